This is an optimization exercise on Yosys and OpenROAD, whose aim is small area, not a production implementation. The RTL was checked by simulation tests, not by an equivalence proof against the original design. Runs are listed by start time; runs that overlapped did not see each other's results, and the first one shown may already differ from the original design. Some runs may be left out. An edit can pass the tests and still lose a function that they never use.

**design.v**
```verilog
module j_acc_collector_mx_cell #(
  parameter int SRAM_DEPTH  = 1024,
  parameter int SRAM_ADDR_W = $clog2(SRAM_DEPTH)
) (
  input  logic                      clk,
  input  logic                      reset_n,
  input  logic                      collect_start,
  output logic                      collect_idle,
  input  logic [SRAM_ADDR_W*32-1:0] base_addr,
  input  logic [SRAM_ADDR_W-1:0]    img_size,
  input  logic [31:0]               serial_input,
  input  logic [31:0]               serial_en,
  input  logic [31:0]               serial_start,
  output logic                      sram_en,
  output logic                      sram_we,
  output logic [SRAM_ADDR_W-1:0]    sram_addr,
  output logic [31:0]               sram_wdata,
  output logic [31:0]               err_overflow,
  output logic [31:0]               err_frame
);
  localparam int NCH = 32;
  localparam int AW  = SRAM_ADDR_W;
  typedef enum logic [1:0] {S_IDLE = 2'd0, S_RUN = 2'd1, S_DONE = 2'd2} state_e;
  state_e         state_q;
  logic [4:0]     cnt_q   [NCH];    
  logic [30:0]    shift_q [NCH];    
  logic [31:0]    hold_q  [NCH];    
  logic [AW-1:0]  base_q  [NCH];    
  logic [AW-1:0]  img_q;
  logic [AW-1:0]  left_q  [NCH];    
  logic [NCH-1:0] done_q;           
  logic [NCH-1:0] pending_q;
  logic [NCH-1:0] err_ovf_q, err_frm_q;
  logic [4:0]     ptr_q;
  logic           gnt_vld_q, sram_we_q;
  logic [AW-1:0]  gnt_addr_q, sram_addr_q;
  logic [31:0]    gnt_data_q, sram_wdata_q;
  logic idle, run, start_ld;
  assign idle     = (state_q == S_IDLE);
  assign run      = (state_q == S_RUN);
  assign start_ld = idle & collect_start;
  logic [NCH-1:0] req, upper, m, gnt_lo, gnt_hi, gnt;
  logic           any_hi, any;
  logic [4:0]     gnt_idx;
  always_comb begin
    req = pending_q;
    for (int i = 0; i < NCH; i++) upper[i] = (5'(i) >= ptr_q);
    m = req & upper;
    gnt_lo = '0;
    gnt_hi = '0;
    for (int i = 0; i < NCH; i++) begin
      gnt_lo[i] = req[i] & ~|(req & ((NCH'(1) << i) - NCH'(1)));
      gnt_hi[i] = m[i] & ~|(m & ((NCH'(1) << i) - NCH'(1)));
    end
    any_hi = |m;
    any    = |req;
    gnt    = any_hi ? gnt_hi : gnt_lo;
    gnt_idx = '0;
    for (int i = 0; i < NCH; i++) gnt_idx = gnt_idx | (gnt[i] ? 5'(i) : 5'd0);
  end
  logic [31:0]   sel_data;
  logic [AW-1:0] sel_base, sel_left, sel_addr;
  logic          sel_last;
  always_comb begin
    sel_data = '0;
    sel_base = '0;
    sel_left = '0;
    for (int c = 0; c < NCH; c++) begin
      sel_data = sel_data | (hold_q[c] & {32{gnt[c]}});
      sel_base = sel_base | (base_q[c] & {AW{gnt[c]}});
      sel_left = sel_left | (left_q[c] & {AW{gnt[c]}});
    end
    sel_last = (sel_left == '0);
    sel_addr = sel_base + (img_q - sel_left);
  end
  logic [AW-1:0] left_nxt;
  assign left_nxt = start_ld ? img_size : sel_left - AW'(1);
  logic gnt_fire;
  assign gnt_fire = run & any;
  always_ff @(posedge clk or negedge reset_n) begin
    if (!reset_n) begin
      state_q   <= S_IDLE;
      err_ovf_q <= '0;
      err_frm_q <= '0;
      gnt_vld_q <= 1'b0;
      sram_we_q <= 1'b0;
    end else begin
      gnt_vld_q <= gnt_fire;
      sram_we_q <= gnt_vld_q;
      unique case (state_q)
        S_IDLE:  if (collect_start) state_q <= S_RUN;
        S_RUN:   if ((&done_q) && !gnt_vld_q) state_q <= S_DONE;
        default: state_q <= S_IDLE;
      endcase
      for (int c = 0; c < NCH; c++) begin
        if (start_ld) begin
          err_ovf_q[c] <= 1'b0;
          err_frm_q[c] <= 1'b0;
        end else if (run && serial_en[c]) begin
          if (serial_start[c] && cnt_q[c] != 5'd0) err_frm_q[c] <= 1'b1;
          if (!serial_start[c] && cnt_q[c] == 5'd31 && pending_q[c] && !gnt[c] &&
              left_q[c] != '0)
            err_ovf_q[c] <= 1'b1;
        end
      end
    end
  end
  always_ff @(posedge clk) begin
    gnt_data_q   <= sel_data;
    gnt_addr_q   <= sel_addr;
    sram_wdata_q <= gnt_data_q;
    sram_addr_q  <= gnt_addr_q;
    if (start_ld) img_q <= img_size;
    if (start_ld) ptr_q <= '0;
    else if (gnt_fire) ptr_q <= gnt_idx + 5'd1;
    for (int c = 0; c < NCH; c++) begin
      if (serial_en[c]) shift_q[c] <= {serial_input[c], shift_q[c][30:1]};
      if (start_ld) cnt_q[c] <= '0;
      else if (serial_en[c]) cnt_q[c] <= serial_start[c] ? 5'd1 : cnt_q[c] + 5'd1;
      if (serial_en[c] && !serial_start[c] && cnt_q[c] == 5'd31 && (!pending_q[c] || gnt[c]))
        hold_q[c] <= {serial_input[c], shift_q[c]};
      if (start_ld) base_q[c] <= base_addr[c*AW +: AW];
      if (start_ld || gnt[c]) left_q[c] <= left_nxt;
      if (start_ld) begin
        pending_q[c] <= 1'b0;
        done_q[c]    <= 1'b0;
      end else begin
        if (gnt[c]) done_q[c] <= sel_last;
        if (!pending_q[c] || gnt[c])
          pending_q[c] <= serial_en[c] && !serial_start[c] && cnt_q[c] == 5'd31 &&
                          !done_q[c] && !(gnt[c] && sel_last);
      end
    end
  end
  assign collect_idle = idle;
  assign sram_en      = sram_we_q;
  assign sram_we      = sram_we_q;
  assign sram_addr    = sram_addr_q;
  assign sram_wdata   = sram_wdata_q;
  assign err_overflow = err_ovf_q;
  assign err_frame    = err_frm_q;
endmodule
```
**run.sh**
```bash
#!/bin/bash
# synth_recipe.tcl (not shown) runs the flow's synth.tcl, then flattens the netlist and writes it again
# the make line also repeats each setting of config.mk as NAME=value (left out here)
make -C /OpenROAD-flow-scripts/flow DESIGN_CONFIG=/design/flow/config.mk WORK_HOME=/design/flow/orfs CLKGATE_MAP_FILE= SYNTH_SCRIPT=/design/flow/synth_recipe.tcl finish
```
**config.mk**
```make
export PLATFORM = sky130hd
export DESIGN_NAME = j_acc_collector_mx_cell
export DESIGN_NICKNAME = j_acc_collector_mx_cell
export VERILOG_FILES = /design/flow/design.v
export SDC_FILE = /design/flow/constraint.sdc
export NUM_CORES = 4
export LEC_CHECK = 0
export CAP_MARGIN = 40
export CORE_MARGIN = 2
export CORE_UTILIZATION = 28
export SLEW_MARGIN = 20
```
**constraint.sdc**
```tcl
create_clock -name core_clock -period 12.0 [get_ports {clk}]
set_input_delay 2.4000 -clock core_clock [delete_from_list [all_inputs] [get_ports {clk}]]
set_output_delay 2.4000 -clock core_clock [all_outputs]
set_load 0.01 [all_outputs]
```
==> results of run 1 <==
-- placed cells by master (no fill, tap or decap), types with 44 or more instances in the layout --
cell                              count
sky130_fd_sc_hd__edfxtp_1          2666
sky130_fd_sc_hd__nor2b_1             67
sky130_fd_sc_hd__nand2_1            320
sky130_fd_sc_hd__a22oi_1            319
sky130_fd_sc_hd__dfrtp_1             68
sky130_fd_sc_hd__clkbuf_1            76
sky130_fd_sc_hd__buf_4              264
sky130_fd_sc_hd__and3_1             101
sky130_fd_sc_hd__a221oi_1            97
sky130_fd_sc_hd__a22o_1              79
sky130_fd_sc_hd__nor3_1              50
sky130_fd_sc_hd__o21ai_0             91
sky130_fd_sc_hd__nor2_1             405
sky130_fd_sc_hd__nand4_1            132
sky130_fd_sc_hd__clkbuf_16          333
sky130_fd_sc_hd__nor4_1             101
sky130_fd_sc_hd__inv_1              111
sky130_fd_sc_hd__a21oi_1            191
sky130_fd_sc_hd__ha_1               108
sky130_fd_sc_hd__a31oi_1             47
sky130_fd_sc_hd__nand3_1            179
sky130_fd_sc_hd__a211oi_1            48
sky130_fd_sc_hd__dfxtp_1            313
sky130_fd_sc_hd__a222oi_1           201
sky130_fd_sc_hd__buf_2               45
sky130_fd_sc_hd__clkdlybuf4s50_1    504
sky130_fd_sc_hd__clkinv_2            44
-- worst min-delay path by stage --
stage                              from         endpoint  slack, ns
after global routing      gnt_data_q[7]  sram_wdata_q[7]       0.33
after CTS                 gnt_data_q[1]  sram_wdata_q[1]       0.32
after detailed placement  gnt_addr_q[0]   sram_addr_q[0]       0.31
after floorplan           gnt_addr_q[0]   sram_addr_q[0]       0.31
after global placement    gnt_data_q[8]  sram_wdata_q[8]       0.32
final                     gnt_data_q[1]  sram_wdata_q[1]       0.32
-- kinds of logic (layout without fill, tap and decap cells) --
kind of cell / count (synthesis) / count (layout)
adders and majority gates: 117 / 117
buffers and inverters: 440 / 1526
AOI/OAI and AO/OA: 1418 / 1418
muxes: 4 / 4
other: 0 / 42
and+or+nand+nor: 1574 / 1574
xor gates and xnor gates: 17 / 17
DFF: 3047 / 3047
-- layer usage --
layer  vias to the layer above  wire length [um]  global-route usage
met3                       999             33900              0.0401
met4                        26             37400               0.155
met5                         -               155                   0
met1                     36400            174000               0.272
met2                      3802            239000               0.402
li1                      28500                 -                   -
-- layout make-up --
cell class                 count  area, um2  share of cell area
sequential                  3047      88000               0.653
multi-input combinational   3130      21600               0.160
clock buffer                 425       8840              0.0655
timing repair buffer         833       7590              0.0563
tap                         5220       6530              0.0484
clock inverter               154       1740              0.0129
inverter                     114        435             0.00323
antenna                       42        105            0.000779
-- metrics by stage --
stage          hold slack, ns  cells
2_1_floorplan           0.310   6617
3_3_place_gp            0.316  12300
3_5_place_dp            0.314  12300
4_1_cts                 0.323  12900
5_1_grt                 0.332  12900
6_report                0.320  13000
-- sequential cells by signal, indices dropped and copies added, names as in the netlist, 160 cells and up --
| register | cells |
|---|---|
| hold_q | 1024 |
| cnt_q | 160 |
| shift_q | 992 |
| left_q | 320 |
| base_q | 320 |
-- worst max-delay path, cell delays in order, from the launching register on --
cell                       delay, ns
sky130_fd_sc_hd__dfxtp_1        0.45
sky130_fd_sc_hd__buf_4          0.46
sky130_fd_sc_hd__nand2_1        0.29
sky130_fd_sc_hd__o21ai_1        0.45
sky130_fd_sc_hd__nand4_1        0.56
sky130_fd_sc_hd__or4_1          0.85
sky130_fd_sc_hd__buf_16         0.24
sky130_fd_sc_hd__nor3_2         0.42
sky130_fd_sc_hd__or2_2          0.64
sky130_fd_sc_hd__buf_4          0.66
sky130_fd_sc_hd__a22o_1         0.26
sky130_fd_sc_hd__a221oi_2       0.12
sky130_fd_sc_hd__nand4_1        0.20
sky130_fd_sc_hd__nor3_1         0.10
sky130_fd_sc_hd__fa_1           0.54
sky130_fd_sc_hd__inv_1          0.06
sky130_fd_sc_hd__ha_1           0.31
sky130_fd_sc_hd__a21oi_1        0.24
sky130_fd_sc_hd__nor2b_1        0.09
sky130_fd_sc_hd__o21a_1         0.19
sky130_fd_sc_hd__o21ai_0        0.16
sky130_fd_sc_hd__nand2b_1       0.08
sky130_fd_sc_hd__a21oi_1        0.23
sky130_fd_sc_hd__xnor2_1        0.17
sky130_fd_sc_hd__xnor2_1        0.16
sky130_fd_sc_hd__xnor2_1        0.15
==> results.txt, run 1 <==
* Port buffer count at 537
* Basic-gate share of the synthesized area counting and, or, nand and nor cells at 0.0740
* Global placer's final weighted congestion at 1.01
* Sequential share of the synthesized area at 0.795
* Main flop type after synthesis: sky130_fd_sc_hd__edfxtp_1
* Most common cell in the netlist: sky130_fd_sc_hd__edfxtp_1
* F_max at around 120 MHz
* Die X-Extent at 633 um
* Initial DRC Count at 11100
* Floorplan row count at 230
* CORE AREA at slightly below 0.4 mm2
* Status: no timing/DRC/antenna violations
* Clock latency (worst-skew pair) at 0.94 ns
* Setup repair after global routing missed its margin: no
* CTS buffer count at roughly 320
* Gates resized, CTS repair at 0
* Initial standard-cell utilization of the core at 0.282
* Post-cts hold buffer count at 0
* Core occupancy in the finished layout at 0.343
* Number of I/O pins at 538
* Count of yosys warnings during synthesis at 6
* Multiplexer share of the synthesized area at 0.000384
* Number of distinct standard cells referenced by the synthesized netlist at between 100 and 150
* Global-route wire length before repair at roughly 630 mm
* TritonCTS clock tree: done
* Max-capacitance violation count at 0
* Pre-CTS worst setup slack at 3.91 ns
* Relative slew slack at 0.203
* Pin count of the biggest net entering global routing at between 150 and 200
* Share of the synthesized netlist area taken by xor and xnor gates at 0.00135
* Largest clock skew in the final design at roughly 0.074 ns
* Post-synthesis compound-gate area fraction at 0.0983
* CP Launch Point: ptr_q[4]
* Critical path data required time at 12.84 ns
* Cell area after placement at 0.124 mm2
* R2R Path Start: ptr_q[4]
* Synthesized area at between 0.1 and 0.15 mm2
* Adder-cell share of the synthesized area at 0.0138
* Async set-or-reset flop fraction in the synthesized netlist at 0.0223
* DRC viols at 0
* Clock sink total at 3047
* Number of fillers in the final layout at 37300
* Master cell of the clock root buffer: sky130_fd_sc_hd__clkbuf_16
* Count of endpoints failing setup in the final report at 0
* Antenna violation net count after detailed routing at 0
* Clk pin slew, worst setup/hold paths at ~0.060 ns
* Number of cells on the worst hold path at 0
* Number of nets at the end of the flow at 7996
* Final global-route overflow total at 0
* Proportion of layout cells with a drive suffix above 1 at 0.129
* Sum of routed wire length over all layers at ~480 mm
* Via count of the first global-routing pass at 69200
* Final design instance area without fill at 0.135 mm2
* CTS max path bufs at 4
* Crit path kind: flip-flop to flip-flop
* Fin Setup TNS at 0 ns
* Time the final worst path needs with I/O delays and setup at 8.25 ns
* Post-synthesis cell type with the largest combined area: sky130_fd_sc_hd__edfxtp_1
* Type of destination of the critical path: flip-flop
* Post-synth top cells: 2666 x sky130_fd_sc_hd__edfxtp_1, 407 x sky130_fd_sc_hd__nor2_1, 322 x sky130_fd_sc_hd__nand2_1, 319 x sky130_fd_sc_hd__a22oi_1, 313 x sky130_fd_sc_hd__dfxtp_1
* Tot GR Track Use at 0.235
* Number of enable-type register cells in the synthesized netlist at 2666
* Vias/cell at ~5.4
* Count of final max-slew check failures at 0
* Count of cells along the worst register-to-register path at 25
* Postcts setup bufs at 0
* Transition at the pin with the smallest max-transition slack at approximately 1.2 ns
* Cells taking the most area after synthesis: sky130_fd_sc_hd__edfxtp_1 72%, sky130_fd_sc_hd__dfxtp_1 5.7%, sky130_fd_sc_hd__a22oi_1 2.2%, sky130_fd_sc_hd__a222oi_1 1.8%, sky130_fd_sc_hd__dfrtp_1 1.5%
* Maximum fanout count along the critical path at 38
* Worst path arrival time at 9.09 ns
* Vias after detailed routing at between 60000 and 70000
* Max H-tree Level at 5
* Tightest Hold Check Type: flip-flop to flip-flop
* CP Launch Type: flip-flop
* Cells after synthesis at 6617
* End point of the critical path: gnt_addr_q[9]
* DP HPWL at 365 mm
* Worst setup margin at roughly 3.8 ns
* Main combinational cell family by area after synthesis: compound AO/OA/AOI/OAI gates
* Initial antenna violation count at 69
* Share of the cycle needed by the critical path after routing at 0.687
* Number of detailed-routing iterations run before antenna repair at 10
* Die ar. at around 0.40 mm2
* Flip-flop and latch count after synthesis at roughly 3000
* Worst r2r dst: gnt_addr_q[9]
* Final Hold Viols at 0
* R2r setup slk at approximately 3.8 ns
* Die span in y at 633 um
* Avg WL per Cell at 37.4 um
* Net count after synthesis at 7163
* Per-instance average area after synthesis at approximately 17 um2
* Post-synth top area share at 0.723
* Area growth, synth to finish at 21.9%
Power of run 1 is not shown: the default activity estimate is doubtful for this run.
==> run 2, diff against run 1 <==
--- a/design.v
+++ b/design.v
@@ -22,7 +22,7 @@
   localparam int AW  = SRAM_ADDR_W;
   typedef enum logic [1:0] {S_IDLE = 2'd0, S_RUN = 2'd1, S_DONE = 2'd2} state_e;
   state_e         state_q;
-  logic [4:0]     cnt_q   [NCH];    
+  logic [4:0]     cnt_q   [NCH];
   logic [30:0]    shift_q [NCH];    
   logic [31:0]    hold_q  [NCH];    
   logic [AW-1:0]  base_q  [NCH];    
@@ -35,6 +35,7 @@
   logic           gnt_vld_q, sram_we_q;
   logic [AW-1:0]  gnt_addr_q, sram_addr_q;
   logic [31:0]    gnt_data_q, sram_wdata_q;
+  localparam logic [4:0] CNT_LAST = 5'b10000;
   logic idle, run, start_ld;
   assign idle     = (state_q == S_IDLE);
   assign run      = (state_q == S_RUN);
@@ -98,7 +99,7 @@
           err_frm_q[c] <= 1'b0;
         end else if (run && serial_en[c]) begin
           if (serial_start[c] && cnt_q[c] != 5'd0) err_frm_q[c] <= 1'b1;
-          if (!serial_start[c] && cnt_q[c] == 5'd31 && pending_q[c] && !gnt[c] &&
+          if (!serial_start[c] && cnt_q[c] == CNT_LAST && pending_q[c] && !gnt[c] &&
               left_q[c] != '0)
             err_ovf_q[c] <= 1'b1;
         end
@@ -116,8 +117,8 @@
     for (int c = 0; c < NCH; c++) begin
       if (serial_en[c]) shift_q[c] <= {serial_input[c], shift_q[c][30:1]};
       if (start_ld) cnt_q[c] <= '0;
-      else if (serial_en[c]) cnt_q[c] <= serial_start[c] ? 5'd1 : cnt_q[c] + 5'd1;
-      if (serial_en[c] && !serial_start[c] && cnt_q[c] == 5'd31 && (!pending_q[c] || gnt[c]))
+      else if (serial_en[c]) cnt_q[c] <= serial_start[c] ? 5'd1 : {cnt_q[c][3:0], cnt_q[c][4] ^ cnt_q[c][2] ^ (cnt_q[c][3:0] == 4'd0)};
+      if (serial_en[c] && !serial_start[c] && cnt_q[c] == CNT_LAST && (!pending_q[c] || gnt[c]))
         hold_q[c] <= {serial_input[c], shift_q[c]};
       if (start_ld) base_q[c] <= base_addr[c*AW +: AW];
       if (start_ld || gnt[c]) left_q[c] <= left_nxt;
@@ -127,7 +128,7 @@
       end else begin
         if (gnt[c]) done_q[c] <= sel_last;
         if (!pending_q[c] || gnt[c])
-          pending_q[c] <= serial_en[c] && !serial_start[c] && cnt_q[c] == 5'd31 &&
+          pending_q[c] <= serial_en[c] && !serial_start[c] && cnt_q[c] == CNT_LAST &&
                           !done_q[c] && !(gnt[c] && sel_last);
       end
     end
--- a/config.mk
+++ b/config.mk
@@ -5,7 +5,10 @@
 export SDC_FILE = /design/flow/constraint.sdc
 export NUM_CORES = 4
 export LEC_CHECK = 0
-export CAP_MARGIN = 40
+export ABC_AREA = 1
+export CAP_MARGIN = 20
 export CORE_MARGIN = 2
-export CORE_UTILIZATION = 28
+export CORE_UTILIZATION = 50
+export CTS_BUF_LIST = sky130_fd_sc_hd__clkbuf_8
+export CTS_CLUSTER_SIZE = 30
 export SLEW_MARGIN = 20
==> run 2 against run 1 <==
Final cell count down 9.7%. Clock-buffer cell count up 86. Critical path type unchanged. First-iteration DRC count down 36%. Flip-flop and latch count is the same.
==> results.txt, run 2 <==
* Status: no timing/DRC/antenna violations
* Vias/cell at 5.60 (+4.2%)
* Most common cell in the netlist: sky130_fd_sc_hd__edfxtp_1
* Crit path kind: flip-flop to flip-flop
* Cell type group with the largest total delay on the critical path: simple AND/OR/NAND/NOR gates
* Top cell by count, worst path: sky130_fd_sc_hd__nand2_1
* DP HPWL at 227 mm (-38%)
* Number of distinct standard cells referenced by the synthesized netlist at 55 (-46%)
* Max reg flops at 1024 (unchanged)
* Die ar. at 0.223 mm2 (-44%)
* Master cell of the clock root buffer: sky130_fd_sc_hd__clkbuf_8
* Port buffer count at 537 (unchanged)
* Count of endpoints failing setup in the final report at 0 (unchanged)
* Post-cts hold buffer count at 0 (unchanged)
* Die span in y at 473 um (-25%)
* Floorplan row count at 171 (-26%)
* Pin count of the biggest net entering global routing at 137 (-29%)
* Post-synth top cells: 2666 x sky130_fd_sc_hd__edfxtp_1, 1486 x sky130_fd_sc_hd__nand2_1, 698 x sky130_fd_sc_hd__inv_1, 335 x sky130_fd_sc_hd__nand3_1, 313 x sky130_fd_sc_hd__dfxtp_1
* Share of the cycle needed by the critical path after routing at 0.590 (-0.0969)
* Global placer's final weighted congestion at 0.961 (-4.5%)
* Leading cell types in the layout, fill and taps excluded: 2666 x sky130_fd_sc_hd__edfxtp_1, 1460 x sky130_fd_sc_hd__nand2_1, 879 x sky130_fd_sc_hd__inv_1
* Global-route wire length before repair at 448 mm (-29%)
* Cell count after placement at 10800 (-12%)
* Max-capacitance violation count at 0 (unchanged)
* CTS max path bufs at 4 (unchanged)
* DRC viols at 0 (unchanged)
* Per-instance average area after synthesis at 14.6 um2 (-13%)
* Flip-flop and latch count after synthesis at 3047 (unchanged)
* Gates resized, CTS repair at 0 (unchanged)
* Maximum fanout count along the critical path at 45 (+18%)
* Setup repair after global routing missed its margin: no
* R2r setup slk at 4.92 ns (+1.16 ns)
* Worst setup margin at 4.92 ns (+1.16 ns)
* Tot GR Track Use at 0.280 (+0.0452)
* Count of yosys warnings during synthesis at 6 (unchanged)
* Crit path buffers/inverters at 4 (unchanged)
* Largest clock skew in the final design at 0.104 ns (+0.0298 ns)
* Synthesized area at 0.110 mm2 (-0.81%)
* Number of fillers in the final layout at 17000 (-54%)
* TritonCTS clock tree: done
* Tightest Hold Check Type: flip-flop to flip-flop
* Final cell count without fillers at 11700 (-9.7%)
* Time the final worst path needs with I/O delays and setup at 7.08 ns (-1.16 ns)
* Avg WL per Cell at 27.1 um (-27%)
* Postcts setup bufs at 0 (unchanged)
* CORE AREA at 0.218 mm2 (-45%)
* Antenna violation net count after detailed routing at 0 (unchanged)
* Via count of the first global-routing pass at 65700 (-5.0%)
* Area growth, synth to finish at 16.4%
* F_max at 141 MHz (+16%)
* Pre-CTS worst setup slack at 5.03 ns (+1.12 ns)
* Transition at the pin with the smallest max-transition slack at 1.17 ns (-0.0217 ns)
* CP Launch Type: flip-flop
* Clock sink total at 3047 (unchanged)
* Max H-tree Level at 5 (unchanged)
* Count of final max-slew check failures at 0 (unchanged)
* Critical path data required time at 12.92 ns (+0.08 ns)
* Final design instance area without fill at 0.128 mm2 (-5.2%)
* Critical-path cell with the highest stage delay: sky130_fd_sc_hd__nor4_1
* Most flop-heavy register: hold_q
* Type of destination of the critical path: flip-flop
* Proportion of layout cells with a drive suffix above 1 at 0.102 (-0.0268)
* Net count after synthesis at 7974 (+11%)
* Final global-route overflow total at 0 (unchanged)
* Cells after synthesis at 7524 (+14%)
* Fin Setup TNS at 0 ns (unchanged)
* Cells taking the most area after synthesis: sky130_fd_sc_hd__edfxtp_1 73%, sky130_fd_sc_hd__dfxtp_1 5.7%, sky130_fd_sc_hd__nand2_1 5.1%, sky130_fd_sc_hd__inv_1 2.4%, sky130_fd_sc_hd__dfrtp_1 1.6%
* Sequential share of the synthesized area at 0.802 (+0.00653)
* Main flop type after synthesis: sky130_fd_sc_hd__edfxtp_1
* Worst path arrival time at 8.00 ns (-1.09 ns)
* CTS buffer count at 479 (+48%)
* Initial antenna violation count at 28 (-59%)
* Number of enable-type register cells in the synthesized netlist at 2666 (unchanged)
* Clk pin slew, worst setup/hold paths at 0.06 ns (about the same)
* Cell area after placement at 0.119 mm2 (-4.4%)
* Initial DRC Count at 7089 (-36%)
* Clock latency (worst-skew pair) at 1.13 ns (+0.19 ns)
* Largest regs: hold_q (1024), shift_q (992)
* Initial standard-cell utilization of the core at 0.504 (+0.223)
* Vias after detailed routing at 65600 (-5.9%)
* Post-synth top area share at 0.729 (+0.00594)
* Final Hold Viols at 0 (unchanged)
* Number of nets at the end of the flow at 8885 (+11%)
* Number of detailed-routing iterations run before antenna repair at 6 (-4)
* Most common library cell in the layout ignoring fill and taps: sky130_fd_sc_hd__edfxtp_1
* Die X-Extent at 473 um (-25%)
* Post-synthesis cell type with the largest combined area: sky130_fd_sc_hd__edfxtp_1
* Relative slew slack at 0.212 (+0.00848)
* Stage delay of the slowest cell on the critical path at 0.90 ns (+0.05 ns)
* Number of I/O pins at 538 (unchanged)
* Async set-or-reset flop fraction in the synthesized netlist at 0.0223 (unchanged)
* Sum of routed wire length over all layers at 317 mm (-35%)
## run 2: kinds of logic (layout without fill, tap and decap cells)
kind of cell | after synthesis | count (layout) | share of synthesized area
AOI/OAI and AO/OA | 907 | 907 | 0.0559
xor gates and xnor gates | 13 | 13 | 0.00104
adders and majority gates | 21 | 21 | 0.00301
buffers and inverters | 958 | 2268 | 0.0349
DFF | 3047 | 3047 | 0.802
other | 0 | 20 | 0
and+or+nand+nor | 2578 | 2578 | 0.103
## run 2: per-stage QoR
| step | hold WS (ns) | utilization |
|---|---|---|
| floorplan | 0.310 | - |
| global placement | 0.312 | 0.545 |
| detailed placement | 0.312 | 0.546 |
| CTS | 0.315 | 0.587 |
| global route | 0.318 | 0.587 |
| finish | 0.316 | 0.587 |
## run 2: final timing paths
path | startpoint | endpoint | depth (start not counted)
setup / recovery | ptr_q[4] | gnt_addr_q[9] | 30
setup reg to reg | ptr_q[4] | gnt_addr_q[9] | 30
max in group asynchronous | reset_n | err_frm_q[1] | 2
hold / removal | gnt_data_q[13] | sram_wdata_q[13] | 0
hold reg to reg | gnt_data_q[13] | sram_wdata_q[13] | 0
min in group asynchronous | reset_n | err_frm_q[25] | 1
## run 2: layout make-up
type                       instances  area (um2)  share of cell area
clock inverter                   369        2000              0.0156
antenna                           20        50.0            0.000392
clock buffer                     511        7030              0.0550
timing repair buffer             680        6310              0.0493
sequential                      3047       88000               0.689
inverter                         708        2670              0.0209
multi-input combinational       3519       18200               0.142
tap                             2854        3570              0.0279
## run 2: layer usage
metal | up-vias | track usage | wire [um]
met3 | 587 | 0.0487 | 21800
met2 | 2731 | 0.459 | 153000
met4 | 2 | 0.138 | 16000
met5 | - | 0 | 18
li1 | 29300 | - | -
met1 | 32900 | 0.365 | 126000
Power of run 2 is not shown: the default activity estimate is doubtful for this run.
==> run 3, diff against run 2 <==
==> flow/run.sh (new file) <==
#!/bin/bash
# The standard ORFS layout, with two changes:
# * ports are buffered with the smallest buffer (buf_1) instead of the default choice;
# * the clock tree is built from clkbuf_8 cells in clusters of up to 30 sinks, without
#   dummy loads.
# Each tool's output goes to the ORFS logs under orfs/logs; make's own output goes to
# standard.log in this folder.
set -euo pipefail
cat >> config.mk <<'EOC'
export BUFFER_PORTS_ARGS = -buffer_cell sky130_fd_sc_hd__buf_1
export CTS_ARGS = -sink_clustering_enable -repair_clock_nets -dont_use_dummy_load -buf_list sky130_fd_sc_hd__clkbuf_8 -sink_clustering_size 30
EOC
bash standard.sh > standard.log 2>&1
==> standard.sh (new file) <==
#!/bin/bash
# synth_recipe.tcl (not shown) runs the flow's synth.tcl, then flattens the netlist and writes it again
# the make line also repeats each setting of config.mk as NAME=value (left out here)
make -C /OpenROAD-flow-scripts/flow DESIGN_CONFIG=/design/flow/config.mk WORK_HOME=/design/flow/orfs CLKGATE_MAP_FILE= SYNTH_SCRIPT=/design/flow/synth_recipe.tcl "${@:-finish}"
--- a/config.mk
+++ b/config.mk
@@ -9,6 +9,6 @@
 export CAP_MARGIN = 20
 export CORE_MARGIN = 2
 export CORE_UTILIZATION = 50
-export CTS_BUF_LIST = sky130_fd_sc_hd__clkbuf_8
-export CTS_CLUSTER_SIZE = 30
 export SLEW_MARGIN = 20
+export BUFFER_PORTS_ARGS = -buffer_cell sky130_fd_sc_hd__buf_1
+export CTS_ARGS = -sink_clustering_enable -repair_clock_nets -dont_use_dummy_load -buf_list sky130_fd_sc_hd__clkbuf_8 -sink_clustering_size 30
removed: run.sh
==> run 3 against run 2 <==
Clock-buffer cell count is 30 lower. Register-to-register slack gained 0.19 ns. Synthesized cell count stayed put. Fmax rose by 2.7%. Critical path depth grew 1. Sequential share of layout area is 3.2 points higher. First-iteration DRC count rose by 4.5%. Final cell count fell by 3.5%. Largest cell class unchanged. Highest routed layer unchanged.
==> results.txt, run 3 <==
* Status: no timing/DRC/antenna violations
* Main flop type after synthesis: sky130_fd_sc_hd__edfxtp_1
* Pin count of the biggest net entering global routing at 175 (+28%)
* Time the final worst path needs with I/O delays and setup at 6.90 ns (-0.187 ns)
* Vias after detailed routing at 65200 (-0.63%)
* Met1 routing resource usage after global routing at 0.363 (-0.00217)
* End point of the critical path: gnt_addr_q[9]
* Clock latency (worst-skew pair) at 1.14 ns (about the same)
* Post-synth top area share at 0.729 (unchanged)
* DP HPWL at 223 mm (-1.7%)
* Count of final max-slew check failures at 0 (unchanged)
* Crit path buffers/inverters at 3 (-1)
* Proportion of layout cells with a drive suffix above 1 at 0.0931 (-0.00921)
* Type of destination of the critical path: flip-flop
* Busiest layer in global routing: met2
* Flip-flop and latch area at 0.0880 mm2 (unchanged)
* Net count after synthesis at 7974 (unchanged)
* Stage delay of the slowest cell on the critical path at 0.79 ns (-0.11 ns)
* Max H-tree Level at 5 (unchanged)
* Final global-route overflow total at 0 (unchanged)
* Area growth, synth to finish at 11.3%
* Fraction of met2 tracks used by global routing at 0.458 (-0.000591)
* Count of endpoints failing setup in the final report at 0 (unchanged)
* Relative slew slack at 0.169 (-0.0432)
* CTS max path bufs at 4 (unchanged)
* Vias/cell at 5.77 (+2.9%)
* CP Launch Point: ptr_q[4]
* Per-instance average area after synthesis at 14.6 um2 (unchanged)
* CORE AREA at 0.218 mm2 (unchanged)
* Post-synthesis cell type with the largest combined area: sky130_fd_sc_hd__edfxtp_1
* Most common library cell in the layout ignoring fill and taps: sky130_fd_sc_hd__edfxtp_1
* Footprint of the multi-input gates at 0.0182 mm2 (about the same)
* Die ar. at 0.223 mm2 (unchanged)
* Global-route wire length before repair at 444 mm (-0.95%)
* Gates resized, CTS repair at 0 (unchanged)
* Number of fillers in the final layout at 17500 (+2.5%)
* Largest regs: hold_q (1024), shift_q (992)
* Worst r2r dst: gnt_addr_q[9]
* Master cell of the clock root buffer: sky130_fd_sc_hd__clkbuf_8
* Die span in y at 473 um (unchanged)
* Maximum fanout count along the critical path at 26 (-42%)
* Pre-CTS worst setup slack at 5.15 ns (+0.122 ns)
* Antenna violation net count after detailed routing at 0 (unchanged)
* Sequential share of the synthesized area at 0.802 (unchanged)
* Count of yosys warnings during synthesis at 6 (unchanged)
* Global placer's final weighted congestion at 0.986 (+2.7%)
* Post-synth top cells: 2666 x sky130_fd_sc_hd__edfxtp_1, 1486 x sky130_fd_sc_hd__nand2_1, 698 x sky130_fd_sc_hd__inv_1, 335 x sky130_fd_sc_hd__nand3_1, 313 x sky130_fd_sc_hd__dfxtp_1
* Number of distinct standard cells referenced by the synthesized netlist at 55 (unchanged)
* Number of nets at the end of the flow at 8882 (-0.034%)
* Die X-Extent at 473 um (unchanged)
* Count of cells along the worst register-to-register path at 31 (+3.3%)
* Initial standard-cell utilization of the core at 0.504 (unchanged)
* Avg WL per Cell at 27.7 um (+2.3%)
* Sum of routed wire length over all layers at 313 mm (-1.2%)
* R2r setup slk at 5.10 ns (+0.19 ns)
* Number of detailed-routing iterations run before antenna repair at 8 (+2)
* Met3 Usage GRT at 0.0454 (-0.00333)
* Number of enable-type register cells in the synthesized netlist at 2666 (unchanged)
* Number of logic stages on the critical path including buffering at 31 (+3.3%)
* Final Hold Viols at 0 (unchanged)
* Synthesized area at 0.110 mm2 (unchanged)
* TritonCTS clock tree: done
* Worst path arrival time at 7.83 ns (-0.17 ns)
* Initial antenna violation count at 22 (-21%)
* Max-capacitance violation count at 0 (unchanged)
* Crit path kind: flip-flop to flip-flop
* DRC viols at 0 (unchanged)
* Async set-or-reset flop fraction in the synthesized netlist at 0.0223 (unchanged)
* Tightest Hold Check Type: flip-flop to flip-flop
* Clk pin slew, worst setup/hold paths at 0.06 ns (about the same)
* Largest clock skew in the final design at 0.114 ns (+0.0105 ns)
* F_max at 145 MHz (+2.7%)
* Number of I/O pins at 538 (unchanged)
* Max reg flops at 1024 (unchanged)
* R2R Path Start: ptr_q[4]
* Port buffer count at 537 (unchanged)
* Initial DRC Count at 7405 (+4.5%)
* Post-cts hold buffer count at 0 (unchanged)
* Floorplan row count at 171 (unchanged)
* Leading cell types in the layout, fill and taps excluded: 2666 x sky130_fd_sc_hd__edfxtp_1, 1460 x sky130_fd_sc_hd__nand2_1, 697 x sky130_fd_sc_hd__inv_1
* Cells taking the most area after synthesis: sky130_fd_sc_hd__edfxtp_1 73%, sky130_fd_sc_hd__dfxtp_1 5.7%, sky130_fd_sc_hd__nand2_1 5.1%, sky130_fd_sc_hd__inv_1 2.4%, sky130_fd_sc_hd__dfrtp_1 1.6%
* Most flop-heavy register: hold_q
* Setup repair after global routing missed its margin: no
* CTS buffer count at 481 (+0.42%)
* Critical-path cell with the highest stage delay: sky130_fd_sc_hd__nor4_1
* Clock sink total at 3047 (unchanged)
* Fin Setup TNS at 0 ns (unchanged)
* Via count of the first global-routing pass at 65300 (-0.63%)
* CP Launch Type: flip-flop
* Top cell by count, worst path: sky130_fd_sc_hd__nand2_1
* Cells after synthesis at 7524 (unchanged)
* Critical path data required time at 12.94 ns (+0.02 ns)
* Tot GR Track Use at 0.277 (-0.00302)
* Transition at the pin with the smallest max-transition slack at 1.25 ns (+0.0739 ns)
* Flip-flop and latch count after synthesis at 3047 (unchanged)
* Most common cell in the netlist: sky130_fd_sc_hd__edfxtp_1
* Cell type group with the largest total delay on the critical path: simple AND/OR/NAND/NOR gates
* Share of the cycle needed by the critical path after routing at 0.575 (-0.0156)
* Postcts setup bufs at 0 (unchanged)
* Worst setup margin at 5.10 ns (+0.187 ns)
[run 3: per-stage QoR]
stage | std cells | instance area, um2 | utilization | hold slack [ns]
detailed placement | 10800 | 116000 | 0.531 | 0.312
finish | 11300 | 122000 | 0.562 | 0.311
floorplan | 7524 | 110000 | - | 0.310
CTS | 11300 | 122000 | 0.561 | 0.311
global placement | 10800 | 116000 | 0.531 | 0.313
global route | 11300 | 122000 | 0.562 | 0.323
[run 3: layer usage]
layer  wire [um]  vias up  share of wire
met2      152000     2879           0.49
met3       22500      602          0.072
li1            -    28900              -
met1      124000    32800           0.40
met5          16        -       0.000051
met4       14900        2          0.047
[run 3: cell families (layout without fill, tap and decap cells)]
kind of cell             count (synthesis)  after routing  share of synthesized area
buffers and inverters                  958           1864                     0.0349
adder cells (fa/ha/maj)                 21             21                    0.00301
AO/OA/AOI/OAI                          907            907                     0.0559
AND/OR/NAND/NOR                       2578           2578                      0.103
XOR/XNOR                                13             13                    0.00104
flip-flops                            3047           3047                      0.802
other                                    0             18                          0
[run 3: how the worst min path moves through the flow]
| stage | start | end | slack [ns] | cells after the start |
|---|---|---|---|---|
| finish | gnt_data_q[4] | sram_wdata_q[4] | 0.31 | 0 |
| global route | gnt_data_q[26] | sram_wdata_q[26] | 0.32 | 0 |
| CTS | gnt_data_q[26] | sram_wdata_q[26] | 0.31 | 0 |
| detailed placement | gnt_data_q[25] | sram_wdata_q[25] | 0.31 | 0 |
| global placement | gnt_data_q[17] | sram_wdata_q[17] | 0.31 | 0 |
| floorplan | gnt_addr_q[0] | sram_addr_q[0] | 0.31 | 0 |
[run 3: layout make-up]
| type | instances | share of cell area |
|---|---|---|
| inverters | 708 | 0.0218 |
| flip-flops and latches | 3047 | 0.720 |
| clock buffers | 481 | 0.0542 |
| diodes | 18 | 0.000369 |
| well taps | 2854 | 0.0292 |
| multi-input cells | 3519 | 0.149 |
| repair buffers | 675 | 0.0256 |
Power of run 3 is not shown: the default activity estimate is doubtful for this run.
==> run 4, diff against run 3 <==
==> flow/run.sh (replaced) <==
#!/bin/bash
# The standard ORFS layout, with two changes:
# * ports are buffered with the smallest buffer (buf_1) instead of the default choice;
# * the clock tree is built from clkbuf_8 cells, with leaf clusters of up to 14 sinks
#   within 50 um, and without dummy loads.
# Each tool's output goes to the ORFS logs under orfs/logs; make's own output goes to
# standard.log in this folder.
set -euo pipefail
cat >> config.mk <<'EOC'
export BUFFER_PORTS_ARGS = -buffer_cell sky130_fd_sc_hd__buf_1
export CTS_ARGS = -sink_clustering_enable -repair_clock_nets -dont_use_dummy_load -buf_list sky130_fd_sc_hd__clkbuf_8 -sink_clustering_size 14 -sink_clustering_max_diameter 50
EOC
bash standard.sh > standard.log 2>&1
--- a/config.mk
+++ b/config.mk
@@ -11,4 +11,4 @@
 export CORE_UTILIZATION = 50
 export SLEW_MARGIN = 20
 export BUFFER_PORTS_ARGS = -buffer_cell sky130_fd_sc_hd__buf_1
-export CTS_ARGS = -sink_clustering_enable -repair_clock_nets -dont_use_dummy_load -buf_list sky130_fd_sc_hd__clkbuf_8 -sink_clustering_size 30
+export CTS_ARGS = -sink_clustering_enable -repair_clock_nets -dont_use_dummy_load -buf_list sky130_fd_sc_hd__clkbuf_8 -sink_clustering_size 14 -sink_clustering_max_diameter 50
==> run 4 against run 3 <==
Worst hold slack better by 0.016 ns. Clock-buffer cell count is 170 lower. Register-to-register slack better by 0.04 ns. Fmax is 0.63% higher. Largest cell class unchanged.
==> results.txt, run 4 <==
* Count of endpoints failing setup in the final report at 0 (unchanged)
* Post-synthesis cell type with the largest combined area: sky130_fd_sc_hd__edfxtp_1
* Per-instance average area after synthesis at 14.6 um2 (unchanged)
* Share of the cycle needed by the critical path after routing at 0.571 (-0.00358)
* Largest regs: hold_q (1024), shift_q (992)
* Initial DRC Count at 7202 (-2.7%)
* Number of detailed-routing iterations run before antenna repair at 6 (-2)
* Master cell of the clock root buffer: sky130_fd_sc_hd__clkbuf_8
* Floorplan row count at 171 (unchanged)
* Largest clock skew in the final design at 0.102 ns (-0.0121 ns)
* Sum of routed wire length over all layers at 312 mm (-0.44%)
* Clock latency (worst-skew pair) at 1.10 ns (-0.04 ns)
* Time the final worst path needs with I/O delays and setup at 6.85 ns (-0.0430 ns)
* Tot GR Track Use at 0.276 (-0.00146)
* Vias/cell at 5.78 (+0.25%)
* Vias after detailed routing at 64400 (-1.3%)
* Fin Setup TNS at 0 ns (unchanged)
* Initial standard-cell utilization of the core at 0.504 (unchanged)
* Maximum fanout count along the critical path at 26 (unchanged)
* R2r setup slk at 5.15 ns (+0.04 ns)
* Worst r2r dst: gnt_addr_q[9]
* DRC viols at 0 (unchanged)
* Proportion of layout cells with a drive suffix above 1 at 0.0745 (-0.0187)
* Max H-tree Level at 5 (unchanged)
* Gates resized, CTS repair at 0 (unchanged)
* Avg WL per Cell at 28.0 um (+1.1%)
* Global-route wire length before repair at 440 mm (-0.80%)
* Global placer's final weighted congestion at 0.986 (unchanged)
* Pin count of the biggest net entering global routing at 175 (unchanged)
* Critical-path cell with the highest stage delay: sky130_fd_sc_hd__nor4_1
* Worst hold margin at 0.327 ns (+0.0161 ns)
* Postcts setup bufs at 0 (unchanged)
* Async set-or-reset flop fraction in the synthesized netlist at 0.0223 (unchanged)
* Initial antenna violation count at 21 (-4.5%)
* CP Launch Type: flip-flop
* CORE AREA at 0.218 mm2 (unchanged)
* Crit path kind: flip-flop to flip-flop
* Most common cell in the netlist: sky130_fd_sc_hd__edfxtp_1
* Die span in y at 473 um (unchanged)
* Endpoint, Worst Hold: sram_wdata_q[17]
* Final Hold Viols at 0 (unchanged)
* Tightest Hold Check Type: flip-flop to flip-flop
* Antenna violation net count after detailed routing at 0 (unchanged)
* Die X-Extent at 473 um (unchanged)
* Synthesized area at 0.110 mm2 (unchanged)
* Pre-CTS worst setup slack at 5.15 ns (unchanged)
* CTS max path bufs at 4 (unchanged)
* Setup repair after global routing missed its margin: no
* Worst path arrival time at 7.79 ns (-0.04 ns)
* Cell type group with the largest total delay on the critical path: simple AND/OR/NAND/NOR gates
* Number of I/O pins at 538 (unchanged)
* Type of destination of the critical path: flip-flop
* Cells after synthesis at 7524 (unchanged)
* CTS buffer count at 311 (-35%)
* F_max at 146 MHz (+0.63%)
* Area growth, synth to finish at 9.20%
* Flip-flop and latch count after synthesis at 3047 (unchanged)
* Final global-route overflow total at 0 (unchanged)
* Footprint of the multi-input gates at 0.0182 mm2 (unchanged)
* Post-synth top area share at 0.729 (unchanged)
* Number of fillers in the final layout at 17700 (+1.1%)
* Count of final max-slew check failures at 0 (unchanged)
* Port buffer count at 537 (unchanged)
* Most flop-heavy register: hold_q
* Crit path buffers/inverters at 3 (unchanged)
* Core occupancy in the finished layout at 0.551 (-0.0108)
* Most common library cell in the layout ignoring fill and taps: sky130_fd_sc_hd__edfxtp_1
* Relative slew slack at 0.202 (+0.0338)
* Die ar. at 0.223 mm2 (unchanged)
* Post-cts hold buffer count at 0 (unchanged)
* Cells taking the most area after synthesis: sky130_fd_sc_hd__edfxtp_1 73%, sky130_fd_sc_hd__dfxtp_1 5.7%, sky130_fd_sc_hd__nand2_1 5.1%, sky130_fd_sc_hd__inv_1 2.4%, sky130_fd_sc_hd__dfrtp_1 1.6%
* Number of enable-type register cells in the synthesized netlist at 2666 (unchanged)
* Net count after synthesis at 7974 (unchanged)
* Status: no timing/DRC/antenna violations
* Clock sink total at 3047 (unchanged)
* Main flop type after synthesis: sky130_fd_sc_hd__edfxtp_1
* Number of nets at the end of the flow at 8712 (-1.9%)
* Worst setup margin at 5.15 ns (+0.0430 ns)
* Worst hold path startpoint: gnt_data_q[17]
* Sequential share of the synthesized area at 0.802 (unchanged)
* DP HPWL at 223 mm (unchanged)
* Number of cells on the worst hold path at 0 (unchanged)
* Flip-flop and latch area at 0.0880 mm2 (unchanged)
* Critical path data required time at 12.94 ns (about the same)
* Count of yosys warnings during synthesis at 6 (unchanged)
* Number of distinct standard cells referenced by the synthesized netlist at 55 (unchanged)
* Via count of the first global-routing pass at 63900 (-2.1%)
* Clk pin slew, worst setup/hold paths at 0.09 ns (+0.03 ns)
* Max reg flops at 1024 (unchanged)
* Count of cells along the worst register-to-register path at 31 (unchanged)
* Top cell by count, worst path: sky130_fd_sc_hd__nand2_1
* Transition at the pin with the smallest max-transition slack at 1.20 ns (-0.0507 ns)
* Post-synth top cells: 2666 x sky130_fd_sc_hd__edfxtp_1, 1486 x sky130_fd_sc_hd__nand2_1, 698 x sky130_fd_sc_hd__inv_1, 335 x sky130_fd_sc_hd__nand3_1, 313 x sky130_fd_sc_hd__dfxtp_1
* TritonCTS clock tree: done
* R2R Path Start: ptr_q[4]
* Max-capacitance violation count at 0 (unchanged)
* Leading cell types in the layout, fill and taps excluded: 2666 x sky130_fd_sc_hd__edfxtp_1, 1460 x sky130_fd_sc_hd__nand2_1, 697 x sky130_fd_sc_hd__inv_1
* Stage delay of the slowest cell on the critical path at 0.76 ns (-0.03 ns)
run 4: cell counts after synthesis:
No cell type changed its count.
run 4: cell families (layout without fill, tap and decap cells):
family                   after synthesis  in the layout  synth area share
XOR/XNOR                              13             13           0.00104
AO/OA/AOI/OAI                        907            907            0.0559
adder cells (fa/ha/maj)               21             21           0.00301
flip-flops                          3047           3047             0.802
AND/OR/NAND/NOR                     2578           2578             0.103
other                                  0             16                 0
buffers and inverters                958           1694            0.0349
run 4: metrics by stage:
| stage | area (um2) | cells |
|---|---|---|
| 3_3_place_gp | 116000 | 10800 |
| 3_5_place_dp | 116000 | 10800 |
| 2_1_floorplan | 110000 | 7524 |
| 4_1_cts | 120000 | 11100 |
| 5_1_grt | 120000 | 11100 |
| 6_report | 120000 | 11100 |
run 4: worst max path at each step:
stage	start	endpoint	slack, ns	depth (start not counted)
after floorplan	collect_start	base_q[0][0]	4.36	3
after global placement	ptr_q[4]	gnt_addr_q[9]	5.22	31
after detailed placement	ptr_q[2]	gnt_addr_q[9]	5.15	31
after CTS	ptr_q[4]	gnt_addr_q[9]	5.15	31
after global routing	ptr_q[2]	gnt_addr_q[9]	4.67	33
final	ptr_q[4]	gnt_addr_q[9]	5.15	31
run 4: layout make-up:
type / count / share of cell area
antenna: 16 / 0.000334
multi-input combinational: 3519 / 0.151
clock buffer: 311 / 0.0357
tap: 2854 / 0.0298
sequential: 3047 / 0.734
inverter: 708 / 0.0223
timing repair buffer: 675 / 0.0261
run 4: per-layer routing:
layer	track usage	wire (um)
met5	0	23
met3	0.0422	21500
met1	0.364	124000
met4	0.123	15300
met2	0.456	151000
Power of run 4 is not shown: the default activity estimate is doubtful for this run.
==> run 5, diff against run 4 <==
--- a/config.mk
+++ b/config.mk
@@ -6,9 +6,9 @@
 export NUM_CORES = 4
 export LEC_CHECK = 0
 export ABC_AREA = 1
-export CAP_MARGIN = 20
+export CAP_MARGIN = 10
 export CORE_MARGIN = 2
-export CORE_UTILIZATION = 50
-export SLEW_MARGIN = 20
+export CORE_UTILIZATION = 62
+export SLEW_MARGIN = 10
 export BUFFER_PORTS_ARGS = -buffer_cell sky130_fd_sc_hd__buf_1
 export CTS_ARGS = -sink_clustering_enable -repair_clock_nets -dont_use_dummy_load -buf_list sky130_fd_sc_hd__clkbuf_8 -sink_clustering_size 14 -sink_clustering_max_diameter 50
==> run 5 against run 4 <==
Critical path depth up 1. Still clean on timing, DRC and antenna. Worst setup slack worse by 0.36 ns. Global-route usage is 5.2 points higher. Wire length is 4.2% lower. Via count grew 0.10%. Clock skew grew 0.012 ns. Non-clock buffer count fell by 12. First-iteration DRC count increased by 5.8%. Die area fell by 19%. Worst hold slack got worse by 0.018 ns. Largest cell class unchanged. Sequential share of layout area increased by 0.69 points. Fmax shrank 5.0%.
==> results.txt, run 5 <==
* Status: no timing/DRC/antenna violations
* Initial antenna violation count at 36 (+71%)
* Max reg flops at 1024 (unchanged)
* Global-route wire length before repair at 420 mm (-4.6%)
* DP HPWL at 213 mm (-4.3%)
* Post-synth top cells: 2666 x sky130_fd_sc_hd__edfxtp_1, 1486 x sky130_fd_sc_hd__nand2_1, 698 x sky130_fd_sc_hd__inv_1, 335 x sky130_fd_sc_hd__nand3_1, 313 x sky130_fd_sc_hd__dfxtp_1
* F_max at 139 MHz (-5.0%)
* Main flop type after synthesis: sky130_fd_sc_hd__edfxtp_1
* Core occupancy in the finished layout at 0.674 (+0.123)
* Postcts setup bufs at 0 (unchanged)
* Tot GR Track Use at 0.328 (+0.0522)
* Avg WL per Cell at 28.2 um (+0.64%)
* Max-capacitance violation count at 0 (unchanged)
* Via count of the first global-routing pass at 62800 (-1.6%)
* Vias/cell at 6.08 (+5.2%)
* Tightest Hold Check Type: flip-flop to flip-flop
* Async set-or-reset flop fraction in the synthesized netlist at 0.0223 (unchanged)
* Transition at the pin with the smallest max-transition slack at 1.26 ns (+0.0642 ns)
* Post-cts hold buffer count at 0 (unchanged)
* Cells taking the most area after synthesis: sky130_fd_sc_hd__edfxtp_1 73%, sky130_fd_sc_hd__dfxtp_1 5.7%, sky130_fd_sc_hd__nand2_1 5.1%, sky130_fd_sc_hd__inv_1 2.4%, sky130_fd_sc_hd__dfrtp_1 1.6%
* Antenna violation net count after detailed routing at 0 (unchanged)
* Worst hold path startpoint: gnt_addr_q[6]
* Clk pin slew, worst setup/hold paths at 0.09 ns (about the same)
* Top cell by count, worst path: sky130_fd_sc_hd__nand2_1
* TritonCTS clock tree: done
* Critical-path cell with the highest stage delay: sky130_fd_sc_hd__nor4_1
* Leading cell types in the layout, fill and taps excluded: 2666 x sky130_fd_sc_hd__edfxtp_1, 1460 x sky130_fd_sc_hd__nand2_1, 697 x sky130_fd_sc_hd__inv_1
* Number of enable-type register cells in the synthesized netlist at 2666 (unchanged)
* Gates resized, CTS repair at 0 (unchanged)
* Crit path kind: flip-flop to flip-flop
* Count of endpoints failing setup in the final report at 0 (unchanged)
* Count of yosys warnings during synthesis at 6 (unchanged)
* Final global-route overflow total at 0 (unchanged)
* Basic-gate share of the synthesized area counting and, or, nand and nor cells at 0.103 (unchanged)
* Type of destination of the critical path: flip-flop
* Per-instance average area after synthesis at 14.6 um2 (unchanged)
* Relative slew slack at 0.152 (-0.0505)
* Worst path arrival time at 8.14 ns (+0.35 ns)
* Initial standard-cell utilization of the core at 0.623 (+0.119)
* Most common cell in the netlist: sky130_fd_sc_hd__edfxtp_1
* Sum of routed wire length over all layers at 299 mm (-4.2%)
* R2R Path Start: ptr_q[4]
* DRC viols at 0 (unchanged)
* Number of fillers in the final layout at 12400 (-30%)
* Clock sink total at 3047 (unchanged)
* Initial DRC Count at 7621 (+5.8%)
* Most common library cell in the layout ignoring fill and taps: sky130_fd_sc_hd__edfxtp_1
* Fin Setup TNS at 0 ns (unchanged)
* Adder-cell share of the synthesized area at 0.00301 (unchanged)
* Floorplan row count at 154 (-9.9%)
* Final Hold Viols at 0 (unchanged)
* Post-synthesis cell type with the largest combined area: sky130_fd_sc_hd__edfxtp_1
* Die X-Extent at 425 um (-10%)
* Number of detailed-routing iterations run before antenna repair at 6 (unchanged)
* Synthesized area at 0.110 mm2 (unchanged)
* Stage delay of the slowest cell on the critical path at 0.97 ns (+0.21 ns)
* Clock latency (worst-skew pair) at 1.08 ns (-0.02 ns)
* Area growth, synth to finish at 8.18%
* Largest regs: hold_q (1024), shift_q (992)
* CTS buffer count at 284 (-8.7%)
* Flip-flop and latch count after synthesis at 3047 (unchanged)
* Max H-tree Level at 5 (unchanged)
* Number of I/O pins at 538 (unchanged)
* Number of distinct standard cells referenced by the synthesized netlist at 55 (unchanged)
* CP Launch Point: ptr_q[4]
* CTS max path bufs at 4 (unchanged)
* Number of cells on the worst hold path at 0 (unchanged)
* Net count after synthesis at 7974 (unchanged)
* Vias after detailed routing at 64400 (+0.10%)
* Time the final worst path needs with I/O delays and setup at 7.22 ns (+0.363 ns)
* Pin count of the biggest net entering global routing at 170 (-2.9%)
* Multiplexer share of the synthesized area at 0 (unchanged)
* Sequential share of the synthesized area at 0.802 (unchanged)
* Port buffer count at 537 (unchanged)
* Main combinational cell family by area after synthesis: simple AND/OR/NAND/NOR gates
* Master cell of the clock root buffer: sky130_fd_sc_hd__clkbuf_8
* Post-synthesis compound-gate area fraction at 0.0559 (unchanged)
* Count of cells along the worst register-to-register path at 32 (+3.2%)
* Post-synth top area share at 0.729 (unchanged)
* CORE AREA at 0.176 mm2 (-19%)
* Die span in y at 425 um (-10%)
* Count of final max-slew check failures at 0 (unchanged)
* Most flop-heavy register: hold_q
* Critical path data required time at 12.92 ns (-0.02 ns)
* Proportion of layout cells with a drive suffix above 1 at 0.0697 (-0.00476)
* Largest clock skew in the final design at 0.114 ns (+0.0119 ns)
* Share of the cycle needed by the critical path after routing at 0.601 (+0.0303)
* Cells after synthesis at 7524 (unchanged)
* CP Launch Type: flip-flop
* Share of the synthesized netlist area taken by xor and xnor gates at 0.00104 (unchanged)
* Global placer's final weighted congestion at 0.978 (-0.85%)
* Die ar. at 0.180 mm2 (-19%)
* Setup repair after global routing missed its margin: no
* Number of nets at the end of the flow at 8673 (-0.45%)
* Maximum fanout count along the critical path at 42 (+62%)
==> run 5: cell counts after synthesis <==
Identical to the previous run, type by type.
==> run 5: area by class of cell <==
class                           count  area (um2)  share of cell area
Sequential cell                  3047       88000               0.741
Tap cell                         2340        2930              0.0247
Multi-Input combinational cell   3519       18100               0.153
Antenna cell                       29        72.6            0.000611
Timing Repair Buffer              663        3020              0.0254
Clock buffer                      284        3910              0.0329
Inverter                          708        2670              0.0225
==> run 5: worst paths after layout <==
path / end / slack [ns]
max: gnt_addr_q[9] / 4.78
min: sram_addr_q[6] / 0.31
max reg2reg: gnt_addr_q[9] / 4.78
min reg2reg: sram_addr_q[6] / 0.31
max in group asynchronous: err_frm_q[22] / 9.54
min in group asynchronous: err_frm_q[2] / 1.29
==> run 5: kinds of logic (layout without fill, tap and decap cells) <==
| family | count (synthesis) | in the layout |
|---|---|---|
| AND/OR/NAND/NOR | 2578 | 2578 |
| adder cells (fa/ha/maj) | 21 | 21 |
| flip-flops | 3047 | 3047 |
| buffers and inverters | 958 | 1655 |
| XOR/XNOR | 13 | 13 |
| other | 0 | 29 |
| AO/OA/AOI/OAI | 907 | 907 |
==> run 5: worst max-delay path: cells and delay by family, from the launching register on <==
family / cells / cell delay (ns)
XOR/XNOR: 2 / 0.35
AO/OA/AOI/OAI: 8 / 1.77
adder cells (fa/ha/maj): 2 / 0.74
buffers and inverters: 4 / 0.71
AND/OR/NAND/NOR: 16 / 3.01
flip-flops: 1 / 0.52
==> run 5: metal layers <==
metal	global-route usage	share of wire
met5	0	0.000044
met4	0.173	0.059
met3	0.0502	0.073
met2	0.538	0.49
met1	0.429	0.38
==> run 5: per-stage QoR <==
step	worst slack (ns)	std cells	instance area (um2)	hold slack, ns
floorplan	4.36	7524	110000	0.310
global placement	5.06	10300	115000	0.312
detailed placement	4.97	10300	115000	0.312
CTS	5.01	10600	119000	0.313
global route	4.58	10600	119000	0.317
finish	4.78	10600	119000	0.309
Power of run 5 is not shown: the default activity estimate is doubtful for this run.
==> run 6, diff against run 5 <==
==> flow/run.sh (replaced) <==
#!/bin/bash
# The standard ORFS layout, with two changes:
# * ports are buffered with the smallest buffer (buf_1) instead of the default choice;
# * the clock tree is built from clkbuf_4 cells, with leaf clusters of up to 8 sinks
#   within 40 um, and without dummy loads.
# Each tool's output goes to the ORFS logs under orfs/logs; make's own output goes to
# standard.log in this folder.
set -euo pipefail
cat >> config.mk <<'EOC'
export BUFFER_PORTS_ARGS = -buffer_cell sky130_fd_sc_hd__buf_1
export CTS_ARGS = -sink_clustering_enable -repair_clock_nets -dont_use_dummy_load -buf_list sky130_fd_sc_hd__clkbuf_4 -sink_clustering_size 8 -sink_clustering_max_diameter 40
EOC
bash standard.sh > standard.log 2>&1
--- a/config.mk
+++ b/config.mk
@@ -11,4 +11,4 @@
 export CORE_UTILIZATION = 62
 export SLEW_MARGIN = 10
 export BUFFER_PORTS_ARGS = -buffer_cell sky130_fd_sc_hd__buf_1
-export CTS_ARGS = -sink_clustering_enable -repair_clock_nets -dont_use_dummy_load -buf_list sky130_fd_sc_hd__clkbuf_8 -sink_clustering_size 14 -sink_clustering_max_diameter 50
+export CTS_ARGS = -sink_clustering_enable -repair_clock_nets -dont_use_dummy_load -buf_list sky130_fd_sc_hd__clkbuf_4 -sink_clustering_size 8 -sink_clustering_max_diameter 40
==> run 6 against run 5 <==
Utilization fell by 0.24 points. Clock-buffer cell count rose by 175. Critical path depth did not move. Critical endpoint unchanged.
==> results.txt, run 6 <==
* Proportion of layout cells with a drive suffix above 1 at 0.0891 (+0.0194)
* Most common library cell in the layout ignoring fill and taps: sky130_fd_sc_hd__edfxtp_1
* Global placer's final weighted congestion at 0.978 (unchanged)
* Cells after synthesis at 7524 (unchanged)
* Per-instance average area after synthesis at 14.6 um2 (unchanged)
* Initial antenna violation count at 43 (+19%)
* Number of enable-type register cells in the synthesized netlist at 2666 (unchanged)
* Max H-tree Level at 5 (unchanged)
* Antenna violation net count after detailed routing at 0 (unchanged)
* Area growth, synth to finish at 7.79%
* Vias/cell at 6.06 (-0.32%)
* Async set-or-reset flop fraction in the synthesized netlist at 0.0223 (unchanged)
* Final Hold Viols at 0 (unchanged)
* Maximum fanout count along the critical path at 42 (unchanged)
* Die X-Extent at 425 um (unchanged)
* Setup repair after global routing missed its margin: no
* Number of distinct standard cells referenced by the synthesized netlist at 55 (unchanged)
* Status: no timing/DRC/antenna violations
* Initial DRC Count at 7723 (+1.3%)
* CTS max path bufs at 4 (unchanged)
* Main flop type after synthesis: sky130_fd_sc_hd__edfxtp_1
* Pin count of the biggest net entering global routing at 170 (unchanged)
* Largest clock skew in the final design at 0.122 ns (+0.00841 ns)
* Vias after detailed routing at 65400 (+1.4%)
* Most flop-heavy register: hold_q
* Clock sink total at 3047 (unchanged)
* Number of I/O pins at 538 (unchanged)
* Largest regs: hold_q (1024), shift_q (992)
* Port buffer count at 537 (unchanged)
* Transition at the pin with the smallest max-transition slack at 1.26 ns (+0.00140 ns)
* Gates resized, CTS repair at 0 (unchanged)
* Via count of the first global-routing pass at 64200 (+2.1%)
* Initial standard-cell utilization of the core at 0.623 (unchanged)
* Global-route wire length before repair at 424 mm (+1.0%)
* Stage delay of the slowest cell on the critical path at 0.91 ns (-0.06 ns)
* Fraction of met2 tracks used by global routing at 0.535 (-0.00247)
* TritonCTS clock tree: done
* CORE AREA at 0.176 mm2 (unchanged)
* Critical-path cell with the highest stage delay: sky130_fd_sc_hd__nor4_1
* Worst setup margin at 4.82 ns (+0.0320 ns)
* Count of final max-slew check failures at 0 (unchanged)
* Post-synth top area share at 0.729 (unchanged)
* R2r setup slk at 4.82 ns (+0.03 ns)
* Sum of routed wire length over all layers at 300 mm (+0.47%)
* Max-capacitance violation count at 0 (unchanged)
* DP HPWL at 213 mm (unchanged)
* Worst hold margin at 0.310 ns (+0.000656 ns)
* Number of detailed-routing iterations run before antenna repair at 7 (+1)
* Type of destination of the critical path: flip-flop
* Busiest layer in global routing: met2
* Worst path arrival time at 8.53 ns (+0.39 ns)
* Net count after synthesis at 7974 (unchanged)
* Post-cts hold buffer count at 0 (unchanged)
* F_max at 139 MHz (+0.45%)
* Die span in y at 425 um (unchanged)
* Relative slew slack at 0.159 (+0.00682)
* Die ar. at 0.180 mm2 (unchanged)
* Count of endpoints failing setup in the final report at 0 (unchanged)
* Number of nets at the end of the flow at 8848 (+2.0%)
* Count of yosys warnings during synthesis at 6 (unchanged)
* Fin Setup TNS at 0 ns (unchanged)
* Cells taking the most area after synthesis: sky130_fd_sc_hd__edfxtp_1 73%, sky130_fd_sc_hd__dfxtp_1 5.7%, sky130_fd_sc_hd__nand2_1 5.1%, sky130_fd_sc_hd__inv_1 2.4%, sky130_fd_sc_hd__dfrtp_1 1.6%
* Tightest Hold Check Type: flip-flop to flip-flop
* Postcts setup bufs at 0 (unchanged)
* Synthesized area at 0.110 mm2 (unchanged)
* Pre-CTS worst setup slack at 4.97 ns (unchanged)
* Clk pin slew, worst setup/hold paths at 0.10 ns (about the same)
* Most common cell in the netlist: sky130_fd_sc_hd__edfxtp_1
* Clock latency (worst-skew pair) at 1.50 ns (+0.42 ns)
* Crit path kind: flip-flop to flip-flop
* Share of the cycle needed by the critical path after routing at 0.599 (-0.00267)
* DRC viols at 0 (unchanged)
* Sequential share of the synthesized area at 0.802 (unchanged)
* Leading cell types in the layout, fill and taps excluded: 2666 x sky130_fd_sc_hd__edfxtp_1, 1460 x sky130_fd_sc_hd__nand2_1, 697 x sky130_fd_sc_hd__inv_1
* CTS buffer count at 459 (+62%)
* Critical path data required time at 13.35 ns (+0.43 ns)
* Top cell by count, worst path: sky130_fd_sc_hd__nand2_1
* Max reg flops at 1024 (unchanged)
* Master cell of the clock root buffer: sky130_fd_sc_hd__clkbuf_4
* Flip-flop and latch count after synthesis at 3047 (unchanged)
* Number of fillers in the final layout at 12600 (+1.8%)
* Post-synth top cells: 2666 x sky130_fd_sc_hd__edfxtp_1, 1486 x sky130_fd_sc_hd__nand2_1, 698 x sky130_fd_sc_hd__inv_1, 335 x sky130_fd_sc_hd__nand3_1, 313 x sky130_fd_sc_hd__dfxtp_1
* Floorplan row count at 154 (unchanged)
* Tot GR Track Use at 0.332 (+0.00328)
* Avg WL per Cell at 27.8 um (-1.3%)
* Post-synthesis cell type with the largest combined area: sky130_fd_sc_hd__edfxtp_1
* Met1 routing resource usage after global routing at 0.430 (+0.000620)
* CP Launch Type: flip-flop
* Time the final worst path needs with I/O delays and setup at 7.18 ns (-0.0320 ns)
* Met3 Usage GRT at 0.0594 (+0.00923)
* Final global-route overflow total at 0 (unchanged)
## run 6: per-layer routing
layer / wire length [um] / vias up
met1: 114000 / 32400
met2: 145000 / 3190
li1: - / 29100
met5: 0 / -
met4: 17900 / 0
met3: 22800 / 680
## run 6: cell type report
class	instances	area, um2	share of cell area
multi-input cells	3519	18100	0.153
diodes	42	105	0.000888
repair buffers	663	3020	0.0255
inverters	708	2670	0.0225
flip-flops and latches	3047	88000	0.744
well taps	2340	2930	0.0247
clock buffers	459	3450	0.0291
## run 6: path summary, 6_finish.rpt
path                               start        endpoint  depth (start not counted)
max                             ptr_q[4]   gnt_addr_q[9]                         32
min                        gnt_addr_q[8]  sram_addr_q[8]                          0
max reg2reg                     ptr_q[4]   gnt_addr_q[9]                         32
min reg2reg                gnt_addr_q[8]  sram_addr_q[8]                          0
max in group asynchronous        reset_n   err_ovf_q[31]                          2
min in group asynchronous        reset_n    err_frm_q[7]                          1
## run 6: worst max-delay path, delay by kind of cell, from the launching register on
| kind | cells | cell delay, ns |
|---|---|---|
| simple gates | 16 | 3.01 |
| compound gates | 8 | 1.66 |
| fa+ha+maj | 2 | 0.83 |
| buf+inv | 4 | 0.62 |
| flops | 1 | 0.55 |
| xor+xnor | 2 | 0.34 |
## run 6: per-stage QoR
stage               utilization  area (um2)  instances
floorplan                     -      110000       7524
global placement          0.652      115000      10300
detailed placement        0.652      115000      10300
CTS                       0.671      118000      10700
global route              0.672      118000      10800
finish                    0.672      118000      10800
## run 6: cells by family after synthesis
kind of cell,synth area share
AOI/OAI and AO/OA,0.0559
DFF,0.802
buffers and inverters,0.0349
adders and majority gates,0.00301
xor gates and xnor gates,0.00104
and+or+nand+nor,0.103
Power of run 6 is not shown: the default activity estimate is doubtful for this run.
==> run 7, diff against run 6 <==
==> flow/run.sh (replaced) <==
#!/bin/bash
# The standard ORFS layout, with two changes:
# * ports are buffered with the smallest buffer (buf_1) instead of the default choice;
# * the clock tree is built from clkbuf_8 cells, with leaf clusters of up to 14 sinks
#   within 50 um, and without dummy loads.
# Each tool's output goes to the ORFS logs under orfs/logs; make's own output goes to
# standard.log in this folder.
set -euo pipefail
cat >> config.mk <<'EOC'
export BUFFER_PORTS_ARGS = -buffer_cell sky130_fd_sc_hd__buf_1
export CTS_ARGS = -sink_clustering_enable -repair_clock_nets -dont_use_dummy_load -buf_list sky130_fd_sc_hd__clkbuf_8 -sink_clustering_size 14 -sink_clustering_max_diameter 50
EOC
bash standard.sh > standard.log 2>&1
==> config.mk (replaced) <==
export PLATFORM = sky130hd
export DESIGN_NAME = j_acc_collector_mx_cell
export DESIGN_NICKNAME = j_acc_collector_mx_cell
export VERILOG_FILES = /design/flow/design.v
export SDC_FILE = /design/flow/constraint.sdc
export NUM_CORES = 4
export LEC_CHECK = 0
export ABC_AREA = 1
export CAP_MARGIN = 5
export CORE_MARGIN = 2
export CORE_UTILIZATION = 68
export SLEW_MARGIN = 5
export BUFFER_PORTS_ARGS = -buffer_cell sky130_fd_sc_hd__buf_1
export CTS_ARGS = -sink_clustering_enable -repair_clock_nets -dont_use_dummy_load -buf_list sky130_fd_sc_hd__clkbuf_8 -sink_clustering_size 14 -sink_clustering_max_diameter 50
==> run 7 against run 6 <==
Register-to-register slack got worse by 0.51 ns. Utilization grew 6.7 points. Still clean on timing, DRC and antenna. Clock-buffer cell count fell by 179. Non-clock buffer count grew 18. Global-route usage rose by 2.9 points. Flip-flop and latch count unchanged.
==> results.txt, run 7 <==
* Proportion of layout cells with a drive suffix above 1 at 0.0706 (-0.0185)
* Master cell of the clock root buffer: sky130_fd_sc_hd__clkbuf_8
* Flip-flop and latch area at 0.0880 mm2 (unchanged)
* R2R Path Start: ptr_q[4]
* Count of cells along the worst register-to-register path at 27 (-16%)
* Initial DRC Count at 8980 (+16%)
* Most common cell in the netlist: sky130_fd_sc_hd__edfxtp_1
* Footprint of the multi-input gates at 0.0181 mm2 (-0.31%)
* Final cell count without fillers at 10400 (-3.4%)
* CP Launch Point: ptr_q[4]
* Synthesized area at 0.110 mm2 (unchanged)
* Floorplan row count at 147 (-4.5%)
* Die ar. at 0.165 mm2 (-8.7%)
* Most common library cell in the layout ignoring fill and taps: sky130_fd_sc_hd__edfxtp_1
* Transition at the pin with the smallest max-transition slack at 1.43 ns (+0.170 ns)
* CP Launch Type: flip-flop
* Number of enable-type register cells in the synthesized netlist at 2666 (unchanged)
* Status: no timing/DRC/antenna violations
* Count of endpoints failing setup in the final report at 0 (unchanged)
* Share of the cycle needed by the critical path after routing at 0.641 (+0.0421)
* Type of destination of the critical path: flip-flop
* Async set-or-reset flop fraction in the synthesized netlist at 0.0223 (unchanged)
* Number of fillers in the final layout at 9807 (-22%)
* End point of the critical path: gnt_addr_q[9]
* Share of the synthesized netlist area taken by xor and xnor gates at 0.00104 (unchanged)
* Flip-flop and latch count after synthesis at 3047 (unchanged)
* Worst hold margin at 0.326 ns (+0.0160 ns)
* Number of nets at the end of the flow at 8687 (-1.8%)
* Main flop type after synthesis: sky130_fd_sc_hd__edfxtp_1
* Tot GR Track Use at 0.360 (+0.0289)
* Post-synth top cells: 2666 x sky130_fd_sc_hd__edfxtp_1, 1486 x sky130_fd_sc_hd__nand2_1, 698 x sky130_fd_sc_hd__inv_1, 335 x sky130_fd_sc_hd__nand3_1, 313 x sky130_fd_sc_hd__dfxtp_1
* Max H-tree Level at 5 (unchanged)
* Number of detailed-routing iterations run before antenna repair at 6 (-1)
* Die X-Extent at 406 um (-4.5%)
* Count of yosys warnings during synthesis at 6 (unchanged)
* TritonCTS clock tree: done
* Initial standard-cell utilization of the core at 0.684 (+0.0611)
* Avg WL per Cell at 28.6 um (+2.6%)
* Sum of routed wire length over all layers at 297 mm (-0.89%)
* Relative slew slack at 0.0425 (-0.116)
* Max-capacitance violation count at 0 (unchanged)
* Global placer's final weighted congestion at 0.972 (-0.57%)
* Cell count after placement at 10100 (-1.6%)
* Gates resized, CTS repair at 0 (unchanged)
* Worst r2r dst: gnt_addr_q[9]
* Cells after synthesis at 7524 (unchanged)
* Port buffer count at 537 (unchanged)
* Core occupancy in the finished layout at 0.739 (+0.0672)
* Tightest Hold Check Type: flip-flop to flip-flop
* Antenna violation net count after detailed routing at 0 (unchanged)
* CORE AREA at 0.160 mm2 (-8.9%)
* Initial antenna violation count at 22 (-49%)
* Worst path arrival time at 8.64 ns (+0.11 ns)
* DP HPWL at 213 mm (+0.13%)
* Setup repair after global routing missed its margin: no
* Adder-cell share of the synthesized area at 0.00301 (unchanged)
* Vias/cell at 6.26 (+3.3%)
* Fin Setup TNS at 0 ns (unchanged)
* Largest clock skew in the final design at 0.0841 ns (-0.0381 ns)
* F_max at 130 MHz (-6.6%)
* Time the final worst path needs with I/O delays and setup at 7.69 ns (+0.505 ns)
* Number of I/O pins at 538 (unchanged)
* Post-synthesis cell type with the largest combined area: sky130_fd_sc_hd__edfxtp_1
* Pin count of the biggest net entering global routing at 154 (-9.4%)
* CTS buffer count at 280 (-39%)
* Clock sink total at 3047 (unchanged)
* Per-instance average area after synthesis at 14.6 um2 (unchanged)
* Final Hold Viols at 0 (unchanged)
* Clk pin slew, worst setup/hold paths at 0.08 ns (-0.02 ns)
* DRC viols at 0 (unchanged)
* Max reg flops at 1024 (unchanged)
* Cells taking the most area after synthesis: sky130_fd_sc_hd__edfxtp_1 73%, sky130_fd_sc_hd__dfxtp_1 5.7%, sky130_fd_sc_hd__nand2_1 5.1%, sky130_fd_sc_hd__inv_1 2.4%, sky130_fd_sc_hd__dfrtp_1 1.6%
* Leading cell types in the layout, fill and taps excluded: 2666 x sky130_fd_sc_hd__edfxtp_1, 1460 x sky130_fd_sc_hd__nand2_1, 697 x sky130_fd_sc_hd__inv_1
* Die span in y at 406 um (-4.5%)
* Post-cts hold buffer count at 0 (unchanged)
* Count of final max-slew check failures at 0 (unchanged)
* Number of distinct standard cells referenced by the synthesized netlist at 55 (unchanged)
* Multiplexer share of the synthesized area at 0 (unchanged)
* Via count of the first global-routing pass at 63500 (-1.1%)
* Main combinational cell family by area after synthesis: simple AND/OR/NAND/NOR gates
* Maximum fanout count along the critical path at 41 (-2.4%)
* Postcts setup bufs at 0 (unchanged)
* Post-synthesis compound-gate area fraction at 0.0559 (unchanged)
* Basic-gate share of the synthesized area counting and, or, nand and nor cells at 0.103 (unchanged)
* R2r setup slk at 4.31 ns (-0.51 ns)
* Global-route wire length before repair at 418 mm (-1.6%)
* Area growth, synth to finish at 7.98%
* Post-synth top area share at 0.729 (unchanged)
* Clock latency (worst-skew pair) at 1.09 ns (-0.41 ns)
* Largest regs: hold_q (1024), shift_q (992)
* Most flop-heavy register: hold_q
* Crit path kind: flip-flop to flip-flop
* Net count after synthesis at 7974 (unchanged)
* Final global-route overflow total at 0 (unchanged)
* CTS max path bufs at 4 (unchanged)
* Vias after detailed routing at 65200 (-0.18%)
* Sequential share of the synthesized area at 0.802 (unchanged)
* Critical path data required time at 12.96 ns (-0.39 ns)
==> run 7: cell counts after synthesis <==
Identical to the previous run, type by type.
==> run 7: cell type report <==
cell class,count,area share
sequential,3047,0.743
multi-input combinational,3519,0.152
clock buffer,280,0.0325
timing repair buffer,681,0.0267
tap,2160,0.0228
inverter,708,0.0225
antenna,18,0.000380
==> run 7: routing by layer <==
layer | vias up | GRT usage | part of all wire
li1 | 28500 | - | -
met5 | - | 0 | 0.00033
met1 | 32200 | 0.477 | 0.37
met4 | 16 | 0.205 | 0.064
met2 | 3807 | 0.577 | 0.48
met3 | 755 | 0.0580 | 0.092
==> run 7: how the worst min path moves through the flow <==
stage,startpoint,to,slack (ns),depth (start not counted)
CTS,gnt_data_q[14],sram_wdata_q[14],0.33,0
detailed placement,gnt_data_q[16],sram_wdata_q[16],0.31,0
global placement,gnt_data_q[20],sram_wdata_q[20],0.31,0
finish,gnt_data_q[14],sram_wdata_q[14],0.33,0
global route,gnt_data_q[15],sram_wdata_q[15],0.34,0
floorplan,gnt_addr_q[0],sram_addr_q[0],0.31,0
==> run 7: kinds of logic (layout without fill, tap and decap cells) <==
group | count (synthesis) | in the layout
AO/OA/AOI/OAI | 907 | 907
buffers and inverters | 958 | 1669
other | 0 | 18
adder cells (fa/ha/maj) | 21 | 21
AND/OR/NAND/NOR | 2578 | 2578
flip-flops | 3047 | 3047
XOR/XNOR | 13 | 13
==> run 7: critical path, stage by stage, from the launching register on <==
cell	delay, ns
sky130_fd_sc_hd__dfxtp_1	0.55
sky130_fd_sc_hd__inv_2	0.22
sky130_fd_sc_hd__nand2_4	0.08
sky130_fd_sc_hd__nor2_4	0.11
sky130_fd_sc_hd__nand3_1	0.18
sky130_fd_sc_hd__nand2_1	0.17
sky130_fd_sc_hd__nor2_1	0.11
sky130_fd_sc_hd__nand2_2	0.13
sky130_fd_sc_hd__inv_2	0.08
sky130_fd_sc_hd__nand2_1	0.09
sky130_fd_sc_hd__nand2_2	0.30
sky130_fd_sc_hd__buf_4	0.43
sky130_fd_sc_hd__a221oi_1	0.60
sky130_fd_sc_hd__nand3_1	0.16
sky130_fd_sc_hd__nor2_1	0.68
sky130_fd_sc_hd__nand4_1	0.77
sky130_fd_sc_hd__nor3_1	1.05
sky130_fd_sc_hd__fa_1	0.58
sky130_fd_sc_hd__inv_1	0.07
sky130_fd_sc_hd__ha_1	0.22
sky130_fd_sc_hd__inv_1	0.09
sky130_fd_sc_hd__o21ai_0	0.09
sky130_fd_sc_hd__a21o_1	0.18
sky130_fd_sc_hd__nand2_1	0.07
sky130_fd_sc_hd__nand2_1	0.05
sky130_fd_sc_hd__a21oi_1	0.15
sky130_fd_sc_hd__xor2_1	0.20
sky130_fd_sc_hd__xor2_1	0.15
==> run 7: per-stage QoR <==
step | instance area [um2] | setup slack (ns)
detailed placement | 115000 | 4.57
global route | 119000 | 4.06
floorplan | 110000 | 4.36
global placement | 115000 | 4.62
CTS | 118000 | 4.53
finish | 119000 | 4.31
Power of run 7 is not shown: the default activity estimate is doubtful for this run.
==> run 8, diff against run 7 <==
==> flow/run.sh (replaced) <==
#!/bin/bash
# The standard ORFS layout, with two changes:
# * ports are buffered with the smallest buffer (buf_1) instead of the default choice;
# * the clock tree is built from clkbuf_4 cells, with leaf clusters of up to 8 sinks
#   within 40 um, and without dummy loads.
# Each tool's output goes to the ORFS logs under orfs/logs; make's own output goes to
# standard.log in this folder.
set -euo pipefail
cat >> config.mk <<'EOC'
export BUFFER_PORTS_ARGS = -buffer_cell sky130_fd_sc_hd__buf_1
export CTS_ARGS = -sink_clustering_enable -repair_clock_nets -dont_use_dummy_load -buf_list sky130_fd_sc_hd__clkbuf_4 -sink_clustering_size 8 -sink_clustering_max_diameter 40
EOC
bash standard.sh > standard.log 2>&1
--- a/config.mk
+++ b/config.mk
@@ -11,4 +11,4 @@
 export CORE_UTILIZATION = 68
 export SLEW_MARGIN = 5
 export BUFFER_PORTS_ARGS = -buffer_cell sky130_fd_sc_hd__buf_1
-export CTS_ARGS = -sink_clustering_enable -repair_clock_nets -dont_use_dummy_load -buf_list sky130_fd_sc_hd__clkbuf_8 -sink_clustering_size 14 -sink_clustering_max_diameter 50
+export CTS_ARGS = -sink_clustering_enable -repair_clock_nets -dont_use_dummy_load -buf_list sky130_fd_sc_hd__clkbuf_4 -sink_clustering_size 8 -sink_clustering_max_diameter 40
==> run 8 against run 7 <==
Still clean. Wire length is 0.27% higher. Synthesized cell count unchanged. Die area is the same. Largest cell class unchanged.
==> results.txt, run 8 <==
* Largest regs: hold_q (1024), shift_q (992)
* Critical-path cell with the highest stage delay: sky130_fd_sc_hd__nor3_1
* Initial DRC Count at 8639 (-3.8%)
* Avg WL per Cell at 28.2 um (-1.3%)
* Tightest Hold Check Type: flip-flop to flip-flop
* Antenna violation net count after detailed routing at 0 (unchanged)
* Tot GR Track Use at 0.362 (+0.00107)
* Die ar. at 0.165 mm2 (unchanged)
* Pin count of the biggest net entering global routing at 154 (unchanged)
* Initial antenna violation count at 23 (+4.5%)
* Crit path kind: flip-flop to flip-flop
* Met3 Usage GRT at 0.0694 (+0.0115)
* Clk pin slew, worst setup/hold paths at 0.10 ns (+0.02 ns)
* CTS buffer count at 447 (+60%)
* Pre-CTS worst setup slack at 4.57 ns (unchanged)
* Critical path data required time at 13.32 ns (+0.36 ns)
* DRC viols at 0 (unchanged)
* Port buffer count at 537 (unchanged)
* Global-route wire length before repair at 420 mm (+0.52%)
* Async set-or-reset flop fraction in the synthesized netlist at 0.0223 (unchanged)
* Sum of routed wire length over all layers at 298 mm (+0.27%)
* Clock sink total at 3047 (unchanged)
* Max H-tree Level at 5 (unchanged)
* DP HPWL at 213 mm (unchanged)
* Post-synthesis cell type with the largest combined area: sky130_fd_sc_hd__edfxtp_1
* Net count after synthesis at 7974 (unchanged)
* Post-synth top area share at 0.729 (unchanged)
* Initial standard-cell utilization of the core at 0.684 (unchanged)
* CORE AREA at 0.160 mm2 (unchanged)
* Floorplan row count at 147 (unchanged)
* Area growth, synth to finish at 7.52%
* Count of yosys warnings during synthesis at 6 (unchanged)
* Number of I/O pins at 538 (unchanged)
* Vias after detailed routing at 66300 (+1.6%)
* F_max at 133 MHz (+2.1%)
* Cells after synthesis at 7524 (unchanged)
* Largest clock skew in the final design at 0.169 ns (+0.0847 ns)
* Count of endpoints failing setup in the final report at 0 (unchanged)
* Number of nets at the end of the flow at 8854 (+1.9%)
* Worst hold margin at 0.322 ns (-0.00372 ns)
* Global placer's final weighted congestion at 0.972 (unchanged)
* Max reg flops at 1024 (unchanged)
* Post-cts hold buffer count at 0 (unchanged)
* Busiest layer in global routing: met2
* Die X-Extent at 406 um (unchanged)
* Status: no timing/DRC/antenna violations
* Maximum fanout count along the critical path at 29 (-29%)
* Met1 routing resource usage after global routing at 0.472 (-0.00529)
* Cells taking the most area after synthesis: sky130_fd_sc_hd__edfxtp_1 73%, sky130_fd_sc_hd__dfxtp_1 5.7%, sky130_fd_sc_hd__nand2_1 5.1%, sky130_fd_sc_hd__inv_1 2.4%, sky130_fd_sc_hd__dfrtp_1 1.6%
* Postcts setup bufs at 0 (unchanged)
* Time the final worst path needs with I/O delays and setup at 7.53 ns (-0.155 ns)
* Stage delay of the slowest cell on the critical path at 0.96 ns (-0.09 ns)
* Fin Setup TNS at 0 ns (unchanged)
* Transition at the pin with the smallest max-transition slack at 1.36 ns (-0.0728 ns)
* Setup repair after global routing missed its margin: no
* Gates resized, CTS repair at 0 (unchanged)
* Share of the cycle needed by the critical path after routing at 0.628 (-0.0129)
* Count of final max-slew check failures at 0 (unchanged)
* TritonCTS clock tree: done
* Flip-flop and latch count after synthesis at 3047 (unchanged)
* Number of detailed-routing iterations run before antenna repair at 9 (+3)
* Synthesized area at 0.110 mm2 (unchanged)
* Max-capacitance violation count at 0 (unchanged)
* Worst setup margin at 4.47 ns (+0.155 ns)
* Cell type group with the largest total delay on the critical path: simple AND/OR/NAND/NOR gates
* Number of enable-type register cells in the synthesized netlist at 2666 (unchanged)
* Type of destination of the critical path: flip-flop
* Most common library cell in the layout ignoring fill and taps: sky130_fd_sc_hd__edfxtp_1
* Most common cell in the netlist: sky130_fd_sc_hd__edfxtp_1
* Leading cell types in the layout, fill and taps excluded: 2666 x sky130_fd_sc_hd__edfxtp_1, 1460 x sky130_fd_sc_hd__nand2_1, 697 x sky130_fd_sc_hd__inv_1
* Die span in y at 406 um (unchanged)
* Via count of the first global-routing pass at 64600 (+1.8%)
* Most flop-heavy register: hold_q
* Crit path buffers/inverters at 5 (unchanged)
* Relative slew slack at 0.0912 (+0.0487)
* CP Launch Type: flip-flop
* Final global-route overflow total at 0 (unchanged)
* Post-synth top cells: 2666 x sky130_fd_sc_hd__edfxtp_1, 1486 x sky130_fd_sc_hd__nand2_1, 698 x sky130_fd_sc_hd__inv_1, 335 x sky130_fd_sc_hd__nand3_1, 313 x sky130_fd_sc_hd__dfxtp_1
* Master cell of the clock root buffer: sky130_fd_sc_hd__clkbuf_4
* Main flop type after synthesis: sky130_fd_sc_hd__edfxtp_1
* Worst path arrival time at 8.85 ns (+0.21 ns)
* Fraction of met2 tracks used by global routing at 0.576 (-0.00189)
* Number of distinct standard cells referenced by the synthesized netlist at 55 (unchanged)
* Proportion of layout cells with a drive suffix above 1 at 0.0890 (+0.0185)
* Final Hold Viols at 0 (unchanged)
* Clock latency (worst-skew pair) at 1.49 ns (+0.40 ns)
* Per-instance average area after synthesis at 14.6 um2 (unchanged)
* Sequential share of the synthesized area at 0.802 (unchanged)
* Vias/cell at 6.27 (about the same)
* CTS max path bufs at 4 (unchanged)
==> run 8: layout make-up <==
| class | count | area, um2 |
|---|---|---|
| diodes | 16 | 40.0 |
| repair buffers | 681 | 3170 |
| multi-input cells | 3519 | 18100 |
| clock buffers | 447 | 3360 |
| well taps | 2160 | 2700 |
| flip-flops and latches | 3047 | 88000 |
| fillers | 10100 | 42400 |
| inverters | 708 | 2670 |
==> run 8: worst register-to-register path, cell delays in order, from the launching register on <==
cell                       delay (ns)
sky130_fd_sc_hd__dfxtp_1         0.55
sky130_fd_sc_hd__inv_2           0.23
sky130_fd_sc_hd__nand2_4         0.08
sky130_fd_sc_hd__inv_2           0.11
sky130_fd_sc_hd__nand3_1         0.19
sky130_fd_sc_hd__nand2_1         0.17
sky130_fd_sc_hd__nor2_1          0.11
sky130_fd_sc_hd__nand2_2         0.13
sky130_fd_sc_hd__inv_2           0.08
sky130_fd_sc_hd__nand3b_1        0.13
sky130_fd_sc_hd__nand2_2         0.46
sky130_fd_sc_hd__a22o_1          0.39
sky130_fd_sc_hd__a221oi_1        0.43
sky130_fd_sc_hd__nand3_1         0.15
sky130_fd_sc_hd__nor2_1          0.69
sky130_fd_sc_hd__nand4_1         0.79
sky130_fd_sc_hd__nor3_1          0.97
sky130_fd_sc_hd__fa_1            0.57
sky130_fd_sc_hd__inv_1           0.07
sky130_fd_sc_hd__ha_1            0.22
sky130_fd_sc_hd__inv_1           0.09
sky130_fd_sc_hd__o21ai_0         0.09
sky130_fd_sc_hd__a21o_1          0.18
sky130_fd_sc_hd__nand2_1         0.07
sky130_fd_sc_hd__nand2_1         0.05
sky130_fd_sc_hd__a21oi_1         0.15
sky130_fd_sc_hd__xor2_1          0.19
sky130_fd_sc_hd__xor2_1          0.15
==> run 8: layer usage <==
| metal | up-vias | wire (um) |
|---|---|---|
| li1 | 29000 | - |
| met1 | 32600 | 108000 |
| met2 | 3947 | 142000 |
| met3 | 752 | 28600 |
| met4 | 18 | 18600 |
| met5 | - | 119 |
==> run 8: path summary, 6_finish.rpt <==
path                               start              end  slack (ns)  depth (start not counted)
setup / recovery                ptr_q[4]    gnt_addr_q[9]        4.47                         27
hold / removal             gnt_data_q[0]  sram_wdata_q[0]        0.32                          0
setup reg to reg                ptr_q[4]    gnt_addr_q[9]        4.47                         27
hold reg to reg            gnt_data_q[0]  sram_wdata_q[0]        0.32                          0
max in group asynchronous        reset_n     err_frm_q[2]        9.89                          2
min in group asynchronous        reset_n    err_frm_q[21]        0.92                          1
==> run 8: cell families after synthesis <==
| group | synth area share |
|---|---|
| flip-flops | 0.802 |
| AND/OR/NAND/NOR | 0.103 |
| buffers and inverters | 0.0349 |
| AO/OA/AOI/OAI | 0.0559 |
| adder cells (fa/ha/maj) | 0.00301 |
| XOR/XNOR | 0.00104 |
==> run 8: per-stage QoR <==
step / cells / util / cell area (um2)
global placement: 10100 / 0.715 / 115000
CTS: 10600 / 0.736 / 118000
global route: 10600 / 0.736 / 118000
floorplan: 7524 / - / 110000
detailed placement: 10100 / 0.715 / 115000
finish: 10600 / 0.736 / 118000
Power of run 8 is not shown: the default activity estimate is doubtful for this run.
==> run 9, diff against run 8 <==
--- a/config.mk
+++ b/config.mk
@@ -6,9 +6,11 @@
 export NUM_CORES = 4
 export LEC_CHECK = 0
 export ABC_AREA = 1
-export CAP_MARGIN = 5
+export CAP_MARGIN = 10
 export CORE_MARGIN = 2
-export CORE_UTILIZATION = 68
-export SLEW_MARGIN = 5
+export CORE_UTILIZATION = 62
+export GPL_ROUTABILITY_DRIVEN = 0
+export GPL_TIMING_DRIVEN = 0
+export SLEW_MARGIN = 10
 export BUFFER_PORTS_ARGS = -buffer_cell sky130_fd_sc_hd__buf_1
 export CTS_ARGS = -sink_clustering_enable -repair_clock_nets -dont_use_dummy_load -buf_list sky130_fd_sc_hd__clkbuf_4 -sink_clustering_size 8 -sink_clustering_max_diameter 40
==> run 9 against run 8 <==
Still clean. Synthesized cell count unchanged. Utilization down 5.5 points. Flip-flop and latch count unchanged. Die area up 9.6%. Via count up 4.0%. Wire length up 14%. Worst setup slack worse by 0.78 ns. Clock skew down 0.059 ns. First-iteration DRC count up 21%. Global-route usage up 1.3 points. Critical path type unchanged. Largest cell class unchanged. Highest routed layer unchanged.
==> results.txt, run 9 <==
* Initial standard-cell utilization of the core at 0.623 (-0.0611)
* Post-synthesis cell type with the largest combined area: sky130_fd_sc_hd__edfxtp_1
* Antenna violation net count after detailed routing at 0 (unchanged)
* Post-cts hold buffer count at 0 (unchanged)
* Critical-path cell with the highest stage delay: sky130_fd_sc_hd__nor3_1
* Transition at the pin with the smallest max-transition slack at 1.41 ns (+0.0464 ns)
* Number of distinct standard cells referenced by the synthesized netlist at 55 (unchanged)
* Largest clock skew in the final design at 0.109 ns (-0.0594 ns)
* Port buffer count at 537 (unchanged)
* Cells after synthesis at 7524 (unchanged)
* Fin Setup TNS at 0 ns (unchanged)
* Endpoint, Worst Hold: sram_addr_q[8]
* Initial DRC Count at 10500 (+21%)
* Most flop-heavy register: hold_q
* Per-instance average area after synthesis at 14.6 um2 (unchanged)
* Leading cell types in the layout, fill and taps excluded: 2666 x sky130_fd_sc_hd__edfxtp_1, 1482 x sky130_fd_sc_hd__nand2_1, 674 x sky130_fd_sc_hd__inv_1
* Top cell by count, worst path: sky130_fd_sc_hd__nand2_1
* Maximum fanout count along the critical path at 10 (-66%)
* Relative slew slack at 0.0591 (-0.0321)
* Net count after synthesis at 7974 (unchanged)
* Share of the synthesized netlist area taken by xor and xnor gates at 0.00104 (unchanged)
* Adder-cell share of the synthesized area at 0.00301 (unchanged)
* Postcts setup bufs at 0 (unchanged)
* Die span in y at 425 um (+4.7%)
* Critical path data required time at 13.40 ns (+0.08 ns)
* Crit path kind: flip-flop to flip-flop
* Tot GR Track Use at 0.375 (+0.0132)
* Number of enable-type register cells in the synthesized netlist at 2666 (unchanged)
* Count of endpoints failing setup in the final report at 0 (unchanged)
* Number of cells on the worst hold path at 0 (unchanged)
* Time the final worst path needs with I/O delays and setup at 8.31 ns (+0.779 ns)
* Setup repair after global routing missed its margin: no
* Tightest Hold Check Type: flip-flop to flip-flop
* Final global-route overflow total at 0 (unchanged)
* Pin count of the biggest net entering global routing at 107 (-31%)
* TritonCTS clock tree: done
* Via count of the first global-routing pass at 66200 (+2.5%)
* Clock latency (worst-skew pair) at 1.51 ns (+0.02 ns)
* DRC viols at 0 (unchanged)
* Cell type group with the largest total delay on the critical path: simple AND/OR/NAND/NOR gates
* Flip-flop and latch count after synthesis at 3047 (unchanged)
* Master cell of the clock root buffer: sky130_fd_sc_hd__clkbuf_4
* Sequential share of the synthesized area at 0.802 (unchanged)
* Vias after detailed routing at 68900 (+4.0%)
* Worst hold path startpoint: gnt_addr_q[8]
* Die X-Extent at 425 um (+4.7%)
* Final Hold Viols at 0 (unchanged)
* Initial antenna violation count at 37 (+61%)
* Cells taking the most area after synthesis: sky130_fd_sc_hd__edfxtp_1 73%, sky130_fd_sc_hd__dfxtp_1 5.7%, sky130_fd_sc_hd__nand2_1 5.1%, sky130_fd_sc_hd__inv_1 2.4%, sky130_fd_sc_hd__dfrtp_1 1.6%
* Post-synth top area share at 0.729 (unchanged)
* Number of I/O pins at 538 (unchanged)
* Post-synth top cells: 2666 x sky130_fd_sc_hd__edfxtp_1, 1486 x sky130_fd_sc_hd__nand2_1, 698 x sky130_fd_sc_hd__inv_1, 335 x sky130_fd_sc_hd__nand3_1, 313 x sky130_fd_sc_hd__dfxtp_1
* Floorplan row count at 154 (+4.8%)
* Gates resized, CTS repair at 0 (unchanged)
* Count of yosys warnings during synthesis at 6 (unchanged)
* Basic-gate share of the synthesized area counting and, or, nand and nor cells at 0.103 (unchanged)
* Clk pin slew, worst setup/hold paths at 0.11 ns (about the same)
* R2r setup slk at 3.69 ns (-0.78 ns)
* CP Launch Type: flip-flop
* Global-route wire length before repair at 466 mm (+11%)
* Count of cells along the worst register-to-register path at 32 (+19%)
* Max-capacitance violation count at 0 (unchanged)
* CORE AREA at 0.176 mm2 (+9.8%)
* Area growth, synth to finish at 9.23%
* Clock sink total at 3047 (unchanged)
* Type of destination of the critical path: flip-flop
* Main flop type after synthesis: sky130_fd_sc_hd__edfxtp_1
* Worst r2r dst: gnt_addr_q[9]
* Avg WL per Cell at 30.9 um (+9.8%)
* Most common library cell in the layout ignoring fill and taps: sky130_fd_sc_hd__edfxtp_1
* CTS buffer count at 454 (+1.6%)
* Main combinational cell family by area after synthesis: simple AND/OR/NAND/NOR gates
* Number of nets at the end of the flow at 9044 (+2.1%)
* Most common cell in the netlist: sky130_fd_sc_hd__edfxtp_1
* Max H-tree Level at 5 (unchanged)
* Post-synthesis compound-gate area fraction at 0.0559 (unchanged)
* Share of the cycle needed by the critical path after routing at 0.693 (+0.0649)
* Vias/cell at 6.29 (+0.35%)
* Core occupancy in the finished layout at 0.681 (-0.0551)
* Status: no timing/DRC/antenna violations
* Async set-or-reset flop fraction in the synthesized netlist at 0.0223 (unchanged)
* R2R Path Start: ptr_q[2]
* Number of detailed-routing iterations run before antenna repair at 12 (+3)
* F_max at 120 MHz (-9.4%)
* Worst path arrival time at 9.71 ns (+0.86 ns)
* Sum of routed wire length over all layers at 339 mm (+14%)
* Multiplexer share of the synthesized area at 0 (unchanged)
* Max reg flops at 1024 (unchanged)
* DP HPWL at 251 mm (+18%)
* Stage delay of the slowest cell on the critical path at 0.95 ns (about the same)
* Die ar. at 0.180 mm2 (+9.6%)
* Proportion of layout cells with a drive suffix above 1 at 0.0950 (+0.00595)
* Crit path buffers/inverters at 7 (+2)
* Largest regs: hold_q (1024), shift_q (992)
* Count of final max-slew check failures at 0 (unchanged)
* Worst hold margin at 0.311 ns (-0.0109 ns)
* CTS max path bufs at 4 (unchanged)
* Synthesized area at 0.110 mm2 (unchanged)
run 9: cell count changes in the layout (fill, tap and decap cells not counted), sizes merged:
cell and change:
clkbuf +57, diode +17, clkdlybuf4s18 +1, buf +132
run 9: how the worst max path moves through the flow:
stage               cells after the start       endpoint  slack (ns)           from
floorplan                               3   base_q[0][0]        4.36  collect_start
global placement                        4   base_q[6][8]        1.32  collect_start
detailed placement                     31  gnt_addr_q[9]        3.96       ptr_q[0]
CTS                                    32  gnt_addr_q[9]        3.94       ptr_q[2]
global route                           33  gnt_addr_q[9]        3.57       ptr_q[2]
finish                                 32  gnt_addr_q[9]        3.69       ptr_q[2]
run 9: per-layer routing:
| layer | global-route usage | up-vias | wire, um |
|---|---|---|---|
| met5 | 0 | - | 29 |
| li1 | - | 29500 | - |
| met4 | 0.210 | 4 | 21100 |
| met2 | 0.576 | 4358 | 157000 |
| met1 | 0.511 | 34300 | 126000 |
| met3 | 0.0717 | 836 | 34900 |
run 9: logic make-up after synthesis:
group | after synthesis
DFF | 3047
and+or+nand+nor | 2578
buffers and inverters | 958
AOI/OAI and AO/OA | 907
adders and majority gates | 21
xor gates and xnor gates | 13
run 9: layout make-up:
| cell class | count | area [um2] |
|---|---|---|
| diodes | 33 | 82.6 |
| plain buffers | 250 | 1210 |
| repair buffers | 614 | 3530 |
| flip-flops and latches | 3047 | 88000 |
| fillers | 12600 | 56200 |
| well taps | 2340 | 2930 |
| multi-input cells | 3519 | 18100 |
| clock buffers | 454 | 3410 |
| inverters | 708 | 2660 |
run 9: worst register-to-register path: cells and delay by family (launching register included):
kind | cells | cell delay (ns)
AOI/OAI and AO/OA | 7 | 1.61
xor gates and xnor gates | 2 | 0.33
adders and majority gates | 2 | 0.83
buffers and inverters | 7 | 1.70
DFF | 1 | 0.30
and+or+nand+nor | 14 | 3.50
run 9: stage by stage:
step	setup slack, ns	cells	instance area, um2
floorplan	4.36	7524	110000
global placement	1.32	10400	115000
detailed placement	3.96	10500	116000
CTS	3.94	10900	120000
global route	3.57	11000	120000
finish	3.69	11000	120000
Power of run 9 is not shown: the default activity estimate is doubtful for this run.
==> run 10, diff against run 9 <==
==> flow/run.sh (replaced) <==
#!/bin/bash
# The standard ORFS layout, with two changes:
# * ports are buffered with the smallest buffer (buf_1) instead of the default choice;
# * the clock tree is built from clkbuf_4 cells, with leaf clusters of up to 10 sinks
#   within 40 um, and without dummy loads.
# Each tool's output goes to the ORFS logs under orfs/logs; make's own output goes to
# standard.log in this folder.
set -euo pipefail
cat >> config.mk <<'EOC'
export BUFFER_PORTS_ARGS = -buffer_cell sky130_fd_sc_hd__buf_1
export CTS_ARGS = -sink_clustering_enable -repair_clock_nets -dont_use_dummy_load -buf_list sky130_fd_sc_hd__clkbuf_4 -sink_clustering_size 10 -sink_clustering_max_diameter 40
EOC
bash standard.sh > standard.log 2>&1
==> config.mk (replaced) <==
export PLATFORM = sky130hd
export DESIGN_NAME = j_acc_collector_mx_cell
export DESIGN_NICKNAME = j_acc_collector_mx_cell
export VERILOG_FILES = /design/flow/design.v
export SDC_FILE = /design/flow/constraint.sdc
export NUM_CORES = 4
export LEC_CHECK = 0
export ABC_AREA = 1
export CAP_MARGIN = 5
export CORE_MARGIN = 2
export CORE_UTILIZATION = 68
export SLEW_MARGIN = 5
export BUFFER_PORTS_ARGS = -buffer_cell sky130_fd_sc_hd__buf_1
export CTS_ARGS = -sink_clustering_enable -repair_clock_nets -dont_use_dummy_load -buf_list sky130_fd_sc_hd__clkbuf_4 -sink_clustering_size 10 -sink_clustering_max_diameter 40
==> run 10 against run 9 <==
Worst setup slack better by 0.72 ns. Sequential share of layout area is 1.4 points higher. Via count is 4.4% lower. Clock skew is 0.042 ns higher. Final cell count is 4.1% lower. Global-route usage is 1.4 points lower. First-iteration DRC count is 12% lower. Non-clock buffer count is 183 lower. Register-to-register slack better by 0.72 ns.
==> results.txt, run 10 <==
* Status: no timing/DRC/antenna violations
* Critical-path cell with the highest stage delay: sky130_fd_sc_hd__nor4_1
* Most common cell in the netlist: sky130_fd_sc_hd__edfxtp_1
* Pin count of the biggest net entering global routing at 154 (+44%)
* F_max at 132 MHz (+9.5%)
* Clock sink total at 3047 (unchanged)
* Post-synth top area share at 0.729 (unchanged)
* Crit path kind: flip-flop to flip-flop
* Number of I/O pins at 538 (unchanged)
* Tightest Hold Check Type: flip-flop to flip-flop
* Die ar. at 0.165 mm2 (-8.7%)
* DRC viols at 0 (unchanged)
* Clock latency (worst-skew pair) at 1.44 ns (-0.07 ns)
* CORE AREA at 0.160 mm2 (-8.9%)
* Cells taking the most area after synthesis: sky130_fd_sc_hd__edfxtp_1 73%, sky130_fd_sc_hd__dfxtp_1 5.7%, sky130_fd_sc_hd__nand2_1 5.1%, sky130_fd_sc_hd__inv_1 2.4%, sky130_fd_sc_hd__dfrtp_1 1.6%
* TritonCTS clock tree: done
* Type of destination of the critical path: flip-flop
* Clk pin slew, worst setup/hold paths at 0.10 ns (about the same)
* Postcts setup bufs at 0 (unchanged)
* Area growth, synth to finish at 7.13%
* Stage delay of the slowest cell on the critical path at 1.06 ns (+0.11 ns)
* Worst hold path startpoint: gnt_data_q[19]
* Post-synth top cells: 2666 x sky130_fd_sc_hd__edfxtp_1, 1486 x sky130_fd_sc_hd__nand2_1, 698 x sky130_fd_sc_hd__inv_1, 335 x sky130_fd_sc_hd__nand3_1, 313 x sky130_fd_sc_hd__dfxtp_1
* Vias after detailed routing at 65900 (-4.4%)
* Critical path data required time at 13.20 ns (-0.20 ns)
* Via count of the first global-routing pass at 64000 (-3.4%)
* Antenna violation net count after detailed routing at 0 (unchanged)
* Max-capacitance violation count at 0 (unchanged)
* CTS buffer count at 389 (-14%)
* Async set-or-reset flop fraction in the synthesized netlist at 0.0223 (unchanged)
* Number of cells on the worst hold path at 0 (unchanged)
* Gates resized, CTS repair at 0 (unchanged)
* Post-synthesis cell type with the largest combined area: sky130_fd_sc_hd__edfxtp_1
* Transition at the pin with the smallest max-transition slack at 1.41 ns (+0.00726 ns)
* Time the final worst path needs with I/O delays and setup at 7.59 ns (-0.722 ns)
* Count of yosys warnings during synthesis at 6 (unchanged)
* Number of detailed-routing iterations run before antenna repair at 6 (-6)
* Count of cells along the worst register-to-register path at 31 (-3.1%)
* Number of nets at the end of the flow at 8796 (-2.7%)
* Die X-Extent at 406 um (-4.5%)
* Final Hold Viols at 0 (unchanged)
* Setup repair after global routing missed its margin: no
* Count of endpoints failing setup in the final report at 0 (unchanged)
* Sum of routed wire length over all layers at 297 mm (-12%)
* Relative slew slack at 0.0577 (-0.00138)
* Post-cts hold buffer count at 0 (unchanged)
* Largest regs: hold_q (1024), shift_q (992)
* R2R Path Start: ptr_q[4]
* Tot GR Track Use at 0.361 (-0.0141)
* Initial antenna violation count at 24 (-35%)
* Maximum fanout count along the critical path at 42 (+32)
* Synthesized area at 0.110 mm2 (unchanged)
* Cells after synthesis at 7524 (unchanged)
* Number of enable-type register cells in the synthesized netlist at 2666 (unchanged)
* Max reg flops at 1024 (unchanged)
* Sequential share of the synthesized area at 0.802 (unchanged)
* Worst r2r dst: gnt_addr_q[9]
* Master cell of the clock root buffer: sky130_fd_sc_hd__clkbuf_4
* Initial DRC Count at 9242 (-12%)
* Avg WL per Cell at 28.2 um (-8.7%)
* Share of the cycle needed by the critical path after routing at 0.633 (-0.0602)
* Max H-tree Level at 5 (unchanged)
* R2r setup slk at 4.41 ns (+0.72 ns)
* Worst path arrival time at 8.79 ns (-0.92 ns)
* Fin Setup TNS at 0 ns (unchanged)
* Floorplan row count at 147 (-4.5%)
* Per-instance average area after synthesis at 14.6 um2 (unchanged)
* Initial standard-cell utilization of the core at 0.684 (+0.0611)
* Largest clock skew in the final design at 0.151 ns (+0.0420 ns)
* Port buffer count at 537 (unchanged)
* DP HPWL at 213 mm (-15%)
* Count of final max-slew check failures at 0 (unchanged)
* Proportion of layout cells with a drive suffix above 1 at 0.0827 (-0.0123)
* Global-route wire length before repair at 419 mm (-10%)
* Main flop type after synthesis: sky130_fd_sc_hd__edfxtp_1
* Number of distinct standard cells referenced by the synthesized netlist at 55 (unchanged)
* Vias/cell at 6.27 (-0.32%)
* Endpoint, Worst Hold: sram_wdata_q[19]
* CTS max path bufs at 4 (unchanged)
* Most flop-heavy register: hold_q
* Net count after synthesis at 7974 (unchanged)
* CP Launch Type: flip-flop
* Flip-flop and latch count after synthesis at 3047 (unchanged)
* Top cell by count, worst path: sky130_fd_sc_hd__nand2_1
* Final global-route overflow total at 0 (unchanged)
* Most common library cell in the layout ignoring fill and taps: sky130_fd_sc_hd__edfxtp_1
* Leading cell types in the layout, fill and taps excluded: 2666 x sky130_fd_sc_hd__edfxtp_1, 1460 x sky130_fd_sc_hd__nand2_1, 697 x sky130_fd_sc_hd__inv_1
* Die span in y at 406 um (-4.5%)
* Global placer's final weighted congestion at just under 1
-- run 10: cell counts after synthesis --
No cell type changed its count.
-- run 10: worst max-delay path by stage --
stage | cells past startpoint | start | slack, ns | endpoint
3_5_place_dp | 28 | ptr_q[4] | 4.57 | gnt_addr_q[9]
4_1_cts | 28 | ptr_q[4] | 4.51 | gnt_addr_q[9]
6_report | 31 | ptr_q[4] | 4.41 | gnt_addr_q[9]
2_1_floorplan | 3 | collect_start | 4.36 | base_q[0][0]
5_1_grt | 27 | ptr_q[4] | 4.10 | gnt_addr_q[9]
3_3_place_gp | 27 | ptr_q[4] | 4.62 | gnt_addr_q[9]
-- run 10: area by class of cell --
type | instances | area (um2)
antenna | 16 | 40.0
clock buffer | 389 | 2920
fill | 10100 | 42800
inverter | 708 | 2670
multi-input combinational | 3519 | 18100
sequential | 3047 | 88000
tap | 2160 | 2700
timing repair buffer | 681 | 3170
-- run 10: kinds of logic after synthesis --
| kind of cell | share of synthesized area |
|---|---|
| AO/OA/AOI/OAI | 0.0559 |
| XOR/XNOR | 0.00104 |
| flip-flops | 0.802 |
| buffers and inverters | 0.0349 |
| AND/OR/NAND/NOR | 0.103 |
| adder cells (fa/ha/maj) | 0.00301 |
-- run 10: worst max-delay path, delay by kind of cell, from the launching register on --
kind	cells	cell delay, ns
flops	1	0.54
buf+inv	6	0.94
fa+ha+maj	2	0.74
xor+xnor	2	0.35
compound gates	8	1.38
simple gates	13	3.43
-- run 10: stage by stage --
stage	cells	util	setup slack [ns]	area, um2	hold slack, ns
after CTS	10500	0.733	4.51	118000	0.332
after global routing	10500	0.733	4.10	118000	0.336
after global placement	10100	0.715	4.62	115000	0.310
after floorplan	7524	-	4.36	110000	0.310
final	10500	0.733	4.41	118000	0.326
after detailed placement	10100	0.715	4.57	115000	0.312
-- run 10: layer usage --
metal	track usage	wire, um	up-vias	part of all wire
met4	0.200	18300	18	0.061
met1	0.479	108000	32300	0.36
met5	0	129	-	0.00043
met2	0.576	142000	4021	0.48
met3	0.0616	28600	752	0.096
li1	-	-	28900	-
Power of run 10 is not shown: the default activity estimate is doubtful for this run.

-- afterwards: timing with drivers on the ports --
Ports are ideal in the flow. The routed layouts listed here were re-timed in OpenROAD. Step 1 (the two cells are an assumption about what drives the block):
set clk [get_ports {clk}]
set_driving_cell -lib_cell sky130_fd_sc_hd__clkbuf_16 $clk
set_driving_cell -lib_cell sky130_fd_sc_hd__buf_2 [delete_from_list [all_inputs] $clk]
Step 2 adds t to the input delays and takes it off the output delays; t is the mean of the earliest and latest rising clock arrival at the registers after step 1. Input paths then give back, and output paths get back, about the clock's delay inside the block. Slacks: ideal ports / drivers / drivers and shift; pairs: ideal ports / drivers.
| run | t, ns | slack for setup (ns) | hold WS [ns] | worst data-port slew with drivers (ns) |
|---|---|---|---|---|
| run 1 | 1.006 | 3.754 / 3.754 / 3.754 | 0.320 / 0.320 / 0.320 | 0.29 |
| run 2 | 1.167 | 4.917 / 4.917 / 4.917 | 0.316 / 0.316 / 0.316 | 0.17 |
| run 3 | 1.179 | 5.104 / 5.104 / 5.104 | 0.311 / 0.311 / 0.311 | 0.19 |
| run 4 | 1.137 | 5.147 / 5.147 / 5.147 | 0.327 / 0.327 / 0.327 | 0.19 |
| run 5 | 1.101 | 4.783 / 4.783 / 4.783 | 0.309 / 0.309 / 0.309 | 0.25 |
| run 6 | 1.508 | 4.815 / 4.815 / 4.815 | 0.310 / 0.310 / 0.310 | 0.23 |
| run 7 | 1.133 | 4.310 / 4.310 / 4.310 | 0.326 / 0.326 / 0.326 | 0.23 |
| run 8 | 1.492 | 4.465 / 4.465 / 4.465 | 0.322 / 0.322 / 0.322 | 0.21 |
| run 9 | 1.533 | 3.686 / 3.686 / 3.686 | 0.311 / 0.311 / 0.311 | 0.21 |
| run 10 | 1.459 | 4.408 / 4.408 / 4.408 | 0.326 / 0.326 / 0.326 | 0.22 |
After both steps setup and hold are still met in every run listed.
